What follows belongs to an exercise in optimizing a design on an open flow for small area; a production flow would make more cautious choices. The RTL was checked by simulation tests, not by an equivalence proof against the original design. Runs are listed by start time; runs that overlapped did not see each other's results, and the first one shown may already differ from the original design. Not every run is shown, and edits may drop behaviour that the tests do not exercise. The clock port is modelled as an ideal driver; clocking choices that lean on that would not hold on a real chip.

`flow/config.mk`:
```
export PLATFORM = sky130hd
export DESIGN_NAME = noc_top
export DESIGN_NICKNAME = noc_top
export VERILOG_FILES = /design/flow/design.v
export SDC_FILE = /design/flow/constraint.sdc
export NUM_CORES = 4
export LEC_CHECK = 0
export CAP_MARGIN = 20
export CORE_MARGIN = 2
export CORE_UTILIZATION = 25
export PLACE_DENSITY = 0.45
export SLEW_MARGIN = 20
```
`flow/constraint.sdc`:
```
create_clock -name core_clock -period 7.0 [get_ports {clk}]
set_input_delay 1.4000 -clock core_clock [delete_from_list [all_inputs] [get_ports {clk}]]
set_output_delay 1.4000 -clock core_clock [all_outputs]
set_load 0.01 [all_outputs]
```
`flow/design.v`:
```
`default_nettype none
package noc_pkg;
    parameter int data_w = 8;
    parameter int pkt_elems = 4;
    typedef enum logic [1:0] {
        mode_pass = 2'b00,
        mode_pad1 = 2'b01,
        mode_pad2 = 2'b10
    } op_mode_t;
endpackage
`default_nettype wire
`default_nettype none
module noc_ctrl (
    input  logic clk,
    input  logic rst_n,
    input  logic start_conv,
    input  logic conv_complete,
    input  logic line_ready,
    input  logic last,
    output logic load,
    output logic clear,
    output logic advance,
    output logic send,
    output logic busy,
    output logic free_ifmap_buffer
);
    localparam logic [2:0] st_idle   = 3'b001;
    localparam logic [2:0] st_load   = 3'b010;
    localparam logic [2:0] st_stream = 3'b100;
    logic [2:0] state;
    logic [2:0] state_next;
    logic       start_ok;
    assign start_ok = (state == st_idle) && start_conv;
    assign load     = start_ok;
    assign clear    = start_ok;
    assign advance = (state == st_stream) && line_ready;
    assign send    = advance;
    assign busy = (state != st_idle);
    always_comb begin
        state_next = state;
        case (state)
            st_idle: begin
                if (start_ok) begin
                    state_next = st_load;
                end
            end
            st_load: begin
                state_next = st_stream;
            end
            st_stream: begin
                if (advance && last) begin
                    state_next = st_idle;
                end
            end
            default: begin
                state_next = st_idle;
            end
        endcase
    end
    always_ff @(posedge clk or negedge rst_n) begin
        if (!rst_n) begin
            state <= st_idle;
        end else begin
            state <= state_next;
        end
    end
    always_ff @(posedge clk or negedge rst_n) begin
        if (!rst_n) begin
            free_ifmap_buffer <= 1'b0;
        end else begin
            free_ifmap_buffer <= conv_complete;
        end
    end
endmodule
`default_nettype wire
`default_nettype none
module noc_read_counter #(
    parameter  int num_lines  = 6,
    parameter  int line_elems = 8,
    localparam int line_w     = (num_lines > 1) ? $clog2(num_lines) : 1,
    localparam int group_w    = (line_elems / noc_pkg::pkt_elems > 1) ?
                                $clog2(line_elems / noc_pkg::pkt_elems) : 1
) (
    input  logic               clk,
    input  logic               rst_n,
    input  logic               clear,
    input  logic               advance,
    output logic [line_w-1:0]  line_ptr,
    output logic [group_w-1:0] group_ptr,
    output logic               last
);
    localparam int groups = line_elems / noc_pkg::pkt_elems;
    logic line_end;
    logic group_end;
    assign line_end  = (line_ptr == line_w'(num_lines - 1));
    assign group_end = (group_ptr == group_w'(groups - 1));
    assign last = line_end && group_end;
    always_ff @(posedge clk or negedge rst_n) begin
        if (!rst_n) begin
            line_ptr  <= '0;
            group_ptr <= '0;
        end else if (clear) begin
            line_ptr  <= '0;
            group_ptr <= '0;
        end else if (advance) begin
            if (line_end) begin
                line_ptr <= '0;
                if (group_end) begin
                    group_ptr <= '0;
                end else begin
                    group_ptr <= group_ptr + group_w'(1);
                end
            end else begin
                line_ptr <= line_ptr + line_w'(1);
            end
        end
    end
endmodule
`default_nettype wire
`default_nettype none
module ifmap_buffer #(
    parameter  int num_lines  = 6,
    parameter  int line_elems = 8,
    localparam int line_w     = (num_lines > 1) ? $clog2(num_lines) : 1,
    localparam int group_w    = (line_elems / noc_pkg::pkt_elems > 1) ?
                                $clog2(line_elems / noc_pkg::pkt_elems) : 1
) (
    input  logic                  clk,
    input  logic                  rst_n,
    input  logic                  load,
    input  noc_pkg::op_mode_t     mode_in,
    input  logic [num_lines-1:0][line_elems-1:0][noc_pkg::data_w-1:0] ifmap_data_in,
    input  logic [line_w-1:0]     line_ptr,
    input  logic [group_w-1:0]    group_ptr,
    output logic [noc_pkg::pkt_elems-1:0][noc_pkg::data_w-1:0] bus_data
);
    logic [num_lines-1:0][line_elems-1:0][noc_pkg::data_w-1:0] padded;
    logic [num_lines-1:0][line_elems-1:0][noc_pkg::data_w-1:0] lines_q;
    logic [1:0]                                       shift;
    always_comb begin
        case (mode_in)
            noc_pkg::mode_pad1: shift = 2'd1;
            noc_pkg::mode_pad2: shift = 2'd2;
            default:   shift = 2'd0;
        endcase
    end
    always_comb begin
        for (int r = 0; r < num_lines; r++) begin
            for (int e = 0; e < line_elems; e++) begin
                padded[r][e] = '0;
                if (shift == 2'd0) begin
                    padded[r][e] = ifmap_data_in[r][e];
                end
                if (r >= 1 && e >= 1) begin
                    if (shift == 2'd1) begin
                        padded[r][e] = ifmap_data_in[(r >= 1) ? r - 1 : 0][(e >= 1) ? e - 1 : 0];
                    end
                end
                if (r >= 2 && e >= 2) begin
                    if (shift == 2'd2) begin
                        padded[r][e] = ifmap_data_in[(r >= 2) ? r - 2 : 0][(e >= 2) ? e - 2 : 0];
                    end
                end
            end
        end
    end
    always_ff @(posedge clk or negedge rst_n) begin
        if (!rst_n) begin
            lines_q <= '0;
        end else if (load) begin
            lines_q <= padded;
        end
    end
    always_comb begin
        for (int i = 0; i < noc_pkg::pkt_elems; i++) begin
            bus_data[i] = lines_q[line_ptr][group_ptr * noc_pkg::pkt_elems + i];
        end
    end
endmodule
`default_nettype wire
`default_nettype none
module diag_router #(
    parameter  int rows      = 3,
    parameter  int cols      = 4,
    parameter  int num_lines = 6,
    localparam int line_w    = (num_lines > 1) ? $clog2(num_lines) : 1
) (
    input  logic [rows-1:0][cols-1:0] pe_full,
    input  logic [line_w-1:0]         line_ptr,
    input  logic                      send,
    output logic                      line_ready,
    output logic [num_lines-1:0]      bus_valid
);
    logic [num_lines-1:0] diag_full;
    always_comb begin
        diag_full = '0;
        for (int r = 0; r < rows; r++) begin
            for (int c = 0; c < cols; c++) begin
                diag_full[r + c] = diag_full[r + c] | pe_full[r][c];
            end
        end
    end
    assign line_ready = ~diag_full[line_ptr];
    always_comb begin
        bus_valid           = '0;
        bus_valid[line_ptr] = send;
    end
endmodule
`default_nettype wire
`default_nettype none
module noc_top #(
    parameter  int rows       = 4,
    parameter  int cols       = 6,
    parameter  int line_elems = 16,
    localparam int num_lines  = rows + cols - 1
) (
    input  logic                  clk,
    input  logic                  rst_n,
    input  logic                  start_conv,
    input  logic [1:0]            mode_in,
    input  logic [num_lines*line_elems*noc_pkg::data_w-1:0] ifmap_data_in,
    input  logic [rows*cols-1:0]  pe_full,
    input  logic                  conv_complete,
    output logic [num_lines-1:0]  bus_valid,
    output logic [noc_pkg::pkt_elems*noc_pkg::data_w-1:0] bus_data,
    output logic                  free_ifmap_buffer,
    output logic                  busy
);
    localparam int groups  = line_elems / noc_pkg::pkt_elems;
    localparam int line_w  = (num_lines > 1) ? $clog2(num_lines) : 1;
    localparam int group_w = (groups > 1) ? $clog2(groups) : 1;
    logic               load;
    logic               clear;
    logic               advance;
    logic               send;
    logic               last;
    logic               line_ready;
    logic [line_w-1:0]  line_ptr;
    logic [group_w-1:0] group_ptr;
    noc_ctrl u_ctrl (
        .clk               (clk),
        .rst_n             (rst_n),
        .start_conv        (start_conv),
        .conv_complete     (conv_complete),
        .line_ready        (line_ready),
        .last              (last),
        .load              (load),
        .clear             (clear),
        .advance           (advance),
        .send              (send),
        .busy              (busy),
        .free_ifmap_buffer (free_ifmap_buffer)
    );
    noc_read_counter #(
        .num_lines  (num_lines),
        .line_elems (line_elems)
    ) u_read_counter (
        .clk       (clk),
        .rst_n     (rst_n),
        .clear     (clear),
        .advance   (advance),
        .line_ptr  (line_ptr),
        .group_ptr (group_ptr),
        .last      (last)
    );
    ifmap_buffer #(
        .num_lines  (num_lines),
        .line_elems (line_elems)
    ) u_ifmap_buffer (
        .clk           (clk),
        .rst_n         (rst_n),
        .load          (load),
        .mode_in       (noc_pkg::op_mode_t'(mode_in)),
        .ifmap_data_in (ifmap_data_in),
        .line_ptr      (line_ptr),
        .group_ptr     (group_ptr),
        .bus_data      (bus_data)
    );
    diag_router #(
        .rows      (rows),
        .cols      (cols),
        .num_lines (num_lines)
    ) u_diag_router (
        .pe_full    (pe_full),
        .line_ptr   (line_ptr),
        .send       (send),
        .line_ready (line_ready),
        .bus_valid  (bus_valid)
    );
endmodule
`default_nettype wire
```
`flow/run.sh`:
```
#!/bin/bash
# synth_recipe.tcl (not shown) runs the flow's synth.tcl, then flattens the netlist and writes it again
# the make line also repeats each setting of config.mk as NAME=value (left out here)
make -C /OpenROAD-flow-scripts/flow DESIGN_CONFIG=/design/flow/config.mk WORK_HOME=/design/flow/orfs CLKGATE_MAP_FILE= SYNTH_SCRIPT=/design/flow/synth_recipe.tcl finish
```
==> out/qor.txt, run 1 <==
run status -> complete, no violations
fin crit share -> 93.73%
worst hold-check path type -> register to register
hold violation count in the final report -> 0
Mapped Area -> 71350 sq um
Post-Synthesis Cells -> 8913
remaining max-slew budget at the tightest pin -> 13.47%
DR DRC count -> 0
number of input and output port buffers inserted -> 1224
mean routed wirelength per cell -> 42.99 um
top post-synthesis cells by count -> nand2_1 (2354), a21oi_1 (1658), dfrtp_1 (1161)
total wirelength of the detailed-routed design -> 584900 um
unrepaired setup endpoints after global routing -> no
Max Cap Viol -> 0
share of the core filled with cells -> 32.55%
Post-CTS Resized -> 0
CTS clk-pin slew, worst paths -> 60 ps
nets in the synthesized netlist -> 10.10k
number of buffers inserted by hold repair at cts -> 0
Final Skew -> 62.15 ps
floorplan die height -> 538.2 um
per-instance average area after synthesis -> 8.006 sq um
insertion delay to the later sink of the worst-skew pair -> 880 ps
setup TNS after final layout -> 0 ps
clock root buffer -> clkbuf_16
highest fanout seen on the critical path -> 34
CTS H-tree depth -> 4
layout overhead on the synthesized area -> 29.79%
horizontal extent of the die -> 538.2 um
Critical Path Start -> u_read_counter.line_ptr[0]
Warnings, synthesis -> 4
TritonCTS sink count -> 1162
Critical Setup Path Class -> register to output port
total placed instance area -> 86770 sq um
Design Area, Final -> 92610 sq um
first-iteration detailed-routing DRC count -> 13.30k
Slew @ Worst Pin -> 1298 ps
maximum clock rate -> 0.1524 GHz
wire length of the first global-routing pass -> 748200 um
standard-cell rows -> 196
Setup-failing EPs final -> 0
largest net degree at the start of global routing -> 235
predominant post-synthesis flop cell -> dfrtp_1
clock period minus final worst setup slack -> 6561 ps
IO Count -> 1225
post-synthesis async set-or-reset flop share -> 100.0%
clock tree from TritonCTS -> built
end point of the critical path -> bus_data[30]
CP Capture Type -> output port
CP Data Arrival Time -> 5160 ps
Vias/cell -> 5.882
Max Buffers Root-to-Sink -> 3
count of nets after finishing -> 10.79k
fraction of layout instances using a drive strength above 1 -> 7.599%
total via count in the routed design -> 80.03k
leading cell type by number of instances after synthesis -> nand2_1
worst endpoint required time -> 5600 ps
total routing resource utilization after global routing -> 38.96%
FILL cells -> 30.19k
endpoint of the worst register-to-register path -> u_ifmap_buffer.lines_q[769]
cell count of the worst reg-to-reg path -> 6
number of synthesized flops with an enable pin -> 0
routability cong. -> 1.049
antenna violations before repair -> 246
cell taking the most area after synthesis -> dfrtp_1
overall die area -> 289700 sq um
HPWL Detailed -> 473400 um
number of distinct library cells after synthesis -> 57
Initial Utilization -> 25.08%
postcts setup bufs -> 0
most area-consuming cells after synthesis -> dfrtp_1 (41%), nand2_1 (12%), a21oi_1 (12%)
total overflow reported by the global router -> 0
top-area cell type share of the netlist area -> 40.72%
register-to-register setup slack -> 3700 ps
fraction of the yosys area taken by sequential cells -> 40.75%
Post-DRT Antenna Nets -> 0
placeable core region -> 284500 sq um
count of final max-slew check failures -> 0
first-pass detailed-route iteration total -> 6
post-synthesis sequential element count -> 1162
worst reg2reg path startpoint -> u_ctrl.state[1]
number of global-route vias before repair -> 73.18k
number of buffers created by CTS -> 157
Critical Path Start Type -> register
## area by class of cell
cell class | count | area, sq um | area share (%)
multi-input cells | 6865 | 38610 | 41.69
flip-flops and latches | 1162 | 29090 | 31.41
repair buffers | 1410 | 14340 | 15.49
well taps | 3762 | 4707 | 5.083
clock buffers | 231 | 4597 | 4.964
clock inverters | 60 | 953.4 | 1.030
diodes | 106 | 265.3 | 0.2864
inverters | 10 | 47.55 | 0.05134
## cells in the final DEF, fill, tap and decap left out, types with 32 or more instances in the layout
master           count
buf_12              55
mux4_2             252
o22ai_1             57
dfrtp_1           1155
diode_2            106
o21ai_0            941
nand3b_1           686
buf_4              131
a31oi_1             32
clkbuf_1            35
a22oi_1            105
clkbuf_16          157
clkbuf_8            39
clkdlybuf4s50_1   1223
nor2_1             339
a21oi_1           1652
nand3_1            196
mux2i_1            122
nand2_1           2354
## metrics by stage
step                      cells  setup slack [ps]  hold WS, ps
after global routing      13560             530.7        484.8
after detailed placement  13210              1493        454.6
final                     13610             439.1        465.5
after CTS                 13500             583.3        467.8
after global placement    13210              1442        445.1
after floorplan            8913              2786        433.4
## cell families (layout without fill, tap and decap cells)
logic type / after synthesis / count (layout) / share of synthesized area, %
simple gates: 3612 / 3612 / 23.14
compound gates: 2865 / 2865 / 20.97
flops: 1162 / 1162 / 40.75
buf+inv: 886 / 1711 / 5.243
mux: 382 / 382 / 9.792
fa+ha+maj: 5 / 5 / 0.08767
xor+xnor: 1 / 1 / 0.01228
other cells: 0 / 106 / 0
## worst min-delay path by stage
stage,endpoint,cells after the start,from,slack [ps]
floorplan,u_ifmap_buffer.lines_q[65],2,u_ifmap_buffer.lines_q[65],430
global placement,u_ifmap_buffer.lines_q[24],2,u_ifmap_buffer.lines_q[24],450
detailed placement,u_ifmap_buffer.lines_q[78],2,u_ifmap_buffer.lines_q[78],450
CTS,u_ifmap_buffer.lines_q[78],2,u_ifmap_buffer.lines_q[78],470
global route,u_ifmap_buffer.lines_q[384],2,u_ifmap_buffer.lines_q[384],480
finish,u_ifmap_buffer.lines_q[12],2,u_ifmap_buffer.lines_q[12],470
## registers in the layout (all words and copies together) (netlist names)
register,cells
u_read_counter.line_ptr,4
u_read_counter.group_ptr,2
u_ctrl.free_ifmap_buffer,1
u_ctrl.state,3
u_ifmap_buffer.lines_q,1152
## critical path, stage by stage (launching register included)
cell and delay, ps:
dfrtp_2 900, inv_1 420, nor3_1 810, a221oi_1 240, and3_1 230, o31ai_1 1000, clkdlybuf4s50_1 730
## metal layers
metal	up-vias	share of wire (%)	track usage, %
met4	88	6.0	21.00
met5	-	0.097	0
li1	32710	-	-
met1	41060	42	53.91
met3	920	11	10.89
met2	5250	41	54.38
Power of run 1 is not shown: the default activity estimate is doubtful for this run.
==> run 2: changes to the inputs <==
==> flow/design.v (replaced) <==
`default_nettype none
package noc_pkg;
    parameter int data_w = 8;
    parameter int pkt_elems = 4;
    typedef enum logic [1:0] {
        mode_pass = 2'b00,
        mode_pad1 = 2'b01,
        mode_pad2 = 2'b10
    } op_mode_t;
endpackage
`default_nettype wire
`default_nettype none
module noc_aoi222 (
    input  logic [2:0] s,
    input  logic [2:0] d,
    output logic       y_n
);
    assign y_n = ~|(s & d);
endmodule
`default_nettype wire
`default_nettype none
module noc_top #(
    parameter  int rows       = 4,
    parameter  int cols       = 6,
    parameter  int line_elems = 16,
    localparam int num_lines  = rows + cols - 1
) (
    input  logic                  clk,
    input  logic                  rst_n,
    input  logic                  start_conv,
    input  logic [1:0]            mode_in,
    input  logic [num_lines*line_elems*noc_pkg::data_w-1:0] ifmap_data_in,
    input  logic [rows*cols-1:0]  pe_full,
    input  logic                  conv_complete,
    output logic [num_lines-1:0]  bus_valid,
    output logic [noc_pkg::pkt_elems*noc_pkg::data_w-1:0] bus_data,
    output logic                  free_ifmap_buffer,
    output logic                  busy
);
    localparam int dw     = noc_pkg::data_w;
    localparam int pe     = noc_pkg::pkt_elems;
    localparam int groups = line_elems / pe;
    logic       busy_q;
    logic       idle_q;
    logic       load_q;
    logic [3:0] line_q;
    logic [1:0] group_q;
    logic       load;
    logic       stream;
    logic       advance;
    logic       last;
    logic       keep;
    assign load   = start_conv & ~busy_q;
    assign keep   = ~start_conv | ~idle_q;
    assign stream = busy_q & ~load_q;
    assign busy   = busy_q;
    logic [num_lines-1:0] diag_full;
    always_comb begin
        diag_full = '0;
        for (int r = 0; r < rows; r++)
            for (int c = 0; c < cols; c++)
                diag_full[r + c] = diag_full[r + c] | pe_full[r * cols + c];
    end
    logic [num_lines-1:0] line_oh;
    always_comb
        for (int d = 0; d < num_lines; d++) line_oh[d] = (line_q == 4'(d));
    assign bus_valid = stream ? (line_oh & ~diag_full) : '0;
    assign advance   = |bus_valid;
    assign last      = line_oh[num_lines-1] & (group_q == 2'(groups - 1));
    always_ff @(posedge clk or negedge rst_n) begin
        if (!rst_n) begin
            busy_q  <= 1'b0;
            load_q  <= 1'b0;
            line_q  <= '0;
            group_q <= '0;
        end else begin
            load_q <= load;
            if (load)
                busy_q <= 1'b1;
            else if (advance && last)
                busy_q <= 1'b0;
            if (advance) begin
                if (line_oh[num_lines-1]) begin
                    line_q  <= '0;
                    group_q <= group_q + 2'd1;
                end else begin
                    line_q  <= line_q + 4'd1;
                end
            end
        end
    end
    always_ff @(posedge clk or negedge rst_n) begin
        if (!rst_n)
            idle_q <= 1'b1;
        else if (start_conv && idle_q)
            idle_q <= 1'b0;
        else if (advance && last)
            idle_q <= 1'b1;
    end
    always_ff @(posedge clk or negedge rst_n) begin
        if (!rst_n) free_ifmap_buffer <= 1'b0;
        else        free_ifmap_buffer <= conv_complete;
    end
    logic [num_lines*line_elems*dw-1:0] store_q;
    logic       inv_q;
    logic       s1_q;
    logic       s2_q;
    always_ff @(posedge clk) begin
        store_q <= ~((store_q | {num_lines*line_elems*dw{load}}) & (ifmap_data_in | {num_lines*line_elems*dw{keep}}));
        inv_q   <= load ? 1'b1 : ~inv_q;
        if (load) begin
            s1_q <= (mode_in == 2'd1);
            s2_q <= (mode_in == 2'd2);
        end
    end
    logic [num_lines-1:0] sline;
    always_comb
        for (int L = 0; L < num_lines; L++)
            sline[L] = s2_q ? ((L + 2 < num_lines) ? line_oh[L + 2] : 1'b0) :
                       s1_q ? ((L + 1 < num_lines) ? line_oh[L + 1] : 1'b0) :
                              line_oh[L];
    logic [groups-1:0] gcur;
    logic [groups-1:0] gprev;
    always_comb
        for (int k = 0; k < groups; k++) begin
            gcur[k]  = (group_q == 2'(k));
            gprev[k] = (k + 1 < groups) ? (group_q == 2'(k + 1)) : 1'b0;
        end
    localparam int terms = num_lines * groups;
    localparam int tri_n = terms / 3;
    logic [pe-1:0][terms-1:0] sel;
    always_comb begin
        for (int j = 0; j < pe; j++) begin
            logic [groups-1:0] gsel;
            gsel = ((j == pe - 1) && (s1_q || s2_q)) || ((j == pe - 2) && s2_q) ? gprev : gcur;
            for (int L = 0; L < num_lines; L++)
                for (int k = 0; k < groups; k++)
                    sel[j][L * groups + k] = sline[L] & gsel[k];
        end
    end
    logic [pe-1:0][dw-1:0] lane;
    for (genvar j = 0; j < pe; j++) begin : g_lane
        for (genvar b = 0; b < dw; b++) begin : g_bit
            logic [terms-1:0] d;
            logic [tri_n-1:0] part_n;
            for (genvar L = 0; L < num_lines; L++)
                for (genvar k = 0; k < groups; k++)
                    assign d[L * groups + k] = store_q[(L * line_elems + k * pe + j) * dw + b];
            for (genvar t = 0; t < tri_n; t++) begin : g_t
                noc_aoi222 u_aoi (
                    .s   (sel[j][t * 3 +: 3]),
                    .d   (d[t * 3 +: 3]),
                    .y_n (part_n[t])
                );
            end
            assign lane[j][b] = ~&part_n;
        end
    end
    logic line_pad;
    always_comb begin
        line_pad = (s1_q && line_oh[0]) || (s2_q && (line_oh[0] || line_oh[1]));
        for (int i = 0; i < pe; i++) begin
            logic [dw-1:0] b;
            logic          elem_pad;
            b = s2_q ? lane[(i + pe - 2) % pe] :
                s1_q ? lane[(i + pe - 1) % pe] :
                       lane[i];
            elem_pad = gcur[0] && ((i < 1 && s1_q) || (i < 2 && s2_q));
            bus_data[i * dw +: dw] = (line_pad || elem_pad) ? '0 : (b ^ {dw{inv_q}});
        end
    end
endmodule
`default_nettype wire
--- a/flow/config.mk
+++ b/flow/config.mk
@@ -10,3 +10,5 @@
 export CORE_UTILIZATION = 25
 export PLACE_DENSITY = 0.45
 export SLEW_MARGIN = 20
+export SYNTH_HIERARCHICAL = 1
+export SYNTH_MINIMUM_KEEP_SIZE = 0
==> out/qor.txt, run 2 <==
number of buffers created by CTS -> 136
routability cong. -> 0.9432
fin crit share -> 100.6%
wire length of the first global-routing pass -> 336700 um
top-area cell type share of the netlist area -> 59.58%
cell occurring most often along the worst timing path -> buf_4
total via count in the routed design -> 40.28k
Final Skew -> 17.02 ps
number of distinct library cells after synthesis -> 53
Setup-failing EPs final -> 1
count of final max-slew check failures -> 0
count of nets after finishing -> 5937
fraction of layout instances using a drive strength above 1 -> 10.23%
IO Count -> 1225
Failed Checks -> negative setup slack
register-to-register setup slack -> 4240 ps
nets in the synthesized netlist -> 4698
Critical Path Start Type -> register
clock tree from TritonCTS -> built
placeable core region -> 154000 sq um
total overflow reported by the global router -> 0
TritonCTS sink count -> 1165
top post-synthesis cells by count -> dfxtp_1 (1153), o22ai_1 (1153), a222oi_1 (384)
Vias/cell -> 5.792
hold violation count in the final report -> 0
Max Cap Viol -> 0
most area-consuming cells after synthesis -> dfxtp_1 (60%), o22ai_1 (19%), a222oi_1 (9.9%)
mean routed wirelength per cell -> 37.03 um
Slew @ Worst Pin -> 1184 ps
setup TNS after final layout -> -44.68 ps
insertion delay to the later sink of the worst-skew pair -> 760 ps
register name with the most flops -> store_q
first-iteration detailed-routing DRC count -> 5878
WP buf/inv -> 4
max reg flops -> 1152
Critical Setup Path Class -> register to output port
post-synthesis async set-or-reset flop share -> 0.8584%
Critical Path Max Stage Delay -> 770 ps
predominant post-synthesis flop cell -> dfxtp_1
remaining max-slew budget at the tightest pin -> 21.05%
post-synthesis sequential element count -> 1165
Top delay family on crit path -> simple AND/OR/NAND/NOR gates
Warnings, synthesis -> 7
registers with the highest flip-flop counts -> store_q (1152), line_q (4), group_q (2)
CTS clk-pin slew, worst paths -> 60 ps
total routing resource utilization after global routing -> 30.84%
maximum clock rate -> 0.1420 GHz
horizontal extent of the die -> 397.7 um
worst endpoint required time -> 5600 ps
number of synthesized flops with an enable pin -> 2
largest net degree at the start of global routing -> 196
worst hold-check path type -> register to register
Max Buffers Root-to-Sink -> 3
Mapped Area -> 38740 sq um
HPWL Detailed -> 204100 um
most used cells in the layout excluding fill and tap cells -> clkdlybuf4s50_1 (1192), o22ai_1 (1153), dfxtp_1 (1153)
number of input and output port buffers inserted -> 1224
clock period minus final worst setup slack -> 7045 ps
CP Capture Type -> output port
antenna violations before repair -> 100
cell taking the most area after synthesis -> dfxtp_1
per-instance average area after synthesis -> 11.04 sq um
commonest non-fill, non-tap cell in the layout -> clkdlybuf4s50_1
Post-DRT Antenna Nets -> 0
fraction of the yosys area taken by sequential cells -> 60.38%
run status -> finished with violations
Post-Synthesis Cells -> 3508
first-pass detailed-route iteration total -> 13
crit-path cells -> nor2b_1 -> a31oi_2 -> buf_6 -> nand2b_4 -> nor2_2 -> a222oi_1 -> nand4_1 -> nor3_1 -> buf_4 -> mux2i_1 -> nor2_1 -> a2111oi_4 -> buf_4 -> buf_12
number of buffers inserted by hold repair at cts -> 0
unrepaired setup endpoints after global routing -> yes
Initial Utilization -> 25.15%
CP Data Arrival Time -> 5640 ps
floorplan die height -> 397.7 um
critical-path cell with the highest stage delay -> nor2b_1
layout overhead on the synthesized area -> 53.03%
standard-cell rows -> 144
total wirelength of the detailed-routed design -> 257600 um
DR DRC count -> 0
clock root buffer -> clkbuf_16
number of global-route vias before repair -> 38.89k
overall die area -> 158100 sq um
highest fanout seen on the critical path -> 12
CTS H-tree depth -> 4
final worst-path setup slack -> -44.68 ps
[run 2: cell types whose count changed in the layout (fill, tap and decap cells not counted), moves of 384 or more]
cell,previous run,this run
dfxtp_1,0,1153
a222oi_1,0,384
o22ai_1,57,1153
nand3b_1,686,3
dfrtp_1,1155,9
nand2_1,2354,35
a21oi_1,1652,5
o21ai_0,941,4
[run 2: cells by family after synthesis]
family                     Yosys count  synth area share (%)
and+or+nand+nor                    360                 4.760
AOI/OAI and AO/OA                 1590                 29.52
buffers and inverters              306                 3.020
adders and majority gates            8                0.2584
muxes                               78                 2.035
xor gates and xnor gates             1               0.02261
DFF                               1165                 60.39
[run 2: final cells by class]
type | count | area, sq um
flip-flops and latches | 1165 | 23390
inverters | 17 | 75.07
repair buffers | 1390 | 13930
well taps | 2044 | 2557
multi-input cells | 2037 | 14590
fillers | 15360 | 94760
clock inverters | 35 | 449.2
clock buffers | 206 | 4140
diodes | 61 | 152.6
[run 2: path summary, 6_finish.rpt]
| check | startpoint | endpoint | cells after the start |
|---|---|---|---|
| worst max-delay path | line_q[2] | bus_data[31] | 14 |
| max in group asynchronous | rst_n | group_q[1] | 1 |
| worst min-delay path | store_q[1116] | store_q[1116] | 1 |
| worst max register to register | line_q[0] | line_q[1] | 8 |
| worst min register to register | store_q[1116] | store_q[1116] | 1 |
| min in group asynchronous | rst_n | free_ifmap_buffer | 1 |
[run 2: per-layer routing]
metal | vias to the layer above | global-route usage, % | part of all wire (%)
met5 | - | 0 | 0.13
met4 | 52 | 12.30 | 3.8
met3 | 393 | 8.832 | 8.9
met2 | 2119 | 51.48 | 48
met1 | 20230 | 37.20 | 39
li1 | 17490 | - | -
[run 2: metrics by stage]
stage / utilization (%) / instances / worst slack, ps / hold slack [ps] / cell area [sq um]
2_1_floorplan: - / 3508 / 2130 / 429.6 / 38740
3_3_place_gp: 35.05 / 6627 / -455.6 / 437.3 / 53990
3_5_place_dp: 35.07 / 6627 / -399.7 / 443.7 / 54030
4_1_cts: 38.26 / 6881 / 3.046 / 452.1 / 58950
5_1_grt: 38.46 / 6937 / -47.05 / 461.5 / 59240
6_report: 38.49 / 6955 / -44.68 / 451.3 / 59290
[run 2: repair_timing]
action,in CTS,in global routing
gates resized for setup,49,22
setup buffers,13,12
setup endpoints to repair,26,16
pin swaps,29,29
[run 2: Yosys stat by module (local to each module, per instance)]
| module | cell area (sq um) | flip-flops and latches | cells |
|---|---|---|---|
| noc_top | 34900 | 1165 | 3124 |
| noc_aoi222 | 10.01 | 0 | 1 |
Power of run 2 is not shown: the default activity estimate is doubtful for this run.
==> run 3: changes to the inputs <==
--- a/flow/design.v
+++ b/flow/design.v
@@ -101,71 +101,54 @@
         if (!rst_n) free_ifmap_buffer <= 1'b0;
         else        free_ifmap_buffer <= conv_complete;
     end
-    logic [num_lines*line_elems*dw-1:0] store_q;
+    localparam int slots = num_lines * groups;
+    localparam int pw    = pe * dw;
+    logic [slots-1:0][pw-1:0] ring_q;
+    logic [slots-1:0][pw-1:0] ring_d;
+    logic [slots-1:0][pw-1:0] ring_in;
     logic       inv_q;
     logic       s1_q;
     logic       s2_q;
+    logic       hold;
+    assign hold = ~load & ~advance;
+    always_comb
+        for (int l = 0; l < num_lines; l++)
+            for (int g = 0; g < groups; g++)
+                ring_in[g * num_lines + l] = ifmap_data_in[(l * line_elems + g * pe) * dw +: pw];
+    for (genvar p = 0; p < slots; p++) begin : g_slot
+        for (genvar b = 0; b < pw; b++) begin : g_bit
+            noc_aoi222 u_cell (
+                .s   ({load, advance, hold}),
+                .d   ({ring_in[p][b], ring_q[(p + 1) % slots][b], ring_q[p][b]}),
+                .y_n (ring_d[p][b])
+            );
+        end
+    end
     always_ff @(posedge clk) begin
-        store_q <= ~((store_q | {num_lines*line_elems*dw{load}}) & (ifmap_data_in | {num_lines*line_elems*dw{keep}}));
-        inv_q   <= load ? 1'b1 : ~inv_q;
+        ring_q <= ring_d;
+        inv_q  <= load | ~inv_q;
         if (load) begin
             s1_q <= (mode_in == 2'd1);
             s2_q <= (mode_in == 2'd2);
         end
     end
-    logic [num_lines-1:0] sline;
-    always_comb
-        for (int L = 0; L < num_lines; L++)
-            sline[L] = s2_q ? ((L + 2 < num_lines) ? line_oh[L + 2] : 1'b0) :
-                       s1_q ? ((L + 1 < num_lines) ? line_oh[L + 1] : 1'b0) :
-                              line_oh[L];
-    logic [groups-1:0] gcur;
-    logic [groups-1:0] gprev;
-    always_comb
-        for (int k = 0; k < groups; k++) begin
-            gcur[k]  = (group_q == 2'(k));
-            gprev[k] = (k + 1 < groups) ? (group_q == 2'(k + 1)) : 1'b0;
-        end
-    localparam int terms = num_lines * groups;
-    localparam int tri_n = terms / 3;
-    logic [pe-1:0][terms-1:0] sel;
-    always_comb begin
-        for (int j = 0; j < pe; j++) begin
-            logic [groups-1:0] gsel;
-            gsel = ((j == pe - 1) && (s1_q || s2_q)) || ((j == pe - 2) && s2_q) ? gprev : gcur;
-            for (int L = 0; L < num_lines; L++)
-                for (int k = 0; k < groups; k++)
-                    sel[j][L * groups + k] = sline[L] & gsel[k];
-        end
-    end
-    logic [pe-1:0][dw-1:0] lane;
-    for (genvar j = 0; j < pe; j++) begin : g_lane
-        for (genvar b = 0; b < dw; b++) begin : g_bit
-            logic [terms-1:0] d;
-            logic [tri_n-1:0] part_n;
-            for (genvar L = 0; L < num_lines; L++)
-                for (genvar k = 0; k < groups; k++)
-                    assign d[L * groups + k] = store_q[(L * line_elems + k * pe + j) * dw + b];
-            for (genvar t = 0; t < tri_n; t++) begin : g_t
-                noc_aoi222 u_aoi (
-                    .s   (sel[j][t * 3 +: 3]),
-                    .d   (d[t * 3 +: 3]),
-                    .y_n (part_n[t])
-                );
-            end
-            assign lane[j][b] = ~&part_n;
-        end
-    end
+    logic gfirst;
+    assign gfirst = (group_q == 2'd0);
     logic line_pad;
     always_comb begin
         line_pad = (s1_q && line_oh[0]) || (s2_q && (line_oh[0] || line_oh[1]));
         for (int i = 0; i < pe; i++) begin
             logic [dw-1:0] b;
             logic          elem_pad;
-            b = s2_q ? lane[(i + pe - 2) % pe] :
-                s1_q ? lane[(i + pe - 1) % pe] :
-                       lane[i];
-            elem_pad = gcur[0] && ((i < 1 && s1_q) || (i < 2 && s2_q));
+            if (s2_q)
+                b = (i < 2) ? ring_q[slots - num_lines - 2][(i + 2) * dw +: dw]
+                            : ring_q[slots - 2][(i - 2) * dw +: dw];
+            else if (s1_q)
+                b = (i < 1) ? ring_q[slots - num_lines - 1][(i + 3) * dw +: dw]
+                            : ring_q[slots - 1][(i - 1) * dw +: dw];
+            else
+                b = ring_q[0][i * dw +: dw];
+            elem_pad = gfirst && ((i < 1 && s1_q) || (i < 2 && s2_q));
             bus_data[i * dw +: dw] = (line_pad || elem_pad) ? '0 : (b ^ {dw{inv_q}});
         end
     end
==> flow/flow/run.sh (new file) <==
#!/bin/bash
# Standard layout with two changes: the port buffers are the smallest buffer
# cell, and clock tree synthesis uses smaller clock buffers without dummy loads.
set -euo pipefail
export BUFFER_PORTS_ARGS="-buffer_cell sky130_fd_sc_hd__buf_1"
export CTS_ARGS="-sink_clustering_enable -repair_clock_nets -dont_use_dummy_load -buf_list {sky130_fd_sc_hd__clkbuf_4 sky130_fd_sc_hd__clkbuf_8}"
bash standard.sh "BUFFER_PORTS_ARGS=$BUFFER_PORTS_ARGS" "CTS_ARGS=$CTS_ARGS" finish > make_finish.log 2>&1
==> flow/standard.sh (new file) <==
#!/bin/bash
# synth_recipe.tcl (not shown) runs the flow's synth.tcl, then flattens the netlist and writes it again
# the make line also repeats each setting of config.mk as NAME=value (left out here)
make -C /OpenROAD-flow-scripts/flow DESIGN_CONFIG=/design/flow/config.mk WORK_HOME=/design/flow/orfs CLKGATE_MAP_FILE= SYNTH_SCRIPT=/design/flow/synth_recipe.tcl "${@:-finish}"
--- a/flow/config.mk
+++ b/flow/config.mk
@@ -7,8 +7,8 @@
 export LEC_CHECK = 0
 export CAP_MARGIN = 20
 export CORE_MARGIN = 2
-export CORE_UTILIZATION = 25
-export PLACE_DENSITY = 0.45
+export CORE_UTILIZATION = 55
+export PLACE_DENSITY = 0.7
 export SLEW_MARGIN = 20
 export SYNTH_HIERARCHICAL = 1
 export SYNTH_MINIMUM_KEEP_SIZE = 0
removed: flow/run.sh
==> out/qor.txt, run 3 <==
post-synthesis sequential element count -> 1164
Initial Utilization -> 55.53%
top post-synthesis cells by count -> dfxtp_1 (1153), a222oi_1 (1152), nor2_1 (48)
Mapped Area -> 36510 sq um
failing step -> I/O pin placement
predominant post-synthesis flop cell -> dfxtp_1
fraction of the yosys area taken by sequential cells -> 64.01%
leading cell type by number of instances after synthesis -> dfxtp_1
most area-consuming cells after synthesis -> dfxtp_1 (63%), a222oi_1 (32%), mux2i_1 (0.90%)
top-area cell type share of the netlist area -> 63.23%
per-instance average area after synthesis -> 14.22 sq um
first reported error -> [ERROR PPL-0024] Number of IO pins (1225) exceeds maximum number of available positions (944). Increase the die perimeter from 1046.54um to 1666.00um.
cell taking the most area after synthesis -> dfxtp_1
nets in the synthesized netlist -> 3755
floorplan die height -> 261.6 um
run status -> did not finish
post-synthesis async set-or-reset flop share -> 0.7732%
Warnings, synthesis -> 7
Post-Synthesis Cells -> 2567
standard-cell rows -> 94
number of distinct library cells after synthesis -> 32
horizontal extent of the die -> 261.6 um
number of synthesized flops with an enable pin -> 2
## run 3: logic make-up after synthesis
kind of cell / count (synthesis) / synth area share [%]
and+or+nand+nor: 100 / 1.244
buffers and inverters: 25 / 0.2947
xor gates and xnor gates: 41 / 0.9836
adders and majority gates: 6 / 0.2056
AOI/OAI and AO/OA: 1197 / 32.32
DFF: 1164 / 64.01
muxes: 34 / 0.9459
## run 3: modules after synthesis, one instance, submodules excluded
module / cells / copies in the design / flops+latches
noc_aoi222: 1 / 1152 / 0
noc_top: 1415 / 1 / 1164
==> run 4: changes to the inputs <==
--- a/flow/design.v
+++ b/flow/design.v
@@ -132,24 +132,37 @@
             s2_q <= (mode_in == 2'd2);
         end
     end
-    logic gfirst;
-    assign gfirst = (group_q == 2'd0);
-    logic line_pad;
-    always_comb begin
-        line_pad = (s1_q && line_oh[0]) || (s2_q && (line_oh[0] || line_oh[1]));
-        for (int i = 0; i < pe; i++) begin
-            logic [dw-1:0] b;
-            logic          elem_pad;
-            if (s2_q)
-                b = (i < 2) ? ring_q[slots - num_lines - 2][(i + 2) * dw +: dw]
-                            : ring_q[slots - 2][(i - 2) * dw +: dw];
-            else if (s1_q)
-                b = (i < 1) ? ring_q[slots - num_lines - 1][(i + 3) * dw +: dw]
-                            : ring_q[slots - 1][(i - 1) * dw +: dw];
-            else
-                b = ring_q[0][i * dw +: dw];
-            elem_pad = gfirst && ((i < 1 && s1_q) || (i < 2 && s2_q));
-            bus_data[i * dw +: dw] = (line_pad || elem_pad) ? '0 : (b ^ {dw{inv_q}});
+    logic       gfirst;
+    logic [2:0] line_ok;
+    assign gfirst  = (group_q == 2'd0);
+    assign line_ok = {~(line_oh[0] | line_oh[1]), ~line_oh[0], 1'b1};
+    for (genvar i = 0; i < pe; i++) begin : g_out
+        logic [2:0] take;
+        logic       inv_b;
+        assign take[0] = ~s1_q & ~s2_q;
+        assign take[1] = s1_q & line_ok[1] & ~(gfirst && i < 1);
+        assign take[2] = s2_q & line_ok[2] & ~(gfirst && i < 2);
+        assign inv_b   = inv_q & (|take);
+        for (genvar b = 0; b < dw; b++) begin : g_bit
+            logic [2:0] src;
+            logic       y_n;
+            assign src[0] = ring_q[0][i * dw + b];
+            if (i < 1) begin : g_s1_prev
+                assign src[1] = ring_q[slots - num_lines - 1][(i + 3) * dw + b];
+            end else begin : g_s1_cur
+                assign src[1] = ring_q[slots - 1][(i - 1) * dw + b];
+            end
+            if (i < 2) begin : g_s2_prev
+                assign src[2] = ring_q[slots - num_lines - 2][(i + 2) * dw + b];
+            end else begin : g_s2_cur
+                assign src[2] = ring_q[slots - 2][(i - 2) * dw + b];
+            end
+            noc_aoi222 u_mux (
+                .s   (take),
+                .d   (src),
+                .y_n (y_n)
+            );
+            assign bus_data[i * dw + b] = ~(y_n ^ inv_b);
         end
     end
 endmodule
==> flow/flow/run.sh (replaced) <==
#!/bin/bash
# Standard layout with two changes: the port buffers are the smallest buffer
# cell, and clock tree synthesis uses one mid-size clock buffer in clusters of
# at most 18 sinks, without dummy loads.
set -euo pipefail
export BUFFER_PORTS_ARGS="-buffer_cell sky130_fd_sc_hd__buf_1"
export CTS_ARGS="-sink_clustering_enable -repair_clock_nets -dont_use_dummy_load -buf_list {sky130_fd_sc_hd__clkbuf_8} -sink_clustering_size 18 -sink_clustering_max_diameter 50"
bash standard.sh "BUFFER_PORTS_ARGS=$BUFFER_PORTS_ARGS" "CTS_ARGS=$CTS_ARGS" finish > make_finish.log 2>&1
--- a/flow/config.mk
+++ b/flow/config.mk
@@ -6,9 +6,9 @@
 export NUM_CORES = 4
 export LEC_CHECK = 0
 export CAP_MARGIN = 20
-export CORE_MARGIN = 2
-export CORE_UTILIZATION = 55
-export PLACE_DENSITY = 0.7
+export CORE_AREA = 10 10 420 420
+export DIE_AREA = 0 0 430 430
+export PLACE_DENSITY = 0.6
 export SLEW_MARGIN = 20
 export SYNTH_HIERARCHICAL = 1
 export SYNTH_MINIMUM_KEEP_SIZE = 0
==> out/qor.txt, run 4 <==
total via count in the routed design -> 35.21k
mean routed wirelength per cell -> 31.24 um
simple-gate area share of the yosys netlist -> 0.7216%
count of final max-slew check failures -> 0
number of buffers created by CTS -> 110
max reg flops -> 1152
postcts setup bufs -> 0
placeable core region -> 167200 sq um
Post-CTS Resized -> 0
Critical Setup Path Class -> register to output port
maximum clock rate -> 0.1877 GHz
FILL cells -> 17.73k
horizontal extent of the die -> 430 um
fraction of the yosys area taken by sequential cells -> 64.79%
run status -> complete, no violations
Mapped Area -> 36060 sq um
Warnings, synthesis -> 7
floorplan die height -> 430 um
cell taking the most area after synthesis -> dfxtp_1
highest fanout seen on the critical path -> 24
Max Cap Viol -> 0
number of global-route vias before repair -> 32.65k
largest net degree at the start of global routing -> 224
first-iteration detailed-routing DRC count -> 10.22k
layout overhead on the synthesized area -> 27.14%
number of buffers inserted by hold repair at cts -> 0
CP Capture Type -> output port
top post-synthesis cells by count -> a222oi_1 (1184), dfxtp_1 (1153), xor2_1 (32)
Initial Utilization -> 21.57%
CP Data Arrival Time -> 3930 ps
largest family of logic cells by synthesized area -> compound AO/OA/AOI/OAI gates
area share of fa/ha/maj cells after synthesis -> 0.2082%
total wirelength of the detailed-routed design -> 190500 um
Setup-failing EPs final -> 0
fraction of layout instances using a drive strength above 1 -> 5.014%
share of the core filled with cells -> 27.42%
most used cells in the layout excluding fill and tap cells -> buf_1 (1224), a222oi_1 (1184), dfxtp_1 (1153)
worst hold-check path type -> register to register
setup TNS after final layout -> 0 ps
Max Buffers Root-to-Sink -> 3
DR DRC count -> 0
clock tree from TritonCTS -> built
IO Count -> 1225
antenna violations before repair -> 97
routability cong. -> 0.9227
Critical Path Start Type -> register
CTS H-tree depth -> 3
first-pass detailed-route iteration total -> 13
clock root buffer -> clkbuf_8
worst endpoint required time -> 5600 ps
fin crit share -> 76.09%
leading cell type by number of instances after synthesis -> a222oi_1
count of nets after finishing -> 5039
Post-DRT Antenna Nets -> 0
post-synthesis async set-or-reset flop share -> 0.7732%
clock period minus final worst setup slack -> 5326 ps
fraction of synthesized area in multiplexers -> 0.1284%
number of distinct library cells after synthesis -> 41
registers with the highest flip-flop counts -> ring_q (1152), line_q (4), group_q (2)
number of input and output port buffers inserted -> 1224
register name with the most flops -> ring_q
insertion delay to the later sink of the worst-skew pair -> 850 ps
standard-cell rows -> 150
unrepaired setup endpoints after global routing -> no
wire length of the first global-routing pass -> 254300 um
Vias/cell -> 5.772
total overflow reported by the global router -> 0
CTS clk-pin slew, worst paths -> 100 ps
total routing resource utilization after global routing -> 18.90%
overall die area -> 184900 sq um
synthesized-area fraction occupied by xor and xnor cells -> 0.8014%
per-instance average area after synthesis -> 14.68 sq um
Post-Synthesis Cells -> 2456
hold violation count in the final report -> 0
Final Skew -> 105.5 ps
most area-consuming cells after synthesis -> dfxtp_1 (64%), a222oi_1 (33%), xor2_1 (0.78%)
TritonCTS sink count -> 1164
commonest non-fill, non-tap cell in the layout -> buf_1
number of synthesized flops with an enable pin -> 2
post-synthesis sequential element count -> 1164
predominant post-synthesis flop cell -> dfxtp_1
remaining max-slew budget at the tightest pin -> 23.65%
nets in the synthesized netlist -> 3644
HPWL Detailed -> 147800 um
area fraction in compound gates after synthesis -> 33.20%
Slew @ Worst Pin -> 1139 ps
top-area cell type share of the netlist area -> 64.00%
-- run 4: area by class of cell --
cell class / count / area, sq um / share of cell area (%)
Inverter: 8 / 37.54 / 0.08186
Multi-Input combinational cell: 1282 / 12670 / 27.64
Timing Repair Buffer: 1285 / 5388 / 11.75
Antenna cell: 46 / 115.1 / 0.2510
Tap cell: 2204 / 2758 / 6.014
Clock buffer: 110 / 1514 / 3.302
Sequential cell: 1164 / 23370 / 50.96
-- run 4: metrics by stage --
step	hold WS (ps)	area (sq um)	instances	worst slack [ps]
2_1_floorplan	415.7	36070	2456	-171960
3_3_place_gp	420.4	44200	5941	1851
3_5_place_dp	425.1	44220	5943	2201
4_1_cts	359.8	45740	6053	1476
5_1_grt	375.7	45830	6090	1335
6_report	359.8	45850	6099	1674
-- run 4: layer usage --
metal	wire length [um]	global-route usage, %	up-vias
met5	322	0	-
met4	5382	6.288	50
met3	20840	6.122	295
met2	90400	30.52	2028
met1	73570	23.65	17730
li1	-	-	15100
-- run 4: Yosys stat by module, one instance, submodules excluded --
| module | cell area (sq um) | flops+latches | cells inside | copies in the design |
|---|---|---|---|---|
| noc_top | 24210 | 1164 | 1272 | 1 |
| noc_aoi222 | 10.01 | 0 | 1 | 1184 |
-- run 4: final timing paths --
path	startpoint	endpoint	slack (ps)	depth (start not counted)
worst max-delay path	line_q[0]	bus_data[18]	1670	9
worst min-delay path	ring_q[719]	ring_q[687]	360	1
worst max register to register	line_q[0]	ring_q[971]	2820	9
worst min register to register	ring_q[719]	ring_q[687]	360	1
max in group asynchronous	rst_n	group_q[0]	5740	1
min in group asynchronous	rst_n	line_q[2]	690	1
-- run 4: logic make-up (layout without fill, tap and decap cells) --
logic type,Yosys count,count (layout)
other cells,0,46
simple gates,41,41
fa+ha+maj,6,6
flops,1164,1164
mux,4,4
buf+inv,10,1403
xor+xnor,33,33
compound gates,1198,1198
-- run 4: worst max-delay path, stage by stage, from the launching register on --
cell	delay [ps]
dfrtp_1	430
inv_1	140
ha_1	270
nand2b_4	80
o21ai_0	500
clkinv_1	140
buf_4	310
a222oi_1	740
xor2_1	290
buf_1	200
Power of run 4 is not shown: the default activity estimate is doubtful for this run.
==> run 5: changes to the inputs <==
==> flow/flow/run.sh (replaced) <==
#!/bin/bash
# Standard layout with three changes: the port buffers are the smallest buffer
# cell; clock tree synthesis uses one mid-size clock buffer in clusters of at
# most 18 sinks, without dummy loads; and the placement and routing steps buffer
# any net with more than 64 loads.
set -euo pipefail
F="$PWD/flow/fanout.tcl"
export PRE_GLOBAL_PLACE_TCL="$F" PRE_RESIZE_TCL="$F" PRE_CTS_TCL="$F" PRE_GLOBAL_ROUTE_TCL="$F"
export BUFFER_PORTS_ARGS="-buffer_cell sky130_fd_sc_hd__buf_1"
export CTS_ARGS="-sink_clustering_enable -repair_clock_nets -dont_use_dummy_load -buf_list {sky130_fd_sc_hd__clkbuf_8} -sink_clustering_size 18 -sink_clustering_max_diameter 50"
bash standard.sh "BUFFER_PORTS_ARGS=$BUFFER_PORTS_ARGS" "CTS_ARGS=$CTS_ARGS" finish > make_finish.log 2>&1
==> flow/flow/fanout.tcl (new file) <==
# Keeps repair_design from leaving nets of hundreds of pins.
set_max_fanout 64 [current_design]
==> out/qor.txt, run 5 <==
run status -> complete, no violations
Mapped Area -> 36060 sq um
total via count in the routed design -> 35.89k
overall die area -> 184900 sq um
commonest non-fill, non-tap cell in the layout -> buf_1
Final Skew -> 128.6 ps
count of nets after finishing -> 5074
worst hold path startpoint -> ring_q[938]
total routing resource utilization after global routing -> 19.01%
register name with the most flops -> ring_q
postcts setup bufs -> 0
fraction of layout instances using a drive strength above 1 -> 5.793%
first-pass detailed-route iteration total -> 12
number of buffers created by CTS -> 112
Critical Path Start -> line_q[0]
number of distinct library cells after synthesis -> 41
placeable core region -> 167200 sq um
first-iteration detailed-routing DRC count -> 9548
tightest hold margin -> 355.4 ps
unrepaired setup endpoints after global routing -> no
horizontal extent of the die -> 430 um
most used cells in the layout excluding fill and tap cells -> buf_1 (1224), a222oi_1 (1184), dfxtp_1 (1153)
post-synthesis async set-or-reset flop share -> 0.7732%
most area-consuming cells after synthesis -> dfxtp_1 (64%), a222oi_1 (33%), xor2_1 (0.78%)
fraction of the yosys area taken by sequential cells -> 64.79%
number of global-route vias before repair -> 32.71k
CP Data Arrival Time -> 3930 ps
number of buffers inserted by hold repair at cts -> 0
per-instance average area after synthesis -> 14.68 sq um
Warnings, synthesis -> 7
IO Count -> 1225
insertion delay to the later sink of the worst-skew pair -> 900 ps
largest net degree at the start of global routing -> 65
Max Cap Viol -> 0
post-synthesis sequential element count -> 1164
maximum clock rate -> 0.1876 GHz
Vias/cell -> 5.841
setup TNS after final layout -> 0 ps
number of synthesized flops with an enable pin -> 2
Critical Setup Path Class -> register to output port
number of input and output port buffers inserted -> 1224
wire length of the first global-routing pass -> 255500 um
clock period minus final worst setup slack -> 5329 ps
Critical Path Start Type -> register
worst reg2reg path startpoint -> line_q[0]
TritonCTS sink count -> 1164
Post-CTS Resized -> 0
floorplan die height -> 430 um
fin crit share -> 76.13%
Setup-failing EPs final -> 0
clock tree from TritonCTS -> built
total overflow reported by the global router -> 0
hold violation count in the final report -> 0
top post-synthesis cells by count -> a222oi_1 (1184), dfxtp_1 (1153), xor2_1 (32)
CP Capture Type -> output port
count of final max-slew check failures -> 0
worst endpoint required time -> 5600 ps
total wirelength of the detailed-routed design -> 191200 um
predominant post-synthesis flop cell -> dfxtp_1
HPWL Detailed -> 150800 um
critical-path cell with the highest stage delay -> xor2_1
DR DRC count -> 0
top-area cell type share of the netlist area -> 64.00%
standard-cell rows -> 150
cell taking the most area after synthesis -> dfxtp_1
crit-path cells -> inv_1 -> ha_1 -> nor2_1 -> o31ai_2 -> inv_1 -> buf_4 -> o21ai_4 -> buf_4 -> xor2_1 -> buf_1
routability cong. -> 0.9362
Slew @ Worst Pin -> 1015 ps
remaining max-slew budget at the tightest pin -> 32.36%
leading cell type by number of instances after synthesis -> a222oi_1
mean routed wirelength per cell -> 31.12 um
layout overhead on the synthesized area -> 27.43%
highest fanout seen on the critical path -> 17
antenna violations before repair -> 110
Initial Utilization -> 21.57%
Post-DRT Antenna Nets -> 0
Critical Path Max Stage Delay -> 450 ps
registers with the highest flip-flop counts -> ring_q (1152), line_q (4), group_q (2)
CTS clk-pin slew, worst paths -> 90 ps
max reg flops -> 1152
worst hold-check path type -> register to register
share of the core filled with cells -> 27.48%
nets in the synthesized netlist -> 3644
Post-Synthesis Cells -> 2456
[run 5: changes by cell type in the layout (fill, tap and decap cells not counted), moves of 2 or more]
cell | before | now
inv_1 | 5 | 7
buf_4 | 33 | 82
diode_2 | 46 | 56
buf_12 | 27 | 12
clkbuf_8 | 110 | 112
[run 5: Yosys stat by module, one instance, submodules excluded]
module / cell area [sq um] / cells
noc_aoi222: 10.01 / 1
noc_top: 24210 / 1272
[run 5: cell type report]
type / count / area (sq um)
diodes: 56 / 140.1
clock buffers: 112 / 1541
fillers: 17720 / 121300
inverters: 8 / 30.03
multi-input cells: 1282 / 12670
flip-flops and latches: 1164 / 23370
well taps: 2204 / 2758
repair buffers: 1318 / 5450
[run 5: kinds of logic after synthesis]
| family | synth area share [%] |
|---|---|
| adders and majority gates | 0.2082 |
| buffers and inverters | 0.1457 |
| DFF | 64.79 |
| xor gates and xnor gates | 0.8014 |
| muxes | 0.1284 |
| and+or+nand+nor | 0.7216 |
| AOI/OAI and AO/OA | 33.20 |
[run 5: path summary, 6_finish.rpt]
check                                     to  depth (start not counted)  slack, ps
min reg2reg                      ring_q[906]                          1        360
min in group asynchronous  free_ifmap_buffer                          1        650
max reg2reg                      ring_q[807]                         10       3090
min                              ring_q[906]                          1        360
max in group asynchronous          line_q[2]                          1       5700
max                             bus_data[30]                         10       1670
[run 5: per-layer routing]
layer | GRT usage (%) | wire (um) | up-vias
li1 | - | - | 15190
met3 | 5.584 | 21740 | 345
met2 | 30.11 | 89250 | 2266
met4 | 7.415 | 6155 | 58
met5 | 0 | 372 | -
met1 | 24.19 | 73710 | 18030
[run 5: critical path, delay by kind of cell, from the launching register on]
family,cells,cell delay (ps)
AND/OR/NAND/NOR,1,90
adder cells (fa/ha/maj),1,280
AO/OA/AOI/OAI,2,610
XOR/XNOR,1,450
buffers and inverters,5,1140
flip-flops,1,430
[run 5: through the flow]
step / area [sq um] / cells / setup WS (ps)
final: 45960 / 6144 / 1671
after global routing: 45920 / 6128 / 1477
after CTS: 45820 / 6088 / 1556
after detailed placement: 44280 / 5976 / 2322
after global placement: 44280 / 5976 / 2365
after floorplan: 36070 / 2456 / -171960
Power of run 5 is not shown: the default activity estimate is doubtful for this run.
==> run 6: changes to the inputs <==
--- a/flow/design.v
+++ b/flow/design.v
@@ -41,7 +41,6 @@
     localparam int pe     = noc_pkg::pkt_elems;
     localparam int groups = line_elems / pe;
     logic       busy_q;
-    logic       idle_q;
     logic       load_q;
     logic [3:0] line_q;
     logic [1:0] group_q;
@@ -49,9 +48,7 @@
     logic       stream;
     logic       advance;
     logic       last;
-    logic       keep;
     assign load   = start_conv & ~busy_q;
-    assign keep   = ~start_conv | ~idle_q;
     assign stream = busy_q & ~load_q;
     assign busy   = busy_q;
     logic [num_lines-1:0] diag_full;
@@ -88,14 +85,6 @@
                 end
             end
         end
-    end
-    always_ff @(posedge clk or negedge rst_n) begin
-        if (!rst_n)
-            idle_q <= 1'b1;
-        else if (start_conv && idle_q)
-            idle_q <= 1'b0;
-        else if (advance && last)
-            idle_q <= 1'b1;
     end
     always_ff @(posedge clk or negedge rst_n) begin
         if (!rst_n) free_ifmap_buffer <= 1'b0;
==> flow/flow/run.sh (replaced) <==
#!/bin/bash
# Standard layout with three changes: the port buffers are the smallest buffer
# cell; clock tree synthesis uses one mid-size clock buffer in clusters of at
# most 16 sinks, without dummy loads; and the placement and routing steps buffer
# any net with more than 64 loads.
set -euo pipefail
F="$PWD/flow/fanout.tcl"
export PRE_GLOBAL_PLACE_TCL="$F" PRE_RESIZE_TCL="$F" PRE_CTS_TCL="$F" PRE_GLOBAL_ROUTE_TCL="$F"
export BUFFER_PORTS_ARGS="-buffer_cell sky130_fd_sc_hd__buf_1"
export CTS_ARGS="-sink_clustering_enable -repair_clock_nets -dont_use_dummy_load -buf_list {sky130_fd_sc_hd__clkbuf_8} -sink_clustering_size 16 -sink_clustering_max_diameter 80"
bash standard.sh "BUFFER_PORTS_ARGS=$BUFFER_PORTS_ARGS" "CTS_ARGS=$CTS_ARGS" finish > make_finish.log 2>&1
==> out/qor.txt, run 6 <==
placeable core region -> 167200 sq um
run status -> complete, no violations
Hold Crit Endpoint -> ring_q[591]
Vias/cell -> 5.797
unrepaired setup endpoints after global routing -> no
largest net degree at the start of global routing -> 65
most used cells in the layout excluding fill and tap cells -> buf_1 (1224), a222oi_1 (1184), dfxtp_1 (1153)
number of buffers inserted by hold repair at cts -> 0
number of distinct library cells after synthesis -> 41
most area-consuming cells after synthesis -> dfxtp_1 (64%), a222oi_1 (33%), xor2_1 (0.78%)
CTS clk-pin slew, worst paths -> 100 ps
Critical Path Start Type -> register
worst hold path startpoint -> ring_q[623]
floorplan die height -> 430 um
post-synthesis sequential element count -> 1164
tightest hold margin -> 375.3 ps
cell count of the worst reg-to-reg path -> 10
TritonCTS sink count -> 1164
worst hold-check path type -> register to register
CP Data Arrival Time -> 3860 ps
overall die area -> 184900 sq um
predominant post-synthesis flop cell -> dfxtp_1
Initial Utilization -> 21.57%
count of final max-slew check failures -> 0
Warnings, synthesis -> 7
postcts setup bufs -> 0
worst reg2reg path startpoint -> line_q[0]
HPWL Detailed -> 150800 um
maximum clock rate -> 0.1901 GHz
IO Count -> 1225
horizontal extent of the die -> 430 um
endpoint of the worst register-to-register path -> ring_q[1055]
insertion delay to the later sink of the worst-skew pair -> 830 ps
Critical Setup Path Class -> register to output port
nets in the synthesized netlist -> 3644
Final Skew -> 69.05 ps
remaining max-slew budget at the tightest pin -> 34.46%
post-synthesis async set-or-reset flop share -> 0.7732%
max reg flops -> 1152
Mapped Area -> 36060 sq um
setup TNS after final layout -> 0 ps
total placed instance area -> 44280 sq um
total wirelength of the detailed-routed design -> 190900 um
total routing resource utilization after global routing -> 18.96%
worst endpoint required time -> 5600 ps
count of nets after finishing -> 5051
layout overhead on the synthesized area -> 26.61%
highest fanout seen on the critical path -> 18
CP Capture Type -> output port
cell taking the most area after synthesis -> dfxtp_1
total via count in the routed design -> 35.53k
wire length of the first global-routing pass -> 254800 um
antenna violations before repair -> 121
clock period minus final worst setup slack -> 5259 ps
DR DRC count -> 0
number of global-route vias before repair -> 32.48k
clock tree from TritonCTS -> built
standard-cell rows -> 150
first-iteration detailed-routing DRC count -> 9509
Post-Synthesis Cells -> 2456
mean routed wirelength per cell -> 31.14 um
routability cong. -> 0.9362
leading cell type by number of instances after synthesis -> a222oi_1
Setup-failing EPs final -> 0
Post-CTS Resized -> 0
Slew @ Worst Pin -> 982.1 ps
register-to-register setup slack -> 3120 ps
top-area cell type share of the netlist area -> 64.00%
fraction of layout instances using a drive strength above 1 -> 5.232%
Post-DRT Antenna Nets -> 0
fraction of the yosys area taken by sequential cells -> 64.79%
Max Cap Viol -> 0
first-pass detailed-route iteration total -> 12
footprint of the multi-input gates -> 12670 sq um
FILL cells -> 17.70k
number of input and output port buffers inserted -> 1224
Hold Path Cell Cnt -> 1
per-instance average area after synthesis -> 14.68 sq um
count of placed standard cells in the final layout, fillers left out -> 6129
total placed cells including tap cells -> 5976
top post-synthesis cells by count -> a222oi_1 (1184), dfxtp_1 (1153), xor2_1 (32)
fin crit share -> 75.13%
number of buffers created by CTS -> 89
Design Area, Final -> 45660 sq um
total overflow reported by the global router -> 0
register name with the most flops -> ring_q
registers with the highest flip-flop counts -> ring_q (1152), line_q (4), group_q (2)
commonest non-fill, non-tap cell in the layout -> buf_1
hold violation count in the final report -> 0
number of synthesized flops with an enable pin -> 2
Sequential Area -> 23370 sq um
## run 6: cell counts after synthesis
No cell type changed its count.
## run 6: kinds of logic (layout without fill, tap and decap cells)
family                   count (synthesis)  in the layout  share of synthesized area [%]
AO/OA/AOI/OAI                         1198           1198                          33.20
XOR/XNOR                                33             33                         0.8014
adder cells (fa/ha/maj)                  6              6                         0.2082
buffers and inverters                   10           1415                         0.1457
flip-flops                            1164           1164                          64.79
multiplexers                             4              4                         0.1284
other                                    0             64                              0
AND/OR/NAND/NOR                         41             41                         0.7216
## run 6: metrics by stage
step / setup slack (ps) / util [%]
after global routing: 1474 / 27.28
after floorplan: -171960 / -
after detailed placement: 2322 / 26.48
final: 1741 / 27.30
after CTS: 1591 / 27.21
after global placement: 2365 / 26.48
## run 6: critical path, stage by stage, from the launching register on
cell and delay (ps):
dfrtp_1 440, inv_1 140, ha_1 280, nor2_1 90
o31ai_2 410, inv_1 80, buf_4 270, o21ai_4 180
buf_4 420, xor2_1 440, buf_1 210
## run 6: worst max-delay path by stage
stage	from	end	slack [ps]	depth (start not counted)
after floorplan	start_conv	ring_q[0]	-171960	3
after detailed placement	pe_full[3]	ring_q[515]	2320	9
after global routing	line_q[0]	bus_data[30]	1470	10
after global placement	pe_full[3]	ring_q[611]	2370	9
final	line_q[0]	bus_data[30]	1740	10
after CTS	line_q[0]	bus_data[30]	1590	10
## run 6: area by class of cell
class | count | area share (%)
sequential | 1164 | 51.18
multi-input combinational | 1282 | 27.75
tap | 2204 | 6.040
inverter | 8 | 0.06577
antenna | 64 | 0.3508
timing repair buffer | 1318 | 11.94
clock buffer | 89 | 2.683
## run 6: routing by layer
metal,track usage [%],share of wire [%],up-vias
li1,-,-,15150
met1,24.00,39,17900
met2,29.95,47,2155
met3,6.188,11,269
met4,6.902,2.6,56
met5,0,0.19,-
## run 6: modules after synthesis, one instance, submodules excluded
module      cells  flops+latches  cell area [sq um]
noc_top      1272           1164              24210
noc_aoi222      1              0              10.01
Power of run 6 is not shown: the default activity estimate is doubtful for this run.
==> run 7: changes to the inputs <==
--- a/flow/design.v
+++ b/flow/design.v
@@ -16,6 +16,21 @@
     output logic       y_n
 );
     assign y_n = ~|(s & d);
+endmodule
+`default_nettype wire
+`default_nettype none
+module noc_slot_ctl (
+    input  logic load_p,
+    input  logic load_n,
+    input  logic advance_p,
+    input  logic advance_n,
+    output logic load,
+    output logic advance,
+    output logic hold
+);
+    assign load    = ~load_n;
+    assign advance = ~advance_n;
+    assign hold    = ~(load_p | advance_p);
 endmodule
 `default_nettype wire
 `default_nettype none
@@ -98,16 +113,28 @@
     logic       inv_q;
     logic       s1_q;
     logic       s2_q;
-    logic       hold;
-    assign hold = ~load & ~advance;
+    logic       load_n;
+    logic       advance_n;
+    assign load_n    = ~load;
+    assign advance_n = ~advance;
     always_comb
         for (int l = 0; l < num_lines; l++)
             for (int g = 0; g < groups; g++)
                 ring_in[g * num_lines + l] = ifmap_data_in[(l * line_elems + g * pe) * dw +: pw];
     for (genvar p = 0; p < slots; p++) begin : g_slot
+        logic [2:0] sel;
+        noc_slot_ctl u_ctl (
+            .load_p    (load),
+            .load_n    (load_n),
+            .advance_p (advance),
+            .advance_n (advance_n),
+            .load      (sel[2]),
+            .advance   (sel[1]),
+            .hold      (sel[0])
+        );
         for (genvar b = 0; b < pw; b++) begin : g_bit
             noc_aoi222 u_cell (
-                .s   ({load, advance, hold}),
+                .s   (sel),
                 .d   ({ring_in[p][b], ring_q[(p + 1) % slots][b], ring_q[p][b]}),
                 .y_n (ring_d[p][b])
             );
==> out/qor.txt, run 7 <==
run status -> complete, no violations
Critical Path Start Type -> register
fin crit share -> 77.58%
horizontal extent of the die -> 430 um
mean routed wirelength per cell -> 37.51 um
floorplan die height -> 430 um
number of global-route vias before repair -> 36.23k
Sequential Area -> 23370 sq um
area fraction in compound gates after synthesis -> 32.82%
largest net degree at the start of global routing -> 41
fraction of layout instances using a drive strength above 1 -> 5.832%
FILL cells -> 17.75k
nets in the synthesized netlist -> 3752
most used cells in the layout excluding fill and tap cells -> buf_1 (1224), a222oi_1 (1184), dfxtp_1 (1153)
Warnings, synthesis -> 7
worst hold-check path type -> register to register
TritonCTS sink count -> 1164
most area-consuming cells after synthesis -> dfxtp_1 (63%), a222oi_1 (33%), inv_1 (0.83%)
commonest non-fill, non-tap cell in the layout -> buf_1
clock period minus final worst setup slack -> 5431 ps
post-synthesis async set-or-reset flop share -> 0.7732%
Slew @ Worst Pin -> 1154 ps
register name with the most flops -> ring_q
simple-gate area share of the yosys netlist -> 1.040%
number of synthesized flops with an enable pin -> 2
hold violation count in the final report -> 0
total wirelength of the detailed-routed design -> 232900 um
Post-CTS Resized -> 0
Setup-failing EPs final -> 0
clock tree from TritonCTS -> built
number of distinct library cells after synthesis -> 39
top-area cell type share of the netlist area -> 63.33%
top post-synthesis cells by count -> a222oi_1 (1184), dfxtp_1 (1153), inv_1 (81)
maximum clock rate -> 0.1841 GHz
predominant post-synthesis flop cell -> dfxtp_1
number of buffers created by CTS -> 88
Post-Synthesis Cells -> 2564
wire length of the first global-routing pass -> 307900 um
max reg flops -> 1152
total via count in the routed design -> 37.96k
CP Data Arrival Time -> 4030 ps
fraction of the yosys area taken by sequential cells -> 64.12%
IO Count -> 1225
setup TNS after final layout -> 0 ps
placeable core region -> 167200 sq um
per-instance average area after synthesis -> 14.21 sq um
standard-cell rows -> 150
worst reg2reg path startpoint -> line_q[0]
cell taking the most area after synthesis -> dfxtp_1
first-iteration detailed-routing DRC count -> 9962
footprint of the multi-input gates -> 12880 sq um
HPWL Detailed -> 182900 um
worst hold path startpoint -> ring_q[954]
unrepaired setup endpoints after global routing -> no
remaining max-slew budget at the tightest pin -> 22.97%
Critical Path Start -> line_q[0]
worst endpoint required time -> 5600 ps
fraction of synthesized area in multiplexers -> 0.1270%
register-to-register setup slack -> 2550 ps
highest fanout seen on the critical path -> 17
total overflow reported by the global router -> 0
leading cell type by number of instances after synthesis -> a222oi_1
overall die area -> 184900 sq um
Vias/cell -> 6.114
count of final max-slew check failures -> 0
synthesized-area fraction occupied by xor and xnor cells -> 0.7931%
DR DRC count -> 0
CP Capture Type -> output port
largest family of logic cells by synthesized area -> compound AO/OA/AOI/OAI gates
antenna violations before repair -> 104
Post-DRT Antenna Nets -> 0
layout overhead on the synthesized area -> 26.25%
area share of fa/ha/maj cells after synthesis -> 0.2060%
first-pass detailed-route iteration total -> 13
number of input and output port buffers inserted -> 1224
Final Skew -> 92.22 ps
count of nets after finishing -> 5134
routability cong. -> 0.9870
CTS clk-pin slew, worst paths -> 100 ps
Max Cap Viol -> 0
registers with the highest flip-flop counts -> ring_q (1152), line_q (4), group_q (2)
Critical Setup Path Class -> register to output port
Initial Utilization -> 21.79%
Mapped Area -> 36440 sq um
total routing resource utilization after global routing -> 23.41%
post-synthesis sequential element count -> 1164
insertion delay to the later sink of the worst-skew pair -> 860 ps
postcts setup bufs -> 0
number of buffers inserted by hold repair at cts -> 0
[run 7: final timing paths]
kind / to / cells after the start
max in group asynchronous: busy_q / 1
min reg2reg: ring_q[922] / 1
max reg2reg: ring_q[622] / 9
min: ring_q[922] / 1
min in group asynchronous: group_q[1] / 1
max: bus_data[18] / 8
[run 7: per-module statistics from Yosys, one instance, submodules excluded]
| module | cell area [sq um] | times used | flip-flops and latches |
|---|---|---|---|
| noc_top | 24190 | 1 | 1164 |
| noc_slot_ctl | 11.26 | 36 | 0 |
| noc_aoi222 | 10.01 | 1184 | 0 |
[run 7: per-layer routing]
| metal | vias to the layer above | global-route usage (%) | part of all wire, % |
|---|---|---|---|
| met5 | - | 0 | 0.081 |
| li1 | 15370 | - | - |
| met1 | 19120 | 26.52 | 35 |
| met3 | 521 | 5.654 | 9.9 |
| met2 | 2914 | 39.75 | 49 |
| met4 | 30 | 14.01 | 6.3 |
[run 7: per-stage QoR]
stage	std cells	cell area (sq um)	utilization, %	setup WS [ps]	hold WS [ps]
after floorplan	2564	36450	-	1839	415.7
after global placement	6046	44320	26.50	2082	419.3
after detailed placement	6057	44610	26.68	2040	426.2
after CTS	6145	45820	27.40	1612	383.3
after global routing	6202	46000	27.51	1380	400.4
final	6208	46010	27.52	1569	383.8
[run 7: final cells by class]
type / count / share of cell area (%)
Sequential cell: 1164 / 50.78
Multi-Input combinational cell: 1317 / 28.00
Timing Repair Buffer: 1294 / 11.59
Tap cell: 2204 / 5.993
Clock buffer: 88 / 2.632
Inverter: 81 / 0.6717
Antenna cell: 60 / 0.3263
[run 7: worst max-delay path, stage by stage, from the launching register on]
cell,delay (ps)
dfrtp_1,420
inv_1,130
ha_1,250
nor2_1,80
o31ai_1,430
inv_1,470
a222oi_1,1060
xor2_1,220
buf_1,190
[run 7: logic make-up after synthesis]
logic type	Yosys count
flops	1164
buf+inv	83
xor+xnor	33
simple gates	76
mux	4
fa+ha+maj	6
compound gates	1198
Power of run 7 is not shown: the default activity estimate is doubtful for this run.
==> run 8: changes to the inputs <==
--- a/flow/design.v
+++ b/flow/design.v
@@ -16,21 +16,6 @@
     output logic       y_n
 );
     assign y_n = ~|(s & d);
-endmodule
-`default_nettype wire
-`default_nettype none
-module noc_slot_ctl (
-    input  logic load_p,
-    input  logic load_n,
-    input  logic advance_p,
-    input  logic advance_n,
-    output logic load,
-    output logic advance,
-    output logic hold
-);
-    assign load    = ~load_n;
-    assign advance = ~advance_n;
-    assign hold    = ~(load_p | advance_p);
 endmodule
 `default_nettype wire
 `default_nettype none
@@ -113,28 +98,16 @@
     logic       inv_q;
     logic       s1_q;
     logic       s2_q;
-    logic       load_n;
-    logic       advance_n;
-    assign load_n    = ~load;
-    assign advance_n = ~advance;
+    logic       hold;
+    assign hold = ~load & ~advance;
     always_comb
         for (int l = 0; l < num_lines; l++)
             for (int g = 0; g < groups; g++)
                 ring_in[g * num_lines + l] = ifmap_data_in[(l * line_elems + g * pe) * dw +: pw];
     for (genvar p = 0; p < slots; p++) begin : g_slot
-        logic [2:0] sel;
-        noc_slot_ctl u_ctl (
-            .load_p    (load),
-            .load_n    (load_n),
-            .advance_p (advance),
-            .advance_n (advance_n),
-            .load      (sel[2]),
-            .advance   (sel[1]),
-            .hold      (sel[0])
-        );
         for (genvar b = 0; b < pw; b++) begin : g_bit
             noc_aoi222 u_cell (
-                .s   (sel),
+                .s   ({load, advance, hold}),
                 .d   ({ring_in[p][b], ring_q[(p + 1) % slots][b], ring_q[p][b]}),
                 .y_n (ring_d[p][b])
             );
--- a/flow/config.mk
+++ b/flow/config.mk
@@ -8,7 +8,7 @@
 export CAP_MARGIN = 20
 export CORE_AREA = 10 10 420 420
 export DIE_AREA = 0 0 430 430
-export PLACE_DENSITY = 0.6
+export PLACE_DENSITY = 0.75
 export SLEW_MARGIN = 20
 export SYNTH_HIERARCHICAL = 1
 export SYNTH_MINIMUM_KEEP_SIZE = 0
==> out/qor.txt, run 8 <==
standard-cell rows -> 150
nets in the synthesized netlist -> 3644
top post-synthesis cells by count -> a222oi_1 (1184), dfxtp_1 (1153), xor2_1 (32)
antenna violations before repair -> 100
clock tree from TritonCTS -> built
number of global-route vias before repair -> 33.27k
layout overhead on the synthesized area -> 27.07%
total via count in the routed design -> 36.57k
total routing resource utilization after global routing -> 20.73%
run status -> complete, no violations
Post-CTS Resized -> 0
leading cell type by number of instances after synthesis -> a222oi_1
fraction of layout instances using a drive strength above 1 -> 5.599%
Setup-failing EPs final -> 0
postcts setup bufs -> 0
number of distinct library cells after synthesis -> 41
remaining max-slew budget at the tightest pin -> 34.78%
IO Count -> 1225
number of input and output port buffers inserted -> 1224
CP Capture Type -> output port
Slew @ Worst Pin -> 977.2 ps
Warnings, synthesis -> 7
total wirelength of the detailed-routed design -> 207800 um
most area-consuming cells after synthesis -> dfxtp_1 (64%), a222oi_1 (33%), xor2_1 (0.78%)
CP Data Arrival Time -> 4190 ps
floorplan die height -> 430 um
number of buffers inserted by hold repair at cts -> 0
largest net degree at the start of global routing -> 65
fraction of the yosys area taken by sequential cells -> 64.79%
Mapped Area -> 36060 sq um
first-pass detailed-route iteration total -> 14
Post-DRT Antenna Nets -> 0
horizontal extent of the die -> 430 um
cell taking the most area after synthesis -> dfxtp_1
setup TNS after final layout -> 0 ps
Critical Path Start Type -> register
Critical Setup Path Class -> register to output port
overall die area -> 184900 sq um
number of buffers created by CTS -> 94
post-synthesis async set-or-reset flop share -> 0.7732%
predominant post-synthesis flop cell -> dfxtp_1
mean routed wirelength per cell -> 33.84 um
Initial Utilization -> 21.57%
registers with the highest flip-flop counts -> ring_q (1152), line_q (4), group_q (2)
count of nets after finishing -> 5066
worst hold-check path type -> register to register
first-iteration detailed-routing DRC count -> 10.58k
post-synthesis sequential element count -> 1164
per-instance average area after synthesis -> 14.68 sq um
register name with the most flops -> ring_q
final worst-path setup slack -> 1405 ps
max reg flops -> 1152
register-to-register setup slack -> 2900 ps
Max Cap Viol -> 0
Vias/cell -> 5.956
clock period minus final worst setup slack -> 5595 ps
maximum clock rate -> 0.1787 GHz
worst setup timing slack at the placement stage -> 2324 ps
insertion delay to the later sink of the worst-skew pair -> 870 ps
count of final max-slew check failures -> 0
highest fanout seen on the critical path -> 17
routability cong. -> 1.021
top-area cell type share of the netlist area -> 64.00%
most used cells in the layout excluding fill and tap cells -> buf_1 (1224), a222oi_1 (1184), dfxtp_1 (1153)
TritonCTS sink count -> 1164
share of the core filled with cells -> 27.41%
worst endpoint required time -> 5600 ps
total overflow reported by the global router -> 0
wire length of the first global-routing pass -> 274400 um
placeable core region -> 167200 sq um
FILL cells -> 17.51k
DR DRC count -> 0
HPWL Detailed -> 166100 um
number of synthesized flops with an enable pin -> 2
Post-Synthesis Cells -> 2456
fin crit share -> 79.92%
CTS clk-pin slew, worst paths -> 110 ps
tightest hold margin -> 391.4 ps
hold violation count in the final report -> 0
commonest non-fill, non-tap cell in the layout -> buf_1
Final Skew -> 109.4 ps
unrepaired setup endpoints after global routing -> no
[run 8: critical path: stages (launching register included)]
cell	delay [ps]
dfrtp_1	420
inv_1	140
ha_1	320
nor2_1	90
o31ai_2	490
inv_1	90
buf_4	260
o21ai_4	470
buf_4	390
xor2_1	370
buf_1	260
[run 8: final timing paths]
kind,start,to,cells past startpoint
hold reg to reg,ring_q[338],ring_q[306],1
max in group asynchronous,rst_n,line_q[1],1
min in group asynchronous,rst_n,free_ifmap_buffer,1
setup reg to reg,line_q[0],ring_q[996],11
setup / recovery,line_q[0],bus_data[23],10
hold / removal,ring_q[338],ring_q[306],1
[run 8: through the flow]
step | area [sq um] | std cells
after global placement | 44380 | 5986
after floorplan | 36070 | 2456
after CTS | 45680 | 6080
final | 45830 | 6141
after detailed placement | 44380 | 5986
after global routing | 45790 | 6126
[run 8: modules after synthesis, one instance, submodules excluded]
module      times used  cell area (sq um)  flip-flops and latches  cells inside
noc_aoi222        1184              10.01                       0             1
noc_top              1              24210                    1164          1272
[run 8: cell type report]
cell class	instances	area [sq um]	area share, %
sequential	1164	23370	50.99
multi-input combinational	1282	12680	27.66
timing repair buffer	1328	5550	12.11
tap	2204	2758	6.017
clock buffer	94	1294	2.823
antenna	61	152.6	0.3331
inverter	8	30.03	0.06552
[run 8: cells by family (layout without fill, tap and decap cells)]
family                     count (synthesis)  in the layout  synth area share [%]
AOI/OAI and AO/OA                       1198           1198                 33.20
other                                      0             61                     0
xor gates and xnor gates                  33             33                0.8014
DFF                                     1164           1164                 64.79
muxes                                      4              4                0.1284
adders and majority gates                  6              6                0.2082
buffers and inverters                     10           1430                0.1457
and+or+nand+nor                           41             41                0.7216
[run 8: layer usage]
metal	up-vias	GRT usage, %	part of all wire (%)
met5	-	0	0.077
met4	26	8.514	3.8
met3	387	6.226	12
met2	2659	32.25	46
met1	18340	26.63	38
li1	15160	-	-
Power of run 8 is not shown: the default activity estimate is doubtful for this run.
==> run 9: changes to the inputs <==
--- a/flow/config.mk
+++ b/flow/config.mk
@@ -5,10 +5,10 @@
 export SDC_FILE = /design/flow/constraint.sdc
 export NUM_CORES = 4
 export LEC_CHECK = 0
-export CAP_MARGIN = 20
+export CAP_MARGIN = 10
 export CORE_AREA = 10 10 420 420
 export DIE_AREA = 0 0 430 430
 export PLACE_DENSITY = 0.75
-export SLEW_MARGIN = 20
+export SLEW_MARGIN = 10
 export SYNTH_HIERARCHICAL = 1
 export SYNTH_MINIMUM_KEEP_SIZE = 0
==> out/qor.txt, run 9 <==
post-synthesis async set-or-reset flop share -> 0.7732%
CP Data Arrival Time -> 4170 ps
maximum clock rate -> 0.1797 GHz
largest net degree at the start of global routing -> 65
number of buffers created by CTS -> 94
number of synthesized flops with an enable pin -> 2
Critical Path Start -> line_q[0]
synthesized-area fraction occupied by xor and xnor cells -> 0.8014%
worst endpoint required time -> 5600 ps
postcts setup bufs -> 0
DR DRC count -> 0
hold violation count in the final report -> 0
routability cong. -> 1.021
most used cells in the layout excluding fill and tap cells -> buf_1 (1224), a222oi_1 (1184), dfxtp_1 (1153)
IO Count -> 1225
Initial Utilization -> 21.57%
register-to-register setup slack -> 2940 ps
CTS clk-pin slew, worst paths -> 100 ps
TritonCTS sink count -> 1164
registers with the highest flip-flop counts -> ring_q (1152), line_q (4), group_q (2)
total overflow reported by the global router -> 0
Setup-failing EPs final -> 0
cell taking the most area after synthesis -> dfxtp_1
wire length of the first global-routing pass -> 275200 um
area share of fa/ha/maj cells after synthesis -> 0.2082%
highest fanout seen on the critical path -> 17
Mapped Area -> 36060 sq um
cell count of the worst reg-to-reg path -> 11
layout overhead on the synthesized area -> 27.10%
mean routed wirelength per cell -> 33.94 um
endpoint of the worst register-to-register path -> ring_q[1032]
overall die area -> 184900 sq um
CP Capture Type -> output port
fraction of synthesized area in multiplexers -> 0.1284%
Post-DRT Antenna Nets -> 0
number of distinct library cells after synthesis -> 41
clock period minus final worst setup slack -> 5566 ps
number of global-route vias before repair -> 33.38k
Warnings, synthesis -> 7
FILL cells -> 17.57k
Slew @ Worst Pin -> 1259 ps
per-instance average area after synthesis -> 14.68 sq um
fraction of the yosys area taken by sequential cells -> 64.79%
worst hold-check path type -> register to register
top-area cell type share of the netlist area -> 64.00%
HPWL Detailed -> 166600 um
unrepaired setup endpoints after global routing -> no
insertion delay to the later sink of the worst-skew pair -> 850 ps
register name with the most flops -> ring_q
fraction of layout instances using a drive strength above 1 -> 5.599%
max reg flops -> 1152
count of final max-slew check failures -> 0
antenna violations before repair -> 97
first-iteration detailed-routing DRC count -> 10.61k
nets in the synthesized netlist -> 3644
standard-cell rows -> 150
predominant post-synthesis flop cell -> dfxtp_1
floorplan die height -> 430 um
Post-CTS Resized -> 0
area fraction in compound gates after synthesis -> 33.20%
commonest non-fill, non-tap cell in the layout -> buf_1
simple-gate area share of the yosys netlist -> 0.7216%
first-pass detailed-route iteration total -> 13
Max Cap Viol -> 0
run status -> complete, no violations
number of buffers inserted by hold repair at cts -> 0
placeable core region -> 167200 sq um
setup TNS after final layout -> 0 ps
Critical Path Start Type -> register
top post-synthesis cells by count -> a222oi_1 (1184), dfxtp_1 (1153), xor2_1 (32)
total routing resource utilization after global routing -> 20.78%
Critical Setup Path Class -> register to output port
total wirelength of the detailed-routed design -> 208600 um
remaining max-slew budget at the tightest pin -> 16.06%
Final Skew -> 113.3 ps
post-synthesis sequential element count -> 1164
Post-Synthesis Cells -> 2456
number of input and output port buffers inserted -> 1224
end point of the critical path -> bus_data[23]
clock tree from TritonCTS -> built
horizontal extent of the die -> 430 um
fin crit share -> 79.52%
total via count in the routed design -> 36.58k
leading cell type by number of instances after synthesis -> a222oi_1
Vias/cell -> 5.951
most area-consuming cells after synthesis -> dfxtp_1 (64%), a222oi_1 (33%), xor2_1 (0.78%)
largest family of logic cells by synthesized area -> compound AO/OA/AOI/OAI gates
worst reg2reg path startpoint -> line_q[0]
count of nets after finishing -> 5066
[run 9: changes by cell type in the layout (fill, tap and decap cells not counted)]
cell	previous run	this run
o21ai_2	1	2
diode_2	61	67
o21ai_4	2	1
[run 9: kinds of logic (layout without fill, tap and decap cells)]
group / after synthesis / count (layout)
AO/OA/AOI/OAI: 1198 / 1198
XOR/XNOR: 33 / 33
adder cells (fa/ha/maj): 6 / 6
buffers and inverters: 10 / 1430
flip-flops: 1164 / 1164
multiplexers: 4 / 4
other: 0 / 67
AND/OR/NAND/NOR: 41 / 41
[run 9: worst min path at each step]
stage / from / to / slack (ps) / depth (start not counted)
floorplan: ring_q[32] / ring_q[0] / 420 / 1
global placement: ring_q[801] / ring_q[769] / 420 / 1
detailed placement: ring_q[448] / ring_q[416] / 430 / 1
CTS: ring_q[116] / ring_q[84] / 380 / 1
global route: ring_q[222] / ring_q[190] / 400 / 1
finish: ring_q[116] / ring_q[84] / 380 / 1
[run 9: through the flow]
stage	std cells	setup slack [ps]	area, sq um	hold WS [ps]	util (%)
global route	6131	1232	45800	399.4	27.39
detailed placement	5986	2314	44380	425.4	26.54
finish	6147	1434	45840	379.1	27.41
global placement	5986	2310	44380	420.8	26.54
CTS	6080	1352	45670	378.1	27.31
floorplan	2456	-171960	36070	415.7	-
[run 9: cell type report]
cell class	count	area (sq um)	share of cell area, %
Sequential cell	1164	23370	50.98
Multi-Input combinational cell	1282	12670	27.64
Timing Repair Buffer	1328	5550	12.11
Tap cell	2204	2758	6.016
Clock buffer	94	1294	2.823
Antenna cell	67	167.7	0.3658
Inverter	8	30.03	0.06551
[run 9: per-module statistics from Yosys, one instance, submodules excluded]
| module | area, sq um | cells inside | times used | flip-flops and latches |
|---|---|---|---|---|
| noc_aoi222 | 10.01 | 1 | 1184 | 0 |
| noc_top | 24210 | 1272 | 1 | 1164 |
[run 9: worst max-delay path, stage by stage (launching register included)]
cell and delay (ps):
dfrtp_1 430, inv_1 140, ha_1 320, nor2_1 100, o31ai_2 490, inv_1 90
buf_4 260, o21ai_4 470, buf_4 400, xor2_1 330, buf_1 270
[run 9: routing by layer]
| layer | wire length [um] | GRT usage (%) | up-vias |
|---|---|---|---|
| met5 | 167 | 0 | - |
| met2 | 95930 | 32.21 | 2649 |
| met3 | 25250 | 6.250 | 365 |
| li1 | - | - | 15170 |
| met1 | 79660 | 26.65 | 18370 |
| met4 | 7639 | 8.871 | 28 |
Power of run 9 is not shown: the default activity estimate is doubtful for this run.

[separate check: timing with driven ports]
The results above use ideal ports. As a check the final layouts listed here were re-extracted and re-timed, cells and wires unchanged. Step 1 assumes that a clkbuf_16 drives the clock port and a buf_2 every other input. Step 2 times the ports against the registers' clock, not the clock port: input delays grow and output delays shrink by t, the midpoint of the rising clock arrivals with the driver on. Three values: no drivers, after step 1, after step 2; two values: the first two.
run | t (ns) | slack for setup (ns) | hold WS [ns] | clock arrival spread, ns | worst data-port slew with drivers (ns)
run 1 | 0.940 | 0.439 / 0.331 / 1.271 | 0.466 / 0.466 / 0.466 | 0.090 / 0.090 | 0.27
run 2 | 0.833 | -0.045 / -0.130 / 0.702 | 0.451 / 0.451 / 0.451 | 0.022 / 0.023 | 0.32
run 4 | 0.893 | 1.674 / 1.597 / 2.049 | 0.360 / 0.360 / 0.360 | 0.137 / 0.137 | 0.27
run 5 | 0.901 | 1.671 / 1.596 / 2.294 | 0.355 / 0.355 / 0.355 | 0.152 / 0.152 | 0.28
run 6 | 0.876 | 1.741 / 1.671 / 2.303 | 0.375 / 0.375 / 0.375 | 0.096 / 0.096 | 0.24
run 7 | 0.882 | 1.569 / 1.486 / 1.458 | 0.384 / 0.384 / 0.384 | 0.114 / 0.114 | 0.32
run 8 | 0.885 | 1.405 / 1.334 / 2.163 | 0.391 / 0.391 / 0.391 | 0.112 / 0.112 | 0.27
run 9 | 0.870 | 1.434 / 1.360 / 2.230 | 0.379 / 0.379 / 0.379 | 0.125 / 0.124 | 0.29
For run 7, which loses most, drivers alone change the setup slack by -0.083 ns; drivers and shift together by -0.111 ns.
